Source: an optimization exercise on an open RTL-to-GDS flow (aim: small area, a short achievable clock period and few clock cycles per item). Production flows keep margins and buffers that such runs may drop.
At most, simulation tests tie the RTL to the original design; equivalence was not proved.
Order is by start time. A run may have started before the one above it ended, and the first run may already hold edits.
The series may have gaps, and a smaller design here may also do less where the tests do not look.
Only the layout flow was run in runs 2 and 3; the RTL was not checked for function there.
Power is estimated from default activity; no workload was simulated.

[flow/config.mk]
export PLATFORM = sky130hd
export DESIGN_NAME = multichannel_running_median
export DESIGN_NICKNAME = multichannel_running_median
export VERILOG_FILES = /design/flow/design.v
export SDC_FILE = /design/flow/constraint.sdc
export NUM_CORES = 4
export LEC_CHECK = 0
export CAP_MARGIN = 20
export CORE_MARGIN = 2
export CORE_UTILIZATION = 40
export PLACE_DENSITY = 0.6
export SLEW_MARGIN = 20
[flow/constraint.sdc]
create_clock -name core_clock -period 5.3 [get_ports {i_clk}]
set_input_delay 1.0600 -clock core_clock [delete_from_list [all_inputs] [get_ports {i_clk}]]
set_output_delay 1.0600 -clock core_clock [all_outputs]
set_load 0.01 [all_outputs]
[flow/design.v]
`default_nettype none
package mrm_pkg;
    localparam int WINDOW      = 3;
    localparam int CHANNELS    = 8;
    localparam int SAMPLE_BITS = 32;
    localparam int CH_W     = 3;
    localparam int SAMPLE_W = 32;
    localparam int KEEP_BITS = (SAMPLE_BITS < SAMPLE_W) ? SAMPLE_BITS : SAMPLE_W;
    localparam int CH_IDX_W = (CHANNELS > 1) ? $clog2(CHANNELS) : 1;
    localparam int RANK_W   = $clog2(WINDOW + 1);
    localparam int MID         = WINDOW / 2;
    localparam bit ODD_WINDOW  = (WINDOW % 2) != 0;
    typedef logic [KEEP_BITS-1:0]             t_sample;
    typedef logic [WINDOW-1:0][KEEP_BITS-1:0] t_row;
    typedef logic [CH_IDX_W-1:0]              t_ch_idx;
    typedef logic [RANK_W-1:0]                t_rank;
endpackage
`default_nettype wire
`default_nettype none
module mrm_median (
    input  wire mrm_pkg::t_row                  i_row,
    output logic signed [mrm_pkg::SAMPLE_W-1:0] o_median
);
    localparam int W  = mrm_pkg::WINDOW;
    localparam int KB = mrm_pkg::KEEP_BITS;
    localparam int RW = mrm_pkg::RANK_W;
    logic [W*KB-1:0]                         flat;
    logic [W*RW-1:0]                         rank;
    logic signed [KB-1:0]                    mid_hi;
    assign flat = i_row;
    always_comb begin
        for (int i = 0; i < W; i++) begin
            logic [RW-1:0] r;
            r = '0;
            for (int j = 0; j < W; j++) begin
                if (j != i) begin
                    if (($signed(flat[j*KB +: KB]) < $signed(flat[i*KB +: KB])) ||
                        ((flat[j*KB +: KB] == flat[i*KB +: KB]) && (j < i))) begin
                        r = r + 1'b1;
                    end
                end
            end
            rank[i*RW +: RW] = r;
        end
    end
    always_comb begin
        mid_hi = '0;
        for (int i = 0; i < W; i++) begin
            if (rank[i*RW +: RW] == RW'(mrm_pkg::MID)) begin
                mid_hi = mid_hi | flat[i*KB +: KB];
            end
        end
    end
    generate
        if (mrm_pkg::ODD_WINDOW) begin : g_odd
            assign o_median = mrm_pkg::SAMPLE_W'(mid_hi);
        end else begin : g_even
            logic signed [KB-1:0] mid_lo;
            logic signed [KB:0]   pair_sum;
            always_comb begin
                mid_lo = '0;
                for (int i = 0; i < W; i++) begin
                    if (rank[i*RW +: RW] == RW'(mrm_pkg::MID - 1)) begin
                        mid_lo = mid_lo | flat[i*KB +: KB];
                    end
                end
                pair_sum = {mid_hi[KB-1], mid_hi} + {mid_lo[KB-1], mid_lo};
            end
            assign o_median = mrm_pkg::SAMPLE_W'($signed(pair_sum[KB:1]));
        end
    endgenerate
endmodule
`default_nettype wire
`default_nettype none
module multichannel_running_median (
    input  wire                                  i_clk,
    input  wire                                  i_rst_n,
    input  wire                                  i_in_valid,
    output logic                                 i_in_ready,
    input  wire  [mrm_pkg::CH_W-1:0]             i_in_channel,
    input  wire  [mrm_pkg::SAMPLE_W-1:0]         i_in_sample,
    output logic                                 o_out_valid,
    input  wire                                  o_out_ready,
    output logic [mrm_pkg::CH_W-1:0]             o_out_channel,
    output logic [mrm_pkg::SAMPLE_W-1:0]         o_out_median
);
    logic                             r_in_valid;
    logic [mrm_pkg::CH_W-1:0]         r_in_channel;
    logic [mrm_pkg::KEEP_BITS-1:0]    r_in_sample;
    logic                             r_out_valid;
    logic [mrm_pkg::CH_W-1:0]         r_out_channel;
    logic signed [mrm_pkg::SAMPLE_W-1:0] r_out_median;
    localparam int ROW_BITS  = mrm_pkg::WINDOW * mrm_pkg::KEEP_BITS;
    localparam int HIST_BITS = ROW_BITS - mrm_pkg::KEEP_BITS;
    logic [mrm_pkg::CHANNELS*HIST_BITS-1:0] r_history;
    logic                             move;
    logic                             accept;
    logic                             ch_used;
    mrm_pkg::t_ch_idx                 ch_idx;
    logic [HIST_BITS-1:0]             old_row;
    logic [ROW_BITS-1:0]              n_row;
    logic signed [mrm_pkg::SAMPLE_W-1:0] row_median;
    logic signed [mrm_pkg::SAMPLE_W-1:0] n_out_median;
    assign move        = r_in_valid && (!r_out_valid || o_out_ready);
    assign i_in_ready  = !r_in_valid || move;
    assign accept      = i_in_valid && i_in_ready;
    assign o_out_valid   = r_out_valid;
    assign o_out_channel = r_out_channel;
    assign o_out_median  = r_out_median;
    always_comb begin
        ch_used = {29'd0, r_in_channel} < mrm_pkg::CHANNELS;
        ch_idx  = r_in_channel[mrm_pkg::CH_IDX_W-1:0];
        old_row = ch_used ? r_history[ch_idx*HIST_BITS +: HIST_BITS] : '0;
        n_row   = {r_in_sample, old_row};
    end
    mrm_median u_median (
        .i_row    (n_row),
        .o_median (row_median)
    );
    assign n_out_median = ch_used ? row_median : '0;
    always_ff @(posedge i_clk) begin
        if (!i_rst_n) begin
            r_in_valid  <= 1'b0;
            r_out_valid <= 1'b0;
        end else begin
            r_in_valid  <= accept || (r_in_valid && !move);
            r_out_valid <= move || (r_out_valid && !o_out_ready);
        end
    end
    always_ff @(posedge i_clk) begin
        if (accept) begin
            r_in_channel <= i_in_channel;
            r_in_sample  <= i_in_sample[mrm_pkg::KEEP_BITS-1:0];
        end
        if (move) begin
            r_out_channel <= r_in_channel;
            r_out_median  <= n_out_median;
        end
    end
    always_ff @(posedge i_clk) begin
        if (!i_rst_n) begin
            r_history <= '0;
        end else if (move && ch_used) begin
            r_history[ch_idx*HIST_BITS +: HIST_BITS] <= n_row[ROW_BITS-1:mrm_pkg::KEEP_BITS];
        end
    end
endmodule
`default_nettype wire
[flow/run.sh]
#!/bin/bash
# synth_recipe.tcl (not shown) runs the flow's synth.tcl, then flattens the netlist and writes it again
# the make line also repeats each setting of config.mk as NAME=value (left out here)
make -C /OpenROAD-flow-scripts/flow DESIGN_CONFIG=/design/flow/config.mk WORK_HOME=/design/flow/orfs CLKGATE_MAP_FILE= SYNTH_SCRIPT=/design/flow/synth_recipe.tcl finish
==> results.toml, run 1 <==
[critical_path]
cp_common_cell = "nand2_1"
critPathCaptureType = "register"
slowest_delay_ns = 0.55
cp.required_ns = 5.67
crit_arrival_ns = 5.40
crit_slowest_cell = "mux4_2"
crit_chain = "buf_12 > mux4_2 > nand2_1 > nand2_1 > ha_1 > nand4_1 > nor4_1 > a21boi_2 > o41ai_2 > o311ai_1 > mux2_4 > xor2_2 > buf_4 > a221o_1"
worstPathMaxFanout = 44
crit_buf_inv = 2
startpoint_type = "register"
worstSetupPathType = "register to register"
cp_top_family = "multiplexers"

[synth]
synth_ff_type = "dfxtp_1"
synth_warnings = 2
syn-num-nets = 2845
ys_types = 53
synth_top_area_share = 0.368
synthTopCellsByArea = "dfxtp_1 (37%), nor2b_1 (12%), mux4_2 (10%), a22oi_1 (10%), edfxtp_1 (7.5%)"
avgSynthCellArea_um2 = 10.3
synth_edf_count = 70
async_reset_ff_frac = 0
ys_seq_area_frac = 0.444
ys_ff_latch = 584
syn_area_mm2 = 0.0279
yosysTopAreaCell = "dfxtp_1"
syn_inst = 2706

[drt]
routed_wl_mm = 87.5
ant_nets = 0
vias_per_cell = 6.04
vias = 21848
dr.pass1.iters = 6
post_drt_wl_per_cell_um = 24.2
drc = 0
drt-initial-drc-count = 2140

[timing]
min_period_over_period = 0.948
finalSetupTns_ns = 0
tightest_slew_ns = 1.18
max_freq_ghz = 0.199
fin_skew_ns = 0.0227
final_hold_viol_count = 0
relSlewSlack = 0.214
setup_viol = 0
finalCriticalPeriod_ns = 5.02
rsz0062_at_grt = "false"
slew_violations = 0

[power_and_ir_drop]
switching_power_mw = 2.37
swShare = 0.241
peakVddDrop_mv = 0.248
power.share.sequential = 0.469
combPwrFrac = 0.080
cellLeakagePower_nw = 10.9
power_mw = 9.84
clock_power_share = 0.451
p_int_mw = 7.47
power.density_mw_per_mm2 = 310

[floorplanning]
num_rows = 96
start_util = 0.406
core_area_mm2 = 0.0688
ios = 76
die_y_um = 268
die_w_um = 268
dieArea_mm2 = 0.0720

[cts]
numClockSinks = 584
cts_tree = "built"
cts_htree_levels = 2
clk_pin_slew_ns = 0.06
cts_resized = 0
clk_path_buf_depth = 3
clk_latency_ns = 0.63
cts_root_buf = "clkbuf_16"
cts_hold_buffers = 0
cts_made_buffers = 61
postCtsSetupBuffers = 0

[global_routing]
antenna_found_initial = 0
gr-usage-all-layers = 0.241
grt_first_pass_wirelength_mm = 133
grt.overflow.total = 0
grt_pass1_vias = 22161
grt_max_degree = 176

[place]
dpl.hpwl_mm = 52.9
gp_congestion = 0.940
placed_cell_area_mm2 = 0.0296
io_buffers = 75

[finish]
area_growth_syn_to_layout_pct = 13.6
nNetsFinal = 2775
drive_gt1_frac = 0.127
final_cell_mix = "nor2b_1 (517), dfxtp_1 (514), a22oi_1 (382)"
antenna_cells = 0
layout_commonest_cell = "nor2b_1"
final_area_mm2 = 0.0317

[job]
maxCapViolations = 0

[min_path]
hp-class = "register to register"

[run_status]
status = "complete, no violations"
[synthesized netlist by cell type (all sizes together) (3+ instances only)]
cell type	n
nand3	12
a221o	32
o211ai	3
ha	100
a2111oi	3
a32oi	129
mux4	128
a22oi	382
o21a	4
edfxtp	70
nor2	15
nor4	5
dfxtp	514
a21o	10
mux2i	34
a21oi	36
buf	53
inv	70
a21boi	6
nand2	276
nand4	24
clkbuf	239
nor2b	518
nor3	10
o21ai	10
[cell families after synthesis]
family | count (synthesis) | share of synthesized area
muxes | 163 | 0.116
DFF | 584 | 0.444
xor gates and xnor gates | 2 | 0.000896
buffers and inverters | 363 | 0.0521
adders and majority gates | 100 | 0.0448
AOI/OAI and AO/OA | 629 | 0.175
and+or+nand+nor | 865 | 0.167
[stage by stage]
step                std cells  setup WS (ns)  hold WS (ns)   util
floorplan                2706          0.721         0.421      -
global placement         3502          0.489         0.476  0.430
global route             3619          0.143         0.530  0.461
detailed placement       3502          0.377         0.489  0.430
finish                   3619          0.277         0.497  0.461
CTS                      3617          0.354         0.501  0.460
[final cells by class]
cell class                 instances  area [um^2]
tap                              931         1160
timing repair buffer             159         1560
clock inverter                    20          208
multi-input combinational       1759        14200
sequential                       584        12400
clock buffer                      95         1890
fill                            6180        37100
inverter                          71          267
[path summary, 6_finish.rpt]
| check | endpoint | startpoint | slack (ns) | depth (start not counted) |
|---|---|---|---|---|
| setup / recovery | r_out_median[1] | r_in_channel[0] | 0.28 | 14 |
| hold / removal | r_history[67] | r_history[67] | 0.50 | 2 |
| hold reg to reg | r_history[67] | r_history[67] | 0.50 | 2 |
| setup reg to reg | r_out_median[1] | r_in_channel[0] | 0.28 | 14 |
[tightest hold or removal path: cells and delay by family, from the launching register on]
kind            cells  cell delay, ns
flops               1            0.31
compound gates      2            0.14
[layer usage]
metal | GRT usage | wire length, um | vias up
met5 | 0 | 0 | -
met4 | 0.101 | 3060 | 0
met3 | 0.0451 | 6400 | 203
met2 | 0.394 | 41100 | 899
met1 | 0.313 | 36900 | 10967
li1 | - | - | 9779
[flip-flops by register name, indices dropped and copies added, names as in the netlist]
register / cells
r_out_channel: 3
r_in_valid: 1
r_in_channel: 3
r_out_valid: 1
r_in_sample: 32
r_history: 512
r_out_median: 32
[power by group through the flow]
stage	Sequential (mW)	Combinational, mW	Clock (mW)
after floorplan	4.65	0.522	0
after global placement	4.70	0.763	0
after detailed placement	4.71	0.778	0
after CTS	4.61	0.780	4.53
after global routing	4.61	0.834	4.69
final	4.61	0.789	4.44
Testbench counts, summed over its fixed seeds: cycles 24,016, items 24,000.
==> inputs of run 2 (changes only) <==
==> flow/design.v (replaced) <==
`default_nettype none
package mrm_pkg;
    localparam int WINDOW   = 3;
    localparam int CHANNELS = 8;
    localparam int CH_W     = 3;
    localparam int SAMPLE_W = 32;
endpackage
`default_nettype wire
`default_nettype none
module mrm_median (
    input  wire  [mrm_pkg::SAMPLE_W-1:0] i_a,
    input  wire  [mrm_pkg::SAMPLE_W-1:0] i_b,
    input  wire  [mrm_pkg::SAMPLE_W-1:0] i_c,
    output logic [mrm_pkg::SAMPLE_W-1:0] o_median
);
    logic lt_ab, lt_ac, lt_bc;
    logic pick_a, pick_b, pick_c;
    assign lt_ab = $signed(i_a) < $signed(i_b);
    assign lt_ac = $signed(i_a) < $signed(i_c);
    assign lt_bc = $signed(i_b) < $signed(i_c);
    assign pick_a = lt_ab ^ lt_ac;
    assign pick_c = !pick_a && (lt_bc != lt_ab);
    assign pick_b = !pick_a && (lt_bc == lt_ab);
    assign o_median = ({mrm_pkg::SAMPLE_W{pick_a}} & i_a) |
                      ({mrm_pkg::SAMPLE_W{pick_b}} & i_b) |
                      ({mrm_pkg::SAMPLE_W{pick_c}} & i_c);
endmodule
`default_nettype wire
`default_nettype none
module multichannel_running_median (
    input  wire                                  i_clk,
    input  wire                                  i_rst_n,
    input  wire                                  i_in_valid,
    output logic                                 i_in_ready,
    input  wire  [mrm_pkg::CH_W-1:0]             i_in_channel,
    input  wire  [mrm_pkg::SAMPLE_W-1:0]         i_in_sample,
    output logic                                 o_out_valid,
    input  wire                                  o_out_ready,
    output logic [mrm_pkg::CH_W-1:0]             o_out_channel,
    output logic [mrm_pkg::SAMPLE_W-1:0]         o_out_median
);
    localparam int NCH = mrm_pkg::CHANNELS;
    localparam int SW  = mrm_pkg::SAMPLE_W;
    localparam int CW  = mrm_pkg::CH_W;
    logic [NCH*SW-1:0] r_h0, r_h1;
    logic [NCH-1:0]    r_v0, r_v1;
    logic              r_m_valid;
    logic [CW-1:0]     r_m_channel;
    logic [SW-1:0]     r_m_a, r_m_b, r_m_c;
    logic              r_q0_valid, r_q1_valid;
    logic [CW-1:0]     r_q0_channel, r_q1_channel;
    logic [SW-1:0]     r_q0_median, r_q1_median;
    logic              r_ready;
    logic              accept, pop, m_move, m_load;
    logic [NCH-1:0]    ch_hot;
    logic [SW-1:0]     rd_a, rd_b;
    logic [SW-1:0]     median;
    assign i_in_ready    = r_ready;
    assign o_out_valid   = r_q0_valid;
    assign o_out_channel = r_q0_channel;
    assign o_out_median  = r_q0_median;
    assign accept = i_in_valid && r_ready;
    assign pop    = r_q0_valid && o_out_ready;
    assign m_move = r_m_valid && (!r_q1_valid || pop);
    assign m_load = !r_m_valid || m_move;
    always_comb begin
        rd_a = '0;
        rd_b = '0;
        for (int c = 0; c < NCH; c++) begin
            ch_hot[c] = i_in_channel == CW'(c);
            rd_a = rd_a | ({SW{ch_hot[c] && r_v0[c]}} & r_h0[c*SW +: SW]);
            rd_b = rd_b | ({SW{ch_hot[c] && r_v1[c]}} & r_h1[c*SW +: SW]);
        end
    end
    always_ff @(posedge i_clk) begin
        for (int c = 0; c < NCH; c++) begin
            if (accept && ch_hot[c]) begin
                r_h0[c*SW +: SW] <= r_h1[c*SW +: SW];
                r_h1[c*SW +: SW] <= i_in_sample;
            end
        end
    end
    always_ff @(posedge i_clk) begin
        if (!i_rst_n) begin
            r_v0 <= '0;
            r_v1 <= '0;
        end else begin
            for (int c = 0; c < NCH; c++) begin
                if (accept && ch_hot[c]) begin
                    r_v0[c] <= r_v1[c];
                    r_v1[c] <= 1'b1;
                end
            end
        end
    end
    always_ff @(posedge i_clk) begin
        if (m_load) begin
            r_m_channel <= i_in_channel;
            r_m_a       <= rd_a;
            r_m_b       <= rd_b;
            r_m_c       <= i_in_sample;
        end
    end
    mrm_median u_median (
        .i_a      (r_m_a),
        .i_b      (r_m_b),
        .i_c      (r_m_c),
        .o_median (median)
    );
    logic n_m_valid, n_q0_valid, n_q1_valid;
    always_comb begin
        n_m_valid  = accept || (r_m_valid && !m_move);
        n_q0_valid = r_q0_valid;
        n_q1_valid = r_q1_valid;
        if (pop) begin
            n_q0_valid = r_q1_valid || m_move;
            n_q1_valid = r_q1_valid && m_move;
        end else if (m_move) begin
            n_q0_valid = 1'b1;
            n_q1_valid = r_q0_valid;
        end
    end
    always_ff @(posedge i_clk) begin
        if (!i_rst_n) begin
            r_m_valid  <= 1'b0;
            r_q0_valid <= 1'b0;
            r_q1_valid <= 1'b0;
            r_ready    <= 1'b1;
        end else begin
            r_m_valid  <= n_m_valid;
            r_q0_valid <= n_q0_valid;
            r_q1_valid <= n_q1_valid;
            r_ready    <= !(n_m_valid && n_q0_valid && n_q1_valid);
        end
    end
    always_ff @(posedge i_clk) begin
        if (pop) begin
            if (r_q1_valid) begin
                r_q0_channel <= r_q1_channel;
                r_q0_median  <= r_q1_median;
            end else begin
                r_q0_channel <= r_m_channel;
                r_q0_median  <= median;
            end
        end else if (!r_q0_valid) begin
            r_q0_channel <= r_m_channel;
            r_q0_median  <= median;
        end
        if (m_move && (r_q1_valid || (r_q0_valid && !pop))) begin
            r_q1_channel <= r_m_channel;
            r_q1_median  <= median;
        end
    end
endmodule
`default_nettype wire
==> results.toml, run 2 <==
[cts]
cts_htree_levels = 3
cts_made_buffers = 68
cts_root_buf = "clkbuf_16"
numClockSinks = 701
cts_resized = 0
cts_hold_buffers = 0
postCtsSetupBuffers = 0
clk_path_buf_depth = 3
cts_tree = "built"
clk_pin_slew_ns = 0.06
clk_latency_ns = 0.62

[finish]
largestRegisters = "r_h0 x256, r_h1 x256"
final_cell_mix = "edfxtp_1 (681), a22oi_1 (256), nor2_1 (106)"
area_growth_syn_to_layout_pct = 15.2
finish.utilization = 0.465
regArea_mm2 = 0.0209
nFillCells = 5840
layout_commonest_cell = "edfxtp_1"
drive_gt1_frac = 0.0908
nNetsFinal = 1966
multi_input_area_mm2 = 0.00627

[critical_path]
worstPathMaxFanout = 16
rr_startpoint = "r_m_b[24]"
critPathLaunch = "r_m_b[24]"
timing.rr.end = "r_q0_median[18]"
startpoint_type = "register"
cp.required_ns = 5.74
crit_arrival_ns = 4.60
critPathCaptureType = "register"
worstSetupPathType = "register to register"
critPathCapture = "r_q0_median[18]"
ff2ff_path_depth = 10
r2r_slack_ns = 1.14

[timing]
final_hold_viol_count = 0
fin_skew_ns = 0.0229
min_period_over_period = 0.784
slew_violations = 0
relSlewSlack = 0.378
finalSetupTns_ns = 0
rsz0062_at_grt = "false"
tightest_slew_ns = 0.927
finalCriticalPeriod_ns = 4.16
max_freq_ghz = 0.241
setup_viol = 0

[global_routing]
grt_max_degree = 68
grt.overflow.total = 0
grt_first_pass_wirelength_mm = 105
gr-usage-all-layers = 0.202
grt_pass1_vias = 16055
antenna_found_initial = 1

[min_path]
hold_path_depth = 0
hp-class = "register to register"

[place]
io_buffers = 75
dpl.hpwl_mm = 42.5
gp_congestion = 0.870

[synth]
ys_seq_area_frac = 0.755
synth_top_cells_by_count = "edfxtp_1 (681), a22oi_1 (256), nor2_1 (114)"
synth.most_common_cell = "edfxtp_1"
ys_types = 54
syn-num-nets = 1871
ys_ff_latch = 701
synth_edf_count = 681
async_reset_ff_frac = 0
synth_warnings = 1
avgSynthCellArea_um2 = 15.9
yosysTopAreaCell = "edfxtp_1"
synth_ff_type = "edfxtp_1"
syn_inst = 1739
syn_area_mm2 = 0.0276
synthTopCellsByArea = "edfxtp_1 (74%), a22oi_1 (7.0%), ha_1 (4.2%), nand4_1 (1.7%), nor2_1 (1.5%)"
synth_top_area_share = 0.740

[floorplanning]
die_y_um = 267
core_area_mm2 = 0.0685
dieArea_mm2 = 0.0712
num_rows = 96
ios = 76
start_util = 0.403
die_w_um = 267

[power_and_ir_drop]
power.density_mw_per_mm2 = 372
cellLeakagePower_nw = 10.9
peakVddDrop_mv = 0.241

[drt]
post_drt_wl_per_cell_um = 25.8
ant_nets = 0
routed_wl_mm = 71.5
vias = 16308
drc = 0
vias_per_cell = 5.89
drt-initial-drc-count = 1687
dr.pass1.iters = 6

[job]
maxCapViolations = 0

[run_status]
status = "complete, no violations"
[run 2: where the power goes]
part / total, mW / internal [mW] / switching, mW
Sequential: 6.34 / 6.26 / 0.0745
Combinational: 0.818 / 0.307 / 0.511
Clock: 4.69 / 2.68 / 2.02
[run 2: worst min path at each step]
stage                         from         endpoint  slack [ns]
finish                     r_h1[1]          r_h0[1]        0.44
CTS                       r_h1[35]         r_h0[35]        0.44
global route             r_h1[229]        r_h0[229]        0.45
global placement         r_h1[230]        r_h0[230]        0.43
detailed placement       r_h1[120]        r_h0[120]        0.43
floorplan           r_m_channel[0]  r_q1_channel[0]        0.42
[run 2: critical path, cell delays in order, from the launching register on]
cell	delay [ns]
edfxtp_1	0.54
ha_1	0.35
nand4_1	0.17
nor4_1	0.77
o21ai_0	0.17
o22ai_1	0.25
mux2_2	0.43
nor2_2	0.61
buf_4	0.34
a222oi_1	0.11
a31oi_1	0.23
[run 2: cells by family (layout without fill, tap and decap cells)]
group | after synthesis | count (layout) | synth area share
AO/OA/AOI/OAI | 464 | 464 | 0.121
XOR/XNOR | 2 | 2 | 0.00131
adder cells (fa/ha/maj) | 93 | 93 | 0.0421
buffers and inverters | 161 | 306 | 0.0229
flip-flops | 701 | 701 | 0.755
multiplexers | 7 | 7 | 0.00272
other | 0 | 1 | 0
AND/OR/NAND/NOR | 311 | 311 | 0.0553
[run 2: cell type report]
| cell class | instances | area share |
|---|---|---|
| Multi-Input combinational cell | 877 | 0.197 |
| Clock buffer | 86 | 0.0569 |
| Sequential cell | 701 | 0.655 |
| Inverter | 67 | 0.00790 |
| Tap cell | 882 | 0.0347 |
| Antenna cell | 1 | 0.0000786 |
| Timing Repair Buffer | 119 | 0.0383 |
| Clock inverter | 34 | 0.0101 |
[run 2: routing by layer]
metal | wire length [um] | GRT usage
met2 | 32700 | 0.315
met1 | 29600 | 0.280
met3 | 7520 | 0.0453
met4 | 1620 | 0.0662
met5 | 10 | 0
[run 2: metrics by stage]
| stage | area, um^2 | worst slack, ns | instances | total power, mW | hold WS [ns] |
|---|---|---|---|---|---|
| 3_3_place_gp | 29700 | 1.24 | 2646 | 7.26 | 0.428 |
| 3_5_place_dp | 29700 | 1.17 | 2646 | 7.28 | 0.434 |
| 2_1_floorplan | 27600 | 0.504 | 1739 | 6.92 | 0.420 |
| 5_1_grt | 31800 | 0.905 | 2766 | 12.2 | 0.452 |
| 4_1_cts | 31800 | 1.16 | 2766 | 11.9 | 0.442 |
| 6_report | 31800 | 1.14 | 2767 | 11.8 | 0.442 |
==> inputs of run 3 (changes only) <==
--- a/flow/config.mk
+++ b/flow/config.mk
@@ -7,2 +7,3 @@
 export LEC_CHECK = 0
+export ABC_CLOCK_PERIOD_IN_PS = 2300
 export CAP_MARGIN = 20
@@ -11,2 +12,3 @@
 export PLACE_DENSITY = 0.6
+export SETUP_SLACK_MARGIN = 3.0
 export SLEW_MARGIN = 20
==> results.toml, run 3 <==
[drt]
ant_nets = 0
drc = 0
vias = 16915
post_drt_wl_per_cell_um = 26.5
drt-initial-drc-count = 1724
vias_per_cell = 5.99
routed_wl_mm = 74.7
dr.pass1.iters = 6

[global_routing]
grt_max_degree = 70
grt_first_pass_wirelength_mm = 109
grt_pass1_vias = 16451
grt.overflow.total = 0
gr-usage-all-layers = 0.209
antenna_found_initial = 9

[timing]
finalCriticalPeriod_ns = 3.17
max_freq_ghz = 0.315
final_hold_viol_count = 0
setup_viol = 0
tightest_slew_ns = 0.937
slew_violations = 0
min_period_over_period = 0.598
finalSetupTns_ns = 0
rsz0062_at_grt = "true"
relSlewSlack = 0.375
fin_skew_ns = 0.0234

[cts]
clk_path_buf_depth = 3
clk_latency_ns = 0.61
cts_hold_buffers = 0
cts_made_buffers = 67
cts_htree_levels = 3
cts_root_buf = "clkbuf_16"
numClockSinks = 701
clk_pin_slew_ns = 0.06
cts_tree = "built"

[power_and_ir_drop]
power.density_mw_per_mm2 = 369
peakVddDrop_mv = 0.251
power_mw = 12.1
cellLeakagePower_nw = 11.4

[synth]
synth_top_cells_by_count = "edfxtp_1 (681), a22oi_1 (256), nor2_1 (114)"
syn-num-nets = 1871
syn_area_mm2 = 0.0276
ys_seq_area_frac = 0.755
synth_warnings = 1
ys_ff_latch = 701
yosysTopAreaCell = "edfxtp_1"
synth.most_common_cell = "edfxtp_1"
synth_top_area_share = 0.740
synth_ff_type = "edfxtp_1"
synthTopCellsByArea = "edfxtp_1 (74%), a22oi_1 (7.0%), ha_1 (4.2%), nand4_1 (1.7%), nor2_1 (1.5%)"
avgSynthCellArea_um2 = 15.9
syn_inst = 1739
async_reset_ff_frac = 0
synth_edf_count = 681
ys_types = 54

[floorplanning]
die_w_um = 267
die_y_um = 267
core_area_mm2 = 0.0685
start_util = 0.403
ios = 76
num_rows = 96
dieArea_mm2 = 0.0712

[critical_path]
rr_startpoint = "r_m_a[1]"
startpoint_type = "register"
timing.rr.end = "r_q0_median[15]"
worstPathMaxFanout = 8
crit_chain = "ha_1 > a2111o_1 > a32oi_2 > a31oi_2 > o21a_4 > buf_6 > xnor2_4 > a222oi_1 > buf_4 > a31oi_1"
cp.required_ns = 5.63
crit_slowest_cell = "edfxtp_1"
worstSetupPathType = "register to register"
crit_arrival_ns = 3.50
ff2ff_path_depth = 10
critPathCaptureType = "register"
slowest_delay_ns = 0.47
r2r_slack_ns = 2.13

[finish]
finish.utilization = 0.479
final_cell_mix = "edfxtp_1 (681), a22oi_1 (255), nor2_1 (104)"
largestRegisters = "r_h0 x256, r_h1 x256"
nFillCells = 5724
area_growth_syn_to_layout_pct = 18.8
final_area_mm2 = 0.0328
fin_cells = 2822
layout_commonest_cell = "edfxtp_1"
drive_gt1_frac = 0.160
nNetsFinal = 2018

[place]
gp_congestion = 0.856
dpl.hpwl_mm = 42.6
io_buffers = 75
placed_cell_area_mm2 = 0.0297
dp.cells = 2644

[min_path]
min_to = "r_h0[230]"
hold_path_depth = 0
hold_start = "r_h1[230]"
hp-class = "register to register"

[run_status]
status = "complete, no violations"

[job]
maxCapViolations = 0
-- run 3: cell counts after synthesis --
Identical to the previous run, type by type.
-- run 3: kinds of logic (layout without fill, tap and decap cells) --
kind of cell,after synthesis,in the layout,share of synthesized area
other,0,1,0
AO/OA/AOI/OAI,464,464,0.121
buffers and inverters,161,356,0.0229
XOR/XNOR,2,5,0.00131
adder cells (fa/ha/maj),93,93,0.0421
flip-flops,701,701,0.755
AND/OR/NAND/NOR,311,313,0.0553
multiplexers,7,7,0.00272
-- run 3: through the flow --
step,hold slack [ns],worst slack [ns]
finish,0.438,2.13
global route,0.449,2.03
CTS,0.440,2.18
detailed placement,0.433,1.39
global placement,0.428,1.38
floorplan,0.420,1.68
-- run 3: layout make-up --
cell class | count | area (um^2) | share of cell area
multi-input combinational | 882 | 6740 | 0.205
clock buffer | 81 | 1790 | 0.0546
tap | 882 | 1100 | 0.0336
inverter | 67 | 251 | 0.00766
clock inverter | 41 | 353 | 0.0108
antenna | 1 | 2.50 | 0.0000763
timing repair buffer | 167 | 1720 | 0.0523
sequential | 701 | 20900 | 0.636
-- run 3: what timing repair did --
action                                  in CTS  in global routing
pin swaps                                   76                 32
endpoints found under the setup margin     724                143
setup buffers                               31                 13
cloned                                      10                  1
gates resized for setup                    207                 49
-- run 3: per-layer routing --
layer  global-route usage  vias up  routed length (um)
met2                0.331      849               35000
met4               0.0645        6                1740
met3               0.0381      127                6610
li1                     -     7329                   -
met5                    0        -                  30
met1                0.294     8604               31300
-- run 3: where the power goes --
group | internal [mW] | leakage, nW | switching, mW
Clock | 2.63 | 1.04 | 2.06
Sequential | 6.26 | 6.69 | 0.0677
Combinational | 0.421 | 3.66 | 0.657
-- run 3: worst max-delay path by stage --
stage,to,startpoint,slack [ns]
3_5_place_dp,r_h1[125],i_in_channel[1],1.39
5_1_grt,r_q0_median[7],r_m_b[31],2.03
6_report,r_q0_median[15],r_m_a[1],2.13
3_3_place_gp,r_h1[125],i_in_channel[1],1.38
2_1_floorplan,r_v0[0],i_in_valid,1.68
4_1_cts,r_q0_median[30],r_m_a[21],2.18
-- run 3: worst max-delay path, delay by kind of cell (launching register included) --
kind,cells,cell delay (ns)
flops,1,0.47
buf+inv,2,0.33
xor+xnor,1,0.21
fa+ha+maj,1,0.33
compound gates,6,1.54
==> inputs of run 4 (changes only) <==
--- a/flow/design.v
+++ b/flow/design.v
@@ -9,3 +9,3 @@
 `default_nettype none
-module mrm_median (
+module mrm_cmp_half (
     input  wire  [mrm_pkg::SAMPLE_W-1:0] i_a,
@@ -13,3 +13,40 @@
     input  wire  [mrm_pkg::SAMPLE_W-1:0] i_c,
-    output logic [mrm_pkg::SAMPLE_W-1:0] o_median
+    output logic [2:0]                   o_hi_lt,
+    output logic [2:0]                   o_hi_eq,
+    output logic [2:0]                   o_lo_lt
+);
+    localparam int W = mrm_pkg::SAMPLE_W;
+    localparam int H = W / 2;
+    function automatic logic [1:0] ult_eq(input logic [H-1:0] x, input logic [H-1:0] y);
+        logic [H-1:0] lt, eq;
+        lt = ~x & y;
+        eq = ~(x ^ y);
+        for (int s = 1; s < H; s = s * 2) begin
+            for (int i = 0; i < H; i = i + 2 * s) begin
+                lt[i] = lt[i+s] | (eq[i+s] & lt[i]);
+                eq[i] = eq[i+s] & eq[i];
+            end
+        end
+        ult_eq = {lt[0], eq[0]};
+    endfunction
+    logic [W-1:0] ua, ub, uc;
+    assign ua = i_a ^ (W'(1) << (W - 1));
+    assign ub = i_b ^ (W'(1) << (W - 1));
+    assign uc = i_c ^ (W'(1) << (W - 1));
+    logic [1:0] ab_hi, ac_hi, bc_hi, ab_lo, ac_lo, bc_lo;
+    assign ab_hi = ult_eq(ua[W-1:H], ub[W-1:H]);
+    assign ac_hi = ult_eq(ua[W-1:H], uc[W-1:H]);
+    assign bc_hi = ult_eq(ub[W-1:H], uc[W-1:H]);
+    assign ab_lo = ult_eq(ua[H-1:0], ub[H-1:0]);
+    assign ac_lo = ult_eq(ua[H-1:0], uc[H-1:0]);
+    assign bc_lo = ult_eq(ub[H-1:0], uc[H-1:0]);
+    assign o_hi_lt = {bc_hi[1], ac_hi[1], ab_hi[1]};
+    assign o_hi_eq = {bc_hi[0], ac_hi[0], ab_hi[0]};
+    assign o_lo_lt = {bc_lo[1], ac_lo[1], ab_lo[1]};
+endmodule
+module mrm_pick (
+    input  wire  [2:0] i_hi_lt,
+    input  wire  [2:0] i_hi_eq,
+    input  wire  [2:0] i_lo_lt,
+    output logic [2:0] o_pick
 );
@@ -17,5 +54,3 @@
     logic pick_a, pick_b, pick_c;
-    assign lt_ab = $signed(i_a) < $signed(i_b);
-    assign lt_ac = $signed(i_a) < $signed(i_c);
-    assign lt_bc = $signed(i_b) < $signed(i_c);
+    assign {lt_bc, lt_ac, lt_ab} = i_hi_lt | (i_hi_eq & i_lo_lt);
     assign pick_a = lt_ab ^ lt_ac;
@@ -23,5 +58,3 @@
     assign pick_b = !pick_a && (lt_bc == lt_ab);
-    assign o_median = ({mrm_pkg::SAMPLE_W{pick_a}} & i_a) |
-                      ({mrm_pkg::SAMPLE_W{pick_b}} & i_b) |
-                      ({mrm_pkg::SAMPLE_W{pick_c}} & i_c);
+    assign o_pick = {pick_c, pick_b, pick_a};
 endmodule
@@ -49,2 +82,6 @@
     logic [SW-1:0]     r_m_a, r_m_b, r_m_c;
+    logic              r_s_valid;
+    logic [CW-1:0]     r_s_channel;
+    logic [SW-1:0]     r_s_a, r_s_b, r_s_c;
+    logic [2:0]        r_s_hi_lt, r_s_hi_eq, r_s_lo_lt;
     logic              r_q0_valid, r_q1_valid;
@@ -53,5 +90,6 @@
     logic              r_ready;
-    logic              accept, pop, m_move, m_load;
+    logic              accept, pop, s_move, s_load, m_move, m_load;
     logic [NCH-1:0]    ch_hot;
     logic [SW-1:0]     rd_a, rd_b;
+    logic [2:0]        hi_lt, hi_eq, lo_lt, pick;
     logic [SW-1:0]     median;
@@ -63,3 +101,5 @@
     assign pop    = r_q0_valid && o_out_ready;
-    assign m_move = r_m_valid && (!r_q1_valid || pop);
+    assign s_move = r_s_valid && (!r_q1_valid || pop);
+    assign s_load = !r_s_valid || s_move;
+    assign m_move = r_m_valid && s_load;
     assign m_load = !r_m_valid || m_move;
@@ -103,11 +143,34 @@
     end
-    mrm_median u_median (
-        .i_a      (r_m_a),
-        .i_b      (r_m_b),
-        .i_c      (r_m_c),
-        .o_median (median)
+    mrm_cmp_half u_cmp (
+        .i_a     (r_m_a),
+        .i_b     (r_m_b),
+        .i_c     (r_m_c),
+        .o_hi_lt (hi_lt),
+        .o_hi_eq (hi_eq),
+        .o_lo_lt (lo_lt)
     );
-    logic n_m_valid, n_q0_valid, n_q1_valid;
+    always_ff @(posedge i_clk) begin
+        if (s_load) begin
+            r_s_channel <= r_m_channel;
+            r_s_a       <= r_m_a;
+            r_s_b       <= r_m_b;
+            r_s_c       <= r_m_c;
+            r_s_hi_lt   <= hi_lt;
+            r_s_hi_eq   <= hi_eq;
+            r_s_lo_lt   <= lo_lt;
+        end
+    end
+    mrm_pick u_pick (
+        .i_hi_lt (r_s_hi_lt),
+        .i_hi_eq (r_s_hi_eq),
+        .i_lo_lt (r_s_lo_lt),
+        .o_pick  (pick)
+    );
+    assign median = ({SW{pick[0]}} & r_s_a) |
+                    ({SW{pick[1]}} & r_s_b) |
+                    ({SW{pick[2]}} & r_s_c);
+    logic n_m_valid, n_s_valid, n_q0_valid, n_q1_valid;
     always_comb begin
         n_m_valid  = accept || (r_m_valid && !m_move);
+        n_s_valid  = m_move || (r_s_valid && !s_move);
         n_q0_valid = r_q0_valid;
@@ -115,5 +178,5 @@
         if (pop) begin
-            n_q0_valid = r_q1_valid || m_move;
-            n_q1_valid = r_q1_valid && m_move;
-        end else if (m_move) begin
+            n_q0_valid = r_q1_valid || s_move;
+            n_q1_valid = r_q1_valid && s_move;
+        end else if (s_move) begin
             n_q0_valid = 1'b1;
@@ -125,2 +188,3 @@
             r_m_valid  <= 1'b0;
+            r_s_valid  <= 1'b0;
             r_q0_valid <= 1'b0;
@@ -130,5 +194,6 @@
             r_m_valid  <= n_m_valid;
+            r_s_valid  <= n_s_valid;
             r_q0_valid <= n_q0_valid;
             r_q1_valid <= n_q1_valid;
-            r_ready    <= !(n_m_valid && n_q0_valid && n_q1_valid);
+            r_ready    <= !(n_m_valid && n_s_valid && n_q0_valid && n_q1_valid);
         end
@@ -141,3 +206,3 @@
             end else begin
-                r_q0_channel <= r_m_channel;
+                r_q0_channel <= r_s_channel;
                 r_q0_median  <= median;
@@ -145,7 +210,7 @@
         end else if (!r_q0_valid) begin
-            r_q0_channel <= r_m_channel;
+            r_q0_channel <= r_s_channel;
             r_q0_median  <= median;
         end
-        if (m_move && (r_q1_valid || (r_q0_valid && !pop))) begin
-            r_q1_channel <= r_m_channel;
+        if (s_move && (r_q1_valid || (r_q0_valid && !pop))) begin
+            r_q1_channel <= r_s_channel;
             r_q1_median  <= median;
--- a/flow/config.mk
+++ b/flow/config.mk
@@ -10,4 +10,6 @@
 export CORE_MARGIN = 2
-export CORE_UTILIZATION = 40
-export PLACE_DENSITY = 0.6
+export CORE_UTILIZATION = 60
+export CTS_CLUSTER_DIAMETER = 60
+export CTS_CLUSTER_SIZE = 28
+export PLACE_DENSITY = 0.75
 export SETUP_SLACK_MARGIN = 3.0
==> results.toml, run 4 <==
[finish]
nNetsFinal = 1950
area_growth_syn_to_layout_pct = 10.3
final_area_mm2 = 0.0338
fin_cells = 2516
layout_commonest_cell = "edfxtp_1"
finish.utilization = 0.672
antenna_cells = 0
largestRegisters = "r_h0 x256, r_h1 x256"
drive_gt1_frac = 0.105
final_cell_mix = "edfxtp_1 (789), a222oi_1 (128), nand3_1 (101)"

[critical_path]
crit_chain = "buf_4 > nor2_1 > and3_2 > buf_6 > a222oi_1 > nand3_1"
crit_arrival_ns = 2.61
slowest_delay_ns = 0.39
worstSetupPathType = "primary input to register"
critPathCaptureType = "register"
cp_top_family = "simple AND/OR/NAND/NOR gates"
crit_buf_inv = 2
r2r_slack_ns = 3.11
crit_slowest_cell = "a222oi_1"
cp.required_ns = 5.64
startpoint_type = "primary input"
worstPathMaxFanout = 26

[synth]
synth_top_cells_by_count = "edfxtp_1 (789), a222oi_1 (128), nand2_1 (103)"
yosysTopAreaCell = "edfxtp_1"
synthXorXnorAreaFrac = 0.00135
synth_comb_area_leader = "compound AO/OA/AOI/OAI gates"
ys_seq_area_frac = 0.787
synth-compound-area-share = 0.0924
avgSynthCellArea_um2 = 17.7
ys_ff_latch = 810
synthTopCellsByArea = "edfxtp_1 (77%), a222oi_1 (4.2%), ha_1 (3.8%), nand3_1 (1.7%), a22oi_1 (1.6%)"
ys_types = 50
syn_inst = 1733
synthAdderAreaFrac = 0.0383
yosys.area_share.simple = 0.0466
syn-num-nets = 1865
synth_edf_count = 789
synth_warnings = 2
synth.area.mux_share = 0.0111
synth_top_area_share = 0.773
synth_ff_type = "edfxtp_1"
async_reset_ff_frac = 0
synth.most_common_cell = "edfxtp_1"
syn_area_mm2 = 0.0307

[drt]
routed_wl_mm = 68.9
top_layer_used = "met5"
drt-initial-drc-count = 2879
post_drt_wl_per_cell_um = 27.4
dr_wl_met3_mm = 8.72
vias_per_cell = 6.63
vias = 16680
drc = 0
wl_met2_mm = 31.3
ant_nets = 0
dr.pass1.iters = 10
m1WireLength_mm = 27.0

[global_routing]
grt_first_pass_wirelength_mm = 103
grt.overflow.total = 0
gr-usage-all-layers = 0.264
antenna_found_initial = 1
grt_pass1_vias = 16558
grt_max_degree = 97

[place]
dpl.hpwl_mm = 40.1
gp_congestion = 0.842
dp.cells = 2434
io_buffers = 75
placed_cell_area_mm2 = 0.0323

[timing]
finalCriticalPeriod_ns = 2.28
final_hold_viol_count = 0
rsz0062_at_grt = "false"
fin_skew_ns = 0.0355
tightest_slew_ns = 0.755
slew_violations = 0
max_freq_ghz = 0.439
finalSetupTns_ns = 0
relSlewSlack = 0.495
setup_viol = 0
min_period_over_period = 0.429

[power_and_ir_drop]
swShare = 0.226
power_mw = 12.0
power.share.sequential = 0.614
power.density_mw_per_mm2 = 354
cellLeakagePower_nw = 11.5
combPwrFrac = 0.078
clock_power_share = 0.307
peakVddDrop_mv = 0.222
switching_power_mw = 2.71
p_int_mw = 9.25

[floorplanning]
start_util = 0.610
dieArea_mm2 = 0.0529
die_y_um = 230
core_area_mm2 = 0.0503
num_rows = 82
die_w_um = 230
ios = 76

[min_path]
hp-class = "register to register"

[cts]
clk_pin_slew_ns = 0.10
clk_path_buf_depth = 3
cts_root_buf = "clkbuf_16"
cts_hold_buffers = 0
clk_latency_ns = 0.62
cts_tree = "built"
cts_made_buffers = 41
numClockSinks = 810
cts_htree_levels = 2

[run_status]
status = "complete, no violations"

[job]
maxCapViolations = 0
==> run 4: path summary, 6_finish.rpt <==
kind	end	cells past startpoint	from
setup reg to reg	r_s_lo_lt[0]	6	r_m_a[5]
hold / removal	r_s_channel[2]	0	r_m_channel[2]
hold reg to reg	r_s_channel[2]	0	r_m_channel[2]
setup / recovery	r_m_a[31]	6	i_in_channel[1]
==> run 4: cell families (layout without fill, tap and decap cells) <==
family / count (synthesis) / count (layout)
AO/OA/AOI/OAI: 362 / 362
XOR/XNOR: 3 / 3
adder cells (fa/ha/maj): 94 / 94
buffers and inverters: 151 / 261
flip-flops: 810 / 810
multiplexers: 34 / 34
AND/OR/NAND/NOR: 279 / 280
==> run 4: layout make-up <==
class / instances / area [um^2]
Inverter: 65 / 244
Timing Repair Buffer: 127 / 1180
Clock buffer: 46 / 1110
Multi-Input combinational cell: 773 / 6020
Clock inverter: 23 / 280
Sequential cell: 810 / 24100
Fill cell: 3236 / 16500
Tap cell: 672 / 841
==> run 4: layer usage <==
layer,up-vias,global-route usage
li1,7257,-
met1,8244,0.383
met2,1043,0.401
met3,134,0.0621
met4,2,0.0819
met5,-,0
==> run 4: power groups by stage <==
stage                     combinational [mW]  sequential (mW)  clock [mW]
after CTS                              0.942             7.35        3.72
final                                  0.938             7.35        3.67
after detailed placement               0.981             7.50           0
after floorplan                        0.585             7.51           0
after global placement                 0.957             7.49           0
after global routing                    1.02             7.37        3.93
==> run 4: repair_timing <==
action	in CTS	in global routing
pin swaps	2	5
gates resized for setup	151	26
gates cloned	2	0
endpoints found under the setup margin	795	214
setup buffers	9	2
==> run 4: metrics by stage <==
step / setup slack (ns) / hold slack (ns)
after CTS: 3.00 / 0.415
final: 3.02 / 0.418
after global placement: 1.56 / 0.403
after global routing: 3.00 / 0.422
after detailed placement: 1.46 / 0.422
after floorplan: -0.0417 / 0.400
Testbench counts for the RTL of run 4, summed over its fixed seeds: cycles 24,024, items 24,000.
==> inputs of run 5 (changes only) <==
--- a/flow/design.v
+++ b/flow/design.v
@@ -200,15 +200,12 @@
     end
-    always_ff @(posedge i_clk) begin
-        if (pop) begin
-            if (r_q1_valid) begin
-                r_q0_channel <= r_q1_channel;
-                r_q0_median  <= r_q1_median;
-            end else begin
-                r_q0_channel <= r_s_channel;
-                r_q0_median  <= median;
-            end
-        end else if (!r_q0_valid) begin
-            r_q0_channel <= r_s_channel;
-            r_q0_median  <= median;
-        end
+    logic           q0_take_q1, q0_hold, q0_take_new;
+    logic [CW+SW-1:0] q0_next;
+    assign q0_take_q1  = pop && r_q1_valid;
+    assign q0_hold     = !pop && r_q0_valid;
+    assign q0_take_new = !q0_take_q1 && !q0_hold;
+    assign q0_next     = ({(CW+SW){q0_take_q1}}  & {r_q1_channel, r_q1_median}) |
+                         ({(CW+SW){q0_hold}}     & {r_q0_channel, r_q0_median}) |
+                         ({(CW+SW){q0_take_new}} & {r_s_channel, median});
+    always_ff @(posedge i_clk) begin
+        {r_q0_channel, r_q0_median} <= q0_next;
         if (s_move && (r_q1_valid || (r_q0_valid && !pop))) begin
--- a/flow/config.mk
+++ b/flow/config.mk
@@ -10,7 +10,7 @@
 export CORE_MARGIN = 2
-export CORE_UTILIZATION = 60
+export CORE_UTILIZATION = 70
 export CTS_CLUSTER_DIAMETER = 60
 export CTS_CLUSTER_SIZE = 28
-export PLACE_DENSITY = 0.75
-export SETUP_SLACK_MARGIN = 3.0
+export PLACE_DENSITY = 0.85
+export SETUP_SLACK_MARGIN = 3.4
 export SLEW_MARGIN = 20
==> results.toml, run 5 <==
[job]
maxCapViolations = 0

[global_routing]
grt.overflow.total = 0
antenna_found_initial = 7
grt_pass1_vias = 19480
grt_max_degree = 74
grt_first_pass_wirelength_mm = 131
gr-usage-all-layers = 0.389

[power_and_ir_drop]
power.density_mw_per_mm2 = 346
power_mw = 13.4
cellLeakagePower_nw = 13.4
peakVddDrop_mv = 0.382

[timing]
tightest_slew_ns = 1.06
min_period_over_period = 0.449
max_freq_ghz = 0.420
finalCriticalPeriod_ns = 2.38
final_hold_viol_count = 0
relSlewSlack = 0.292
slew_violations = 0
rsz0062_at_grt = "true"
finalSetupTns_ns = 0
fin_skew_ns = 0.0496
setup_viol = 0
hold_ws_ns = 0.450

[synth]
syn-num-nets = 1974
syn_area_mm2 = 0.0315
ys_types = 51
yosysTopAreaCell = "edfxtp_1"
avgSynthCellArea_um2 = 17.1
ys_ff_latch = 810
async_reset_ff_frac = 0
synth_edf_count = 754
synth_warnings = 2
synth_ff_type = "edfxtp_1"
synth_top_cells_by_count = "edfxtp_1 (754), a22oi_1 (128), ha_1 (93)"
synth.most_common_cell = "edfxtp_1"
synthTopCellsByArea = "edfxtp_1 (72%), a221oi_2 (4.0%), ha_1 (3.7%), dfxtp_1 (3.6%), a22oi_1 (3.0%)"
synth_top_area_share = 0.718
syn_inst = 1842
ys_seq_area_frac = 0.754

[finish]
nNetsFinal = 2215
fin_cells = 2712
layout_commonest_cell = "edfxtp_1"
drive_gt1_frac = 0.288
area_growth_syn_to_layout_pct = 22.3
final_cell_mix = "edfxtp_1 (754), a22oi_1 (125), buf_4 (93)"
largestRegisters = "r_h0 x256, r_h1 x256"
nFillCells = 1504
finish.utilization = 0.870

[critical_path]
critPathLaunch = "r_m_b[23]"
worstSetupPathType = "register to register"
worstPathMaxFanout = 3
timing.rr.end = "r_s_hi_lt[2]"
rr_startpoint = "r_m_b[23]"
critPathCaptureType = "register"
crit_arrival_ns = 2.77
startpoint_type = "register"
ff2ff_path_depth = 6
critPathCapture = "r_s_hi_lt[2]"
r2r_slack_ns = 2.92
cp.required_ns = 5.69

[floorplanning]
core_area_mm2 = 0.0443
num_rows = 77
ios = 76
die_y_um = 216
start_util = 0.711
dieArea_mm2 = 0.0467
die_w_um = 216

[cts]
cts_htree_levels = 2
cts_tree = "built"
clk_path_buf_depth = 3
clk_latency_ns = 0.67
numClockSinks = 810
cts_made_buffers = 41
clk_pin_slew_ns = 0.12
cts_root_buf = "clkbuf_16"

[min_path]
hold_path_depth = 0
hp-class = "register to register"

[drt]
vias = 22227
drc = 0
ant_nets = 0
vias_per_cell = 8.20
routed_wl_mm = 113
drt-initial-drc-count = 4615
post_drt_wl_per_cell_um = 41.7
dr.pass1.iters = 7

[place]
io_buffers = 75
dpl.hpwl_mm = 43.0
gp_congestion = 0.885
dp.cells = 2455

[run_status]
status = "complete, no violations"
run 5: layout make-up:
class | count | area (um^2) | area share
repair buffers | 293 | 4010 | 0.104
well taps | 592 | 741 | 0.0192
multi-input cells | 873 | 8370 | 0.217
clock buffers | 52 | 1110 | 0.0288
flip-flops and latches | 810 | 23800 | 0.618
inverters | 64 | 240 | 0.00623
clock inverters | 24 | 258 | 0.00669
diodes | 4 | 10.0 | 0.000260
run 5: worst min path at each step:
stage | start | end
2_1_floorplan | r_m_channel[0] | r_s_channel[0]
3_3_place_gp | r_m_channel[2] | r_s_channel[2]
3_5_place_dp | r_m_channel[2] | r_s_channel[2]
4_1_cts | r_m_channel[1] | r_s_channel[1]
5_1_grt | r_m_channel[1] | r_s_channel[1]
6_report | r_m_channel[1] | r_s_channel[1]
run 5: cells by family (layout without fill, tap and decap cells):
logic type,after synthesis,in the layout,synth area share
simple gates,275,278,0.0479
xor+xnor,2,2,0.00139
mux,34,34,0.0108
fa+ha+maj,93,93,0.0369
flops,810,810,0.754
other cells,0,4,0
compound gates,466,466,0.125
buf+inv,162,433,0.0242
run 5: repair_timing:
action / 4_1_cts / 5_1_grt
hold buffers: 0 / 0
pin swaps: 71 / 103
gates resized for setup: 418 / 158
setup buffers: 76 / 55
cloned: 19 / 27
endpoints found under the setup margin: 950 / 585
run 5: power breakdown:
group,leakage [nW],switching [mW],total (mW),internal [mW]
Combinational,4.92,1.05,1.99,0.946
Sequential,7.85,0.210,7.49,7.28
Clock,0.668,2.28,3.88,1.60
run 5: stage by stage:
| step | setup slack [ns] | instance area, um^2 |
|---|---|---|
| 5_1_grt | 2.92 | 38500 |
| 2_1_floorplan | -0.0516 | 31700 |
| 3_5_place_dp | 1.25 | 33100 |
| 3_3_place_gp | 1.34 | 33100 |
| 4_1_cts | 3.15 | 36500 |
| 6_report | 2.92 | 38600 |
run 5: per-layer routing:
| layer | vias to the layer above | global-route usage | wire [um] |
|---|---|---|---|
| met1 | 10379 | 0.513 | 33300 |
| met4 | 6 | 0.198 | 11100 |
| li1 | 7930 | - | - |
| met2 | 3033 | 0.590 | 47400 |
| met5 | - | 0 | 38 |
| met3 | 879 | 0.125 | 21200 |
run 5: critical path: stages, from the launching register on:
cell and delay (ns):
edfxtp_1 0.67, inv_2 0.13, ha_4 0.29, a21oi_1 0.31
o21ai_0 0.27, a21oi_2 0.32, o221ai_4 0.12
Testbench counts for the RTL of run 5, summed over its fixed seeds: cycles 24,024, items 24,000.
==> inputs of run 6 (changes only) <==
--- a/flow/design.v
+++ b/flow/design.v
@@ -14,3 +14,3 @@
     output logic [2:0]                   o_hi_lt,
-    output logic [2:0]                   o_hi_eq,
+    output logic [2:0]                   o_hi_le,
     output logic [2:0]                   o_lo_lt
@@ -19,13 +19,13 @@
     localparam int H = W / 2;
-    function automatic logic [1:0] ult_eq(input logic [H-1:0] x, input logic [H-1:0] y);
-        logic [H-1:0] lt, eq;
+    function automatic logic [1:0] ult_le(input logic [H-1:0] x, input logic [H-1:0] y);
+        logic [H-1:0] lt, le;
         lt = ~x & y;
-        eq = ~(x ^ y);
+        le = ~x | y;
         for (int s = 1; s < H; s = s * 2) begin
             for (int i = 0; i < H; i = i + 2 * s) begin
-                lt[i] = lt[i+s] | (eq[i+s] & lt[i]);
-                eq[i] = eq[i+s] & eq[i];
-            end
-        end
-        ult_eq = {lt[0], eq[0]};
+                lt[i] = lt[i+s] | (le[i+s] & lt[i]);
+                le[i] = lt[i+s] | (le[i+s] & le[i]);
+            end
+        end
+        ult_le = {lt[0], le[0]};
     endfunction
@@ -36,10 +36,10 @@
     logic [1:0] ab_hi, ac_hi, bc_hi, ab_lo, ac_lo, bc_lo;
-    assign ab_hi = ult_eq(ua[W-1:H], ub[W-1:H]);
-    assign ac_hi = ult_eq(ua[W-1:H], uc[W-1:H]);
-    assign bc_hi = ult_eq(ub[W-1:H], uc[W-1:H]);
-    assign ab_lo = ult_eq(ua[H-1:0], ub[H-1:0]);
-    assign ac_lo = ult_eq(ua[H-1:0], uc[H-1:0]);
-    assign bc_lo = ult_eq(ub[H-1:0], uc[H-1:0]);
+    assign ab_hi = ult_le(ua[W-1:H], ub[W-1:H]);
+    assign ac_hi = ult_le(ua[W-1:H], uc[W-1:H]);
+    assign bc_hi = ult_le(ub[W-1:H], uc[W-1:H]);
+    assign ab_lo = ult_le(ua[H-1:0], ub[H-1:0]);
+    assign ac_lo = ult_le(ua[H-1:0], uc[H-1:0]);
+    assign bc_lo = ult_le(ub[H-1:0], uc[H-1:0]);
     assign o_hi_lt = {bc_hi[1], ac_hi[1], ab_hi[1]};
-    assign o_hi_eq = {bc_hi[0], ac_hi[0], ab_hi[0]};
+    assign o_hi_le = {bc_hi[0], ac_hi[0], ab_hi[0]};
     assign o_lo_lt = {bc_lo[1], ac_lo[1], ab_lo[1]};
@@ -48,3 +48,3 @@
     input  wire  [2:0] i_hi_lt,
-    input  wire  [2:0] i_hi_eq,
+    input  wire  [2:0] i_hi_le,
     input  wire  [2:0] i_lo_lt,
@@ -54,3 +54,3 @@
     logic pick_a, pick_b, pick_c;
-    assign {lt_bc, lt_ac, lt_ab} = i_hi_lt | (i_hi_eq & i_lo_lt);
+    assign {lt_bc, lt_ac, lt_ab} = i_hi_lt | (i_hi_le & i_lo_lt);
     assign pick_a = lt_ab ^ lt_ac;
@@ -85,3 +85,3 @@
     logic [SW-1:0]     r_s_a, r_s_b, r_s_c;
-    logic [2:0]        r_s_hi_lt, r_s_hi_eq, r_s_lo_lt;
+    logic [2:0]        r_s_hi_lt, r_s_hi_le, r_s_lo_lt;
     logic              r_q0_valid, r_q1_valid;
@@ -93,3 +93,3 @@
     logic [SW-1:0]     rd_a, rd_b;
-    logic [2:0]        hi_lt, hi_eq, lo_lt, pick;
+    logic [2:0]        hi_lt, hi_le, lo_lt, pick;
     logic [SW-1:0]     median;
@@ -148,3 +148,3 @@
         .o_hi_lt (hi_lt),
-        .o_hi_eq (hi_eq),
+        .o_hi_le (hi_le),
         .o_lo_lt (lo_lt)
@@ -158,3 +158,3 @@
             r_s_hi_lt   <= hi_lt;
-            r_s_hi_eq   <= hi_eq;
+            r_s_hi_le   <= hi_le;
             r_s_lo_lt   <= lo_lt;
@@ -164,3 +164,3 @@
         .i_hi_lt (r_s_hi_lt),
-        .i_hi_eq (r_s_hi_eq),
+        .i_hi_le (r_s_hi_le),
         .i_lo_lt (r_s_lo_lt),
@@ -200,12 +200,15 @@
     end
-    logic           q0_take_q1, q0_hold, q0_take_new;
-    logic [CW+SW-1:0] q0_next;
-    assign q0_take_q1  = pop && r_q1_valid;
-    assign q0_hold     = !pop && r_q0_valid;
-    assign q0_take_new = !q0_take_q1 && !q0_hold;
-    assign q0_next     = ({(CW+SW){q0_take_q1}}  & {r_q1_channel, r_q1_median}) |
-                         ({(CW+SW){q0_hold}}     & {r_q0_channel, r_q0_median}) |
-                         ({(CW+SW){q0_take_new}} & {r_s_channel, median});
-    always_ff @(posedge i_clk) begin
-        {r_q0_channel, r_q0_median} <= q0_next;
+    always_ff @(posedge i_clk) begin
+        if (pop) begin
+            if (r_q1_valid) begin
+                r_q0_channel <= r_q1_channel;
+                r_q0_median  <= r_q1_median;
+            end else begin
+                r_q0_channel <= r_s_channel;
+                r_q0_median  <= median;
+            end
+        end else if (!r_q0_valid) begin
+            r_q0_channel <= r_s_channel;
+            r_q0_median  <= median;
+        end
         if (s_move && (r_q1_valid || (r_q0_valid && !pop))) begin
--- a/flow/config.mk
+++ b/flow/config.mk
@@ -10,7 +10,7 @@
 export CORE_MARGIN = 2
-export CORE_UTILIZATION = 70
+export CORE_UTILIZATION = 60
 export CTS_CLUSTER_DIAMETER = 60
 export CTS_CLUSTER_SIZE = 28
-export PLACE_DENSITY = 0.85
-export SETUP_SLACK_MARGIN = 3.4
+export PLACE_DENSITY = 0.75
+export SETUP_SLACK_MARGIN = 3.0
 export SLEW_MARGIN = 20
==> results.toml, run 6 <==
[drt]
ant_nets = 0
drt-initial-drc-count = 2367
dr.pass1.iters = 6
vias_per_cell = 6.55
drc = 0
vias = 16762
routed_wl_mm = 69.3
post_drt_wl_per_cell_um = 27.1

[finish]
nNetsFinal = 1902
layout_commonest_cell = "edfxtp_1"
antenna_cells = 0
largestRegisters = "r_h0 x256, r_h1 x256"
final_area_mm2 = 0.0341
area_growth_syn_to_layout_pct = 12.9
drive_gt1_frac = 0.147
fin_cells = 2561
final_cell_mix = "edfxtp_1 (789), a22oi_1 (255), nand4_1 (64)"

[synth]
synth_warnings = 2
ys_ff_latch = 810
ys_types = 49
syn-num-nets = 1782
synth.most_common_cell = "edfxtp_1"
yosysTopAreaCell = "edfxtp_1"
syn_area_mm2 = 0.0302
ys_seq_area_frac = 0.798
synthTopCellsByArea = "edfxtp_1 (78%), a22oi_1 (6.4%), maj3_1 (1.4%), dfxtp_1 (1.4%), nand4_1 (1.3%)"
synth_ff_type = "edfxtp_1"
synth_edf_count = 789
avgSynthCellArea_um2 = 17.3
synth_top_cells_by_count = "edfxtp_1 (789), a22oi_1 (259), clkbuf_1 (70)"
async_reset_ff_frac = 0
synth_top_area_share = 0.784
syn_inst = 1743

[cts]
cts_root_buf = "clkbuf_16"
numClockSinks = 810
cts_tree = "built"
cts_hold_buffers = 0
clk_pin_slew_ns = 0.10
clk_latency_ns = 0.61
cts_made_buffers = 42
cts_htree_levels = 2
clk_path_buf_depth = 3

[floorplanning]
die_w_um = 228
core_area_mm2 = 0.0500
dieArea_mm2 = 0.0522
ios = 76
num_rows = 82
start_util = 0.605
die_y_um = 228

[place]
placed_cell_area_mm2 = 0.0321
dpl.hpwl_mm = 40.6
io_buffers = 75
gp_congestion = 0.881
dp.cells = 2452

[critical_path]
crit_slowest_cell = "edfxtp_1"
ff2ff_path_depth = 6
startpoint_type = "register"
crit_buf_inv = 0
cp_top_family = "adder cells"
worstPathMaxFanout = 5
critPathLaunch = "r_m_c[17]"
timing.rr.end = "r_s_hi_le[2]"
crit_chain = "nor3b_2 > o2bb2ai_1 > maj3_1 > maj3_2 > a221oi_1 > o21ai_1"
slowest_delay_ns = 0.55
r2r_slack_ns = 2.98
critPathCaptureType = "register"
rr_startpoint = "r_m_c[17]"
cp.required_ns = 5.64
worstSetupPathType = "register to register"
crit_arrival_ns = 2.66

[power_and_ir_drop]
p_int_mw = 9.35
swShare = 0.227
peakVddDrop_mv = 0.226
power.density_mw_per_mm2 = 355
switching_power_mw = 2.75
power.share.sequential = 0.614
clock_power_share = 0.306
power_mw = 12.1
combPwrFrac = 0.080
cellLeakagePower_nw = 11.3

[min_path]
hold_path_depth = 0
hold_start = "r_m_channel[0]"
hp-class = "register to register"
min_to = "r_s_channel[0]"

[timing]
rsz0062_at_grt = "true"
finalCriticalPeriod_ns = 2.32
tightest_slew_ns = 0.805
setup_viol = 0
final_hold_viol_count = 0
min_period_over_period = 0.438
fin_skew_ns = 0.0261
slew_violations = 0
max_freq_ghz = 0.431
relSlewSlack = 0.462
finalSetupTns_ns = 0

[global_routing]
grt_pass1_vias = 16567
antenna_found_initial = 1
grt_max_degree = 67
grt_first_pass_wirelength_mm = 103
gr-usage-all-layers = 0.264
grt.overflow.total = 0

[run_status]
status = "complete, no violations"

[job]
maxCapViolations = 0
## run 6: changes by cell type after synthesis, moves of 35 or more
cell,before,now
dfxtp_1,56,21
a221oi_2,85,1
a22o_1,64,1
edfxtp_1,754,789
maj3_1,0,43
nand3_1,70,10
a22oi_1,128,259
nand4_1,16,64
ha_1,93,0
mux2_2,0,35
clkbuf_1,35,70
## run 6: final cells by class
class                      count  area (um^2)
sequential                   810        24100
fill                        3196        15800
multi-input combinational    801         5970
timing repair buffer         150         1550
clock buffer                  44         1060
tap                          672          841
clock inverter                26          349
inverter                      56          214
timing repair inverter         2         12.5
## run 6: logic make-up after synthesis
group / count (synthesis) / synth area share
AOI/OAI and AO/OA: 418 / 0.0967
DFF: 810 / 0.798
and+or+nand+nor: 255 / 0.0447
xor gates and xnor gates: 3 / 0.00137
buffers and inverters: 134 / 0.0170
muxes: 69 / 0.0243
adders and majority gates: 54 / 0.0183
## run 6: power groups by stage
stage	Clock, mW	Sequential [mW]	Combinational, mW
6_report	3.70	7.43	0.968
5_1_grt	3.96	7.46	1.06
3_3_place_gp	0	7.57	0.991
3_5_place_dp	0	7.58	1.01
2_1_floorplan	0	7.61	0.499
4_1_cts	3.75	7.43	0.980
## run 6: repair_timing
item / in CTS / in global routing
cloned: 6 / 3
pin swaps: 11 / 6
hold endpoints to repair: 0 / 0
setup buffers: 16 / 14
gates resized for setup: 141 / 63
setup endpoints to repair: 841 / 296
## run 6: worst register-to-register path, stage by stage, from the launching register on
cell	delay, ns
edfxtp_1	0.55
nor3b_2	0.24
o2bb2ai_1	0.11
maj3_1	0.37
maj3_2	0.34
a221oi_1	0.31
o21ai_1	0.13
## run 6: how the worst max path moves through the flow
stage | to | slack, ns | cells past startpoint
global route | r_s_hi_lt[2] | 2.96 | 6
floorplan | r_v0[0] | 1.71 | 6
global placement | r_m_a[25] | 1.59 | 5
detailed placement | r_m_a[28] | 1.48 | 5
finish | r_s_hi_le[2] | 2.98 | 6
CTS | r_h0[119] | 2.94 | 6
## run 6: per-stage QoR
step	setup WS [ns]	hold WS, ns	utilization
after floorplan	1.71	0.400	-
after global placement	1.59	0.409	0.642
after detailed placement	1.48	0.425	0.642
after CTS	2.94	0.429	0.678
after global routing	2.96	0.438	0.683
final	2.98	0.423	0.683
## run 6: metal layers
layer	vias up	GRT usage	share of wire
met4	0	0.0880	0.021
li1	7238	-	-
met3	102	0.0450	0.11
met5	-	0	0
met1	8468	0.383	0.39
met2	954	0.412	0.47
Testbench counts for the RTL of run 6, summed over its fixed seeds: cycles 24,024, items 24,000.
==> inputs of run 7 (changes only) <==
==> flow/design.v: back to that of run 4 <==
--- a/flow/config.mk
+++ b/flow/config.mk
@@ -10,3 +10,3 @@
 export CORE_MARGIN = 2
-export CORE_UTILIZATION = 60
+export CORE_UTILIZATION = 62
 export CTS_CLUSTER_DIAMETER = 60
@@ -14,3 +14,3 @@
 export PLACE_DENSITY = 0.75
-export SETUP_SLACK_MARGIN = 3.0
+export SETUP_SLACK_MARGIN = 3.15
 export SLEW_MARGIN = 20
==> results.toml, run 7 <==
[synth]
syn-num-nets = 1865
synth.area.mux_share = 0.0111
synthTopCellsByArea = "edfxtp_1 (77%), a222oi_1 (4.2%), ha_1 (3.8%), nand3_1 (1.7%), a22oi_1 (1.6%)"
synthAdderAreaFrac = 0.0383
yosys.area_share.simple = 0.0466
synth_top_area_share = 0.773
synth-compound-area-share = 0.0924
ys_ff_latch = 810
yosysTopAreaCell = "edfxtp_1"
ys_seq_area_frac = 0.787
synth_comb_area_leader = "compound AO/OA/AOI/OAI gates"
synth_top_cells_by_count = "edfxtp_1 (789), a222oi_1 (128), nand2_1 (103)"
synthXorXnorAreaFrac = 0.00135
syn_inst = 1733
avgSynthCellArea_um2 = 17.7
async_reset_ff_frac = 0
ys_types = 50
synth.most_common_cell = "edfxtp_1"
synth_ff_type = "edfxtp_1"
synth_edf_count = 789
syn_area_mm2 = 0.0307
synth_warnings = 2

[finish]
nNetsFinal = 1977
largestRegisters = "r_h0 x256, r_h1 x256"
antenna_cells = 0
area_growth_syn_to_layout_pct = 11.5
final_cell_mix = "edfxtp_1 (789), a222oi_1 (128), nand2_1 (101), nand3_1 (101), ha_1 (89)"
nFillCells = 3019
drive_gt1_frac = 0.124
layout_commonest_cell = "edfxtp_1"
final_area_mm2 = 0.0342

[critical_path]
worstSetupPathType = "register to output port"
ff2ff_path_depth = 6
worstPathMaxFanout = 1
slowest_delay_ns = 0.41
r2r_slack_ns = 3.12
timing.rr.end = "r_s_lo_lt[0]"
crit_chain = "buf_2"
crit_buf_inv = 1
cp_top_family = "flip-flops"
cp.required_ns = 4.24
crit_slowest_cell = "edfxtp_1"
critPathCaptureType = "output port"
startpoint_type = "register"
rr_startpoint = "r_m_b[13]"
crit_arrival_ns = 1.18

[power_and_ir_drop]
power.density_mw_per_mm2 = 355
peakVddDrop_mv = 0.219
cellLeakagePower_nw = 11.7

[drt]
routed_wl_mm = 70.1
post_drt_wl_per_cell_um = 27.6
vias_per_cell = 6.69
drc = 0
vias = 17005
ant_nets = 0
drt-initial-drc-count = 2898
dr.pass1.iters = 7

[floorplanning]
die_w_um = 226
ios = 76
dieArea_mm2 = 0.0512
start_util = 0.627
die_y_um = 226
core_area_mm2 = 0.0488
num_rows = 81

[cts]
clk_latency_ns = 0.62
cts_tree = "built"
cts_htree_levels = 2
cts_root_buf = "clkbuf_16"
clk_path_buf_depth = 3
cts_made_buffers = 43
clk_pin_slew_ns = 0.10
numClockSinks = 810

[place]
placed_cell_area_mm2 = 0.0323
gp_congestion = 0.876
dpl.hpwl_mm = 41.0
io_buffers = 75

[timing]
finalCriticalPeriod_ns = 2.24
final_hold_viol_count = 0
setup_viol = 0
hold_ws_ns = 0.434
slew_violations = 0
tightest_slew_ns = 0.846
rsz0062_at_grt = "true"
min_period_over_period = 0.423
relSlewSlack = 0.434
fin_skew_ns = 0.0305
max_freq_ghz = 0.446

[global_routing]
grt_pass1_vias = 16300
grt_max_degree = 67
grt_first_pass_wirelength_mm = 103
gr-usage-all-layers = 0.277
antenna_found_initial = 2
grt.overflow.total = 0

[min_path]
hp-class = "register to register"
hold_start = "r_m_channel[2]"
hold_path_depth = 0
min_to = "r_s_channel[2]"

[run_status]
status = "complete, no violations"

[job]
maxCapViolations = 0
==> run 7: area by class of cell <==
type	count	area, um^2	area share
sequential	810	24100	0.705
timing repair buffer	149	1380	0.0404
inverter	65	244	0.00714
tap	664	831	0.0243
clock inverter	27	333	0.00973
clock buffer	50	1120	0.0329
multi-input combinational	776	6160	0.180
==> run 7: through the flow <==
step                      utilization  setup TNS [ns]  setup slack [ns]  instances  total power, mW
after global placement          0.662               0              1.13       2429             8.44
after floorplan                     -           -4.12           -0.0417       1733             8.09
final                           0.700               0              3.06       2541             12.1
after detailed placement        0.662               0             0.951       2429             8.48
after CTS                       0.695               0              3.03       2527             12.1
after global routing            0.700               0              3.03       2541             12.5
==> run 7: how the worst max path moves through the flow <==
stage | endpoint | start | slack, ns | cells past startpoint
2_1_floorplan | r_m_a[0] | o_out_ready | -0.04 | 3
3_3_place_gp | r_m_b[8] | i_in_channel[0] | 1.13 | 6
3_5_place_dp | r_m_b[5] | i_in_channel[1] | 0.95 | 6
4_1_cts | o_out_median[3] | r_q0_median[3] | 3.03 | 1
5_1_grt | o_out_median[0] | r_q0_median[0] | 3.03 | 1
6_report | o_out_median[3] | r_q0_median[3] | 3.06 | 1
==> run 7: report_power, final <==
part / internal [mW] / switching, mW / leakage [nW] / total (mW)
clock: 1.64 / 2.14 / 0.702 / 3.78
combinational: 0.383 / 0.616 / 3.06 / 0.999
sequential: 7.25 / 0.100 / 7.97 / 7.35
==> run 7: cell families (layout without fill, tap and decap cells) <==
group	after synthesis	count (layout)
DFF	810	810
AOI/OAI and AO/OA	362	362
and+or+nand+nor	279	281
buffers and inverters	151	291
adders and majority gates	94	94
muxes	34	34
xor gates and xnor gates	3	5
==> run 7: repair_timing <==
action | CTS | global route
hold endpoints to repair | 0 | 0
setup buffers | 16 | 14
resized for setup | 201 | 22
pin swaps | 12 | 10
hold buffers | 0 | 0
gates cloned | 5 | 0
endpoints found under the setup margin | 892 | 138
==> run 7: metal layers <==
layer | track usage | wire (um) | up-vias
met5 | 0 | 12 | -
met4 | 0.0783 | 1490 | 2
met3 | 0.0606 | 9440 | 118
met2 | 0.417 | 31900 | 1181
met1 | 0.416 | 27300 | 8361
li1 | - | - | 7343
Testbench counts for the RTL of run 7, summed over its fixed seeds: cycles 24,024, items 24,000.
==> inputs of run 8 (changes only) <==
--- a/flow/config.mk
+++ b/flow/config.mk
@@ -14,3 +14,3 @@
 export PLACE_DENSITY = 0.75
-export SETUP_SLACK_MARGIN = 3.15
+export SETUP_SLACK_MARGIN = 3.3
 export SLEW_MARGIN = 20
==> results.toml, run 8 <==
[run_status]
status = "complete, no violations"

[timing]
setup_viol = 0
slew_violations = 0
layout_setup_ws_ns = 3.07
rsz0062_at_grt = "true"
final_hold_viol_count = 0
finalSetupTns_ns = 0
fin_skew_ns = 0.0479
relSlewSlack = 0.465
min_period_over_period = 0.421
max_freq_ghz = 0.448
tightest_slew_ns = 0.801
finalCriticalPeriod_ns = 2.23

[drt]
ant_nets = 0
vias_per_cell = 6.76
post_drt_wl_per_cell_um = 28.8
vias = 17278
routed_wl_mm = 73.6
drt-initial-drc-count = 2966
dr.pass1.iters = 10
drc = 0

[critical_path]
slowest_delay_ns = 0.41
crit_arrival_ns = 1.17
critPathCaptureType = "output port"
critical_path_depth = 1
ff2ff_path_depth = 6
r2r_slack_ns = 3.13
cp_top_family = "flip-flops"
cp.required_ns = 4.24
rr_startpoint = "r_m_a[5]"
critPathCapture = "o_out_median[10]"
crit_buf_inv = 1
critPathLaunch = "r_q0_median[10]"
worstSetupPathType = "register to output port"
timing.rr.end = "r_s_lo_lt[1]"
crit_slowest_cell = "edfxtp_1"
startpoint_type = "register"
worstPathMaxFanout = 1
crit_chain = "buf_2"

[cts]
cts_tree = "built"
numClockSinks = 810
clk_latency_ns = 0.64
clk_path_buf_depth = 3
cts_htree_levels = 2
clk_pin_slew_ns = 0.11
cts_root_buf = "clkbuf_16"
cts_hold_buffers = 0
cts_made_buffers = 42

[finish]
final_cell_mix = "edfxtp_1 (789), a222oi_1 (128), nand2_1 (101), nand3_1 (101), ha_1 (79)"
final_area_mm2 = 0.0347
drive_gt1_frac = 0.152
antenna_cells = 0
area_growth_syn_to_layout_pct = 13.1
largestRegisters = "r_h0 x256, r_h1 x256"
nNetsFinal = 1996
layout_commonest_cell = "edfxtp_1"

[global_routing]
grt_first_pass_wirelength_mm = 105
grt_pass1_vias = 16566
gr-usage-all-layers = 0.283
grt.overflow.total = 0
grt_max_degree = 67
antenna_found_initial = 0

[synth]
async_reset_ff_frac = 0
synth_top_cells_by_count = "edfxtp_1 (789), a222oi_1 (128), nand2_1 (103)"
avgSynthCellArea_um2 = 17.7
ys_ff_latch = 810
ys_seq_area_frac = 0.787
syn_inst = 1733
syn_area_mm2 = 0.0307
ys_types = 50
yosysTopAreaCell = "edfxtp_1"
synth_ff_type = "edfxtp_1"
synth_edf_count = 789
syn-num-nets = 1865
synth_top_area_share = 0.773
synthTopCellsByArea = "edfxtp_1 (77%), a222oi_1 (4.2%), ha_1 (3.8%), nand3_1 (1.7%), a22oi_1 (1.6%)"
synth.most_common_cell = "edfxtp_1"
synth_warnings = 2

[place]
pre_cts_ws_ns = 1.21
io_buffers = 75
dpl.hpwl_mm = 40.2
gp_congestion = 0.860
placed_cell_area_mm2 = 0.0323

[floorplanning]
dieArea_mm2 = 0.0512
ios = 76
die_y_um = 226
start_util = 0.627
core_area_mm2 = 0.0488
num_rows = 81
die_w_um = 226

[job]
maxCapViolations = 0

[min_path]
hold_path_depth = 0
hp-class = "register to register"

[power_and_ir_drop]
peakVddDrop_mv = 0.252
power.density_mw_per_mm2 = 348
cellLeakagePower_nw = 11.9
## run 8: repair_timing
action	CTS	global route
resized for setup	237	45
gates cloned	8	7
pin swaps	24	24
endpoints found under the setup margin	983	245
setup buffers	33	16
## run 8: layout make-up
class / instances / area, um^2
Clock buffer: 45 / 1060
Clock inverter: 28 / 299
Fill cell: 2995 / 14200
Inverter: 65 / 244
Multi-Input combinational cell: 779 / 6430
Sequential cell: 810 / 24100
Tap cell: 664 / 831
Timing Repair Buffer: 166 / 1690
## run 8: routing by layer
layer	up-vias	wire, um	GRT usage
met5	-	0	0
met2	1183	33900	0.431
li1	7385	-	-
met3	153	9690	0.0582
met1	8557	27700	0.413
met4	0	2350	0.0951
## run 8: kinds of logic after synthesis
family          Yosys count  synth area share
xor+xnor                  3           0.00135
buf+inv                 151            0.0236
fa+ha+maj                94            0.0383
mux                      34            0.0111
compound gates          362            0.0924
simple gates            279            0.0466
flops                   810             0.787
## run 8: how the worst min path moves through the flow
stage          slack (ns)           start              to
2_1_floorplan        0.40  r_m_channel[0]  r_s_channel[0]
3_3_place_gp         0.41  r_m_channel[0]  r_s_channel[0]
3_5_place_dp         0.41  r_m_channel[1]  r_s_channel[1]
4_1_cts              0.43  r_m_channel[1]  r_s_channel[1]
5_1_grt              0.44  r_m_channel[1]  r_s_channel[1]
6_report             0.42        r_h1[48]        r_h0[48]
## run 8: power by group
part | switching, mW | internal, mW
combinational | 0.632 | 0.411
clock | 2.06 | 1.59
sequential | 0.102 | 7.25
total | 2.80 | 9.25
## run 8: metrics by stage
stage          power (mW)  utilization  hold slack (ns)  cells
6_report             12.1        0.710            0.419   2557
5_1_grt              12.4        0.710            0.436   2557
3_3_place_gp         8.45        0.661            0.405   2420
4_1_cts              12.0        0.700            0.432   2534
3_5_place_dp         8.48        0.661            0.412   2420
2_1_floorplan        8.09            -            0.400   1733
==> inputs of run 9 (changes only) <==
--- a/flow/config.mk
+++ b/flow/config.mk
@@ -10,7 +10,7 @@
 export CORE_MARGIN = 2
-export CORE_UTILIZATION = 62
+export CORE_UTILIZATION = 64
 export CTS_CLUSTER_DIAMETER = 60
 export CTS_CLUSTER_SIZE = 28
-export PLACE_DENSITY = 0.75
-export SETUP_SLACK_MARGIN = 3.3
+export PLACE_DENSITY = 0.78
+export SETUP_SLACK_MARGIN = 3.2
 export SLEW_MARGIN = 20
==> results.toml, run 9 <==
[timing]
finalCriticalPeriod_ns = 2.23
setup_viol = 0
fin_skew_ns = 0.0382
relSlewSlack = 0.469
max_freq_ghz = 0.449
tightest_slew_ns = 0.796
slew_violations = 0
finalSetupTns_ns = 0
min_period_over_period = 0.420
final_hold_viol_count = 0
rsz0062_at_grt = "true"

[drt]
drt-initial-drc-count = 2762
drc = 0
vias_per_cell = 6.88
routed_wl_mm = 71.2
ant_nets = 0
vias = 17149
dr.pass1.iters = 9
post_drt_wl_per_cell_um = 28.6

[critical_path]
worstSetupPathType = "register to output port"
slowest_delay_ns = 0.40
startpoint_type = "register"
critPathCaptureType = "output port"
crit_chain = "buf_2"
crit_arrival_ns = 1.17
crit_slowest_cell = "edfxtp_1"
cp.required_ns = 4.24
r2r_slack_ns = 3.16
cp_top_family = "flip-flops"
worstPathMaxFanout = 1
crit_buf_inv = 1

[finish]
largestRegisters = "r_h0 x256, r_h1 x256"
final_cell_mix = "edfxtp_1 (789), a222oi_1 (128), nand2_1 (101), nand3_1 (101), ha_1 (88)"
drive_gt1_frac = 0.130
nNetsFinal = 1973
layout_commonest_cell = "edfxtp_1"
finish.utilization = 0.721
area_growth_syn_to_layout_pct = 11.9

[min_path]
hp-class = "register to register"

[synth]
avgSynthCellArea_um2 = 17.7
synth.area.mux_share = 0.0111
async_reset_ff_frac = 0
synthTopCellsByArea = "edfxtp_1 (77%), a222oi_1 (4.2%), ha_1 (3.8%), nand3_1 (1.7%), a22oi_1 (1.6%)"
synthXorXnorAreaFrac = 0.00135
ys_ff_latch = 810
synth_warnings = 2
ys_types = 50
yosys.area_share.simple = 0.0466
synthAdderAreaFrac = 0.0383
synth_edf_count = 789
synth_top_area_share = 0.773
synth-compound-area-share = 0.0924
syn_inst = 1733
syn-num-nets = 1865
yosysTopAreaCell = "edfxtp_1"
synth.most_common_cell = "edfxtp_1"
synth_top_cells_by_count = "edfxtp_1 (789), a222oi_1 (128), nand2_1 (103)"
syn_area_mm2 = 0.0307
synth_comb_area_leader = "compound AO/OA/AOI/OAI gates"
synth_ff_type = "edfxtp_1"
ys_seq_area_frac = 0.787

[floorplanning]
num_rows = 80
start_util = 0.645
ios = 76
die_w_um = 223
die_y_um = 223
core_area_mm2 = 0.0475
dieArea_mm2 = 0.0497

[power_and_ir_drop]
cellLeakagePower_nw = 11.8
power.density_mw_per_mm2 = 360
peakVddDrop_mv = 0.217

[run_status]
status = "complete, no violations"

[cts]
cts_hold_buffers = 0
clk_path_buf_depth = 3
cts_made_buffers = 45
cts_tree = "built"
numClockSinks = 810
cts_htree_levels = 2
clk_latency_ns = 0.63
clk_pin_slew_ns = 0.09
cts_root_buf = "clkbuf_16"

[place]
io_buffers = 75
dpl.hpwl_mm = 40.2
gp_congestion = 0.928

[global_routing]
grt_pass1_vias = 17039
grt_max_degree = 67
gr-usage-all-layers = 0.286
grt.overflow.total = 0
grt_first_pass_wirelength_mm = 104
antenna_found_initial = 2

[job]
maxCapViolations = 0
[run 9: cell counts after synthesis]
Identical to the previous run, type by type.
[run 9: final timing paths]
kind / start / to / cells after the start
setup / recovery: r_q0_median[8] / o_out_median[8] / 1
hold / removal: r_m_channel[1] / r_s_channel[1] / 0
setup reg to reg: r_m_b[13] / r_s_lo_lt[0] / 6
hold reg to reg: r_m_channel[1] / r_s_channel[1] / 0
[run 9: cell type report]
type                    instances  area (um^2)
diodes                          1         2.50
fillers                      2738        13300
repair buffers                142         1360
flip-flops and latches        810        24100
well taps                     615          769
multi-input cells             777         6210
inverters                      65          244
clock inverters                31          395
clock buffers                  52         1190
[run 9: what timing repair did]
item	CTS	global route
setup endpoints to repair	941	242
pin swaps	15	9
setup buffers	19	9
cloned	6	3
hold endpoints to repair	0	0
gates resized for setup	224	33
[run 9: logic make-up after synthesis]
| family | count (synthesis) |
|---|---|
| AND/OR/NAND/NOR | 279 |
| AO/OA/AOI/OAI | 362 |
| XOR/XNOR | 3 |
| adder cells (fa/ha/maj) | 94 |
| multiplexers | 34 |
| flip-flops | 810 |
| buffers and inverters | 151 |
[run 9: layer usage]
metal | wire, um | global-route usage | vias to the layer above
met3 | 9620 | 0.0768 | 133
met4 | 1670 | 0.0870 | 0
li1 | - | - | 7323
met5 | 0 | 0 | -
met2 | 33600 | 0.450 | 1140
met1 | 26300 | 0.399 | 8553
[run 9: report_power, final]
part / total [mW] / switching [mW] / internal (mW)
Combinational: 0.993 / 0.616 / 0.377
Clock: 4.00 / 2.19 / 1.81
Sequential: 7.36 / 0.103 / 7.25
Total: 12.3 / 2.91 / 9.44
[run 9: per-stage QoR]
| step | instances | hold slack [ns] | area, um^2 | setup WS (ns) | power [mW] |
|---|---|---|---|---|---|
| finish | 2493 | 0.422 | 34300 | 3.07 | 12.3 |
| global route | 2493 | 0.436 | 34300 | 3.05 | 12.7 |
| CTS | 2480 | 0.430 | 34100 | 3.05 | 12.3 |
| detailed placement | 2372 | 0.406 | 32200 | 1.20 | 8.47 |
| global placement | 2372 | 0.401 | 32200 | 1.39 | 8.43 |
| floorplan | 1733 | 0.400 | 30700 | -0.0417 | 8.09 |
==> inputs of run 10 (changes only) <==
--- a/flow/config.mk
+++ b/flow/config.mk
@@ -10,6 +10,6 @@
 export CORE_MARGIN = 2
-export CORE_UTILIZATION = 64
+export CORE_UTILIZATION = 66
 export CTS_CLUSTER_DIAMETER = 60
 export CTS_CLUSTER_SIZE = 28
-export PLACE_DENSITY = 0.78
+export PLACE_DENSITY = 0.8
 export SETUP_SLACK_MARGIN = 3.2
==> results.toml, run 10 <==
[timing]
final_hold_viol_count = 0
min_period_over_period = 0.419
slew_violations = 0
layout_setup_ws_ns = 3.08
tightest_slew_ns = 0.868
setup_viol = 0
max_freq_ghz = 0.450
finalCriticalPeriod_ns = 2.22
relSlewSlack = 0.419
fin_skew_ns = 0.0278
rsz0062_at_grt = "true"

[floorplanning]
core_area_mm2 = 0.0456
dieArea_mm2 = 0.0482
num_rows = 78
ios = 76
die_y_um = 220
start_util = 0.673
die_w_um = 220

[synth]
synth_comb_area_leader = "compound AO/OA/AOI/OAI gates"
synth.most_common_cell = "edfxtp_1"
yosys.area_share.simple = 0.0466
synth_edf_count = 789
synth.area.mux_share = 0.0111
syn-num-nets = 1865
async_reset_ff_frac = 0
synth_warnings = 2
ys_seq_area_frac = 0.787
ys_types = 50
synth_top_area_share = 0.773
synthXorXnorAreaFrac = 0.00135
avgSynthCellArea_um2 = 17.7
yosysTopAreaCell = "edfxtp_1"
synthTopCellsByArea = "edfxtp_1 (77%), a222oi_1 (4.2%), ha_1 (3.8%), nand3_1 (1.7%), a22oi_1 (1.6%)"
syn_area_mm2 = 0.0307
synth-compound-area-share = 0.0924
ys_ff_latch = 810
synth_top_cells_by_count = "edfxtp_1 (789), a222oi_1 (128), nand2_1 (103)"
syn_inst = 1733
synth_ff_type = "edfxtp_1"
synthAdderAreaFrac = 0.0383

[power_and_ir_drop]
peakVddDrop_mv = 0.289
switching_power_mw = 2.83
combPwrFrac = 0.094
p_int_mw = 9.34
clock_power_share = 0.302
power.share.sequential = 0.604
cellLeakagePower_nw = 11.9
swShare = 0.233
power.density_mw_per_mm2 = 353

[run_status]
status = "complete, no violations"

[place]
placed_cell_area_mm2 = 0.0322
dp.cells = 2363
io_buffers = 75
gp_congestion = 0.911
pre_cts_ws_ns = 1.06
dpl.hpwl_mm = 40.8

[global_routing]
antenna_found_initial = 0
grt_first_pass_wirelength_mm = 106
grt.overflow.total = 0
gr-usage-all-layers = 0.302
grt_pass1_vias = 17146
grt_max_degree = 67

[finish]
antenna_cells = 0
area_growth_syn_to_layout_pct = 12.5
nFillCells = 2406
final_cell_mix = "edfxtp_1 (789), a222oi_1 (128), nand3_1 (101)"
layout_commonest_cell = "edfxtp_1"
regArea_mm2 = 0.0241
final_area_mm2 = 0.0345
fin_cells = 2494
multi_input_area_mm2 = 0.00615
largestRegisters = "r_h0 x256, r_h1 x256"
finish.utilization = 0.757
nNetsFinal = 1998
drive_gt1_frac = 0.136

[drt]
drc = 0
dr.pass1.iters = 9
drt-initial-drc-count = 3240
vias = 17851
vias_per_cell = 7.16
routed_wl_mm = 76.1
post_drt_wl_per_cell_um = 30.5
ant_nets = 0

[critical_path]
critPathCaptureType = "output port"
worstPathMaxFanout = 1
worstSetupPathType = "register to output port"
cp_top_family = "flip-flops"
cp.required_ns = 4.24
crit_arrival_ns = 1.16
crit_slowest_cell = "edfxtp_1"
crit_chain = "buf_2"
crit_buf_inv = 1
slowest_delay_ns = 0.41
startpoint_type = "register"

[cts]
clk_path_buf_depth = 3
numClockSinks = 810
cts_hold_buffers = 0
cts_tree = "built"
cts_root_buf = "clkbuf_16"
clk_latency_ns = 0.61
clk_pin_slew_ns = 0.10
cts_made_buffers = 41
cts_htree_levels = 2

[min_path]
hp-class = "register to register"

[job]
maxCapViolations = 0
[run 10: timing repair]
item                                    4_1_cts  5_1_grt
setup buffers                                16       29
gates resized for setup                     223       31
endpoints found under the setup margin      938      240
gates cloned                                  5       10
pin swaps                                    11       14
[run 10: kinds of logic (layout without fill, tap and decap cells)]
| group | Yosys count | count (layout) |
|---|---|---|
| AOI/OAI and AO/OA | 362 | 362 |
| DFF | 810 | 810 |
| and+or+nand+nor | 279 | 282 |
| adders and majority gates | 94 | 94 |
| buffers and inverters | 151 | 309 |
| muxes | 34 | 34 |
| xor gates and xnor gates | 3 | 3 |
[run 10: cell type report]
cell class / count / share of cell area
Clock buffer: 44 / 0.0301
Clock inverter: 27 / 0.00925
Tap cell: 600 / 0.0218
Multi-Input combinational cell: 775 / 0.178
Inverter: 65 / 0.00708
Sequential cell: 810 / 0.699
Timing Repair Buffer: 173 / 0.0541
[run 10: worst paths after layout]
path | depth (start not counted) | slack [ns] | end | startpoint
max | 1 | 3.08 | o_out_median[14] | r_q0_median[14]
min | 0 | 0.44 | r_s_channel[2] | r_m_channel[2]
max reg2reg | 7 | 3.16 | r_s_lo_lt[1] | r_m_a[5]
min reg2reg | 0 | 0.44 | r_s_channel[2] | r_m_channel[2]
[run 10: stage by stage]
stage                     hold slack, ns  total power [mW]  setup TNS, ns
after floorplan                    0.400              8.09          -4.12
after global placement             0.402              8.43              0
after detailed placement           0.405              8.48              0
after CTS                          0.427              12.1              0
after global routing               0.428              12.5              0
final                              0.436              12.2              0
[run 10: worst register-to-register path, stage by stage, from the launching register on]
cell      delay (ns)
edfxtp_1        0.50
inv_2           0.10
buf_4           0.12
ha_4            0.20
a21oi_2         0.17
o21ai_1         0.10
a221o_1         0.35
or3_1           0.36
[run 10: layer usage]
layer / track usage / routed length [um]
met1: 0.428 / 26800
met3: 0.0749 / 11200
met2: 0.462 / 35400
met4: 0.117 / 2700
met5: 0 / 0
[run 10: power by group through the flow]
stage / combinational [mW] / clock [mW] / sequential (mW)
floorplan: 0.585 / 0 / 7.51
global placement: 0.948 / 0 / 7.48
detailed placement: 0.982 / 0 / 7.50
CTS: 1.04 / 3.66 / 7.35
global route: 1.22 / 3.89 / 7.37
finish: 1.14 / 3.68 / 7.36
==> inputs of run 11 (changes only) <==
--- a/flow/config.mk
+++ b/flow/config.mk
@@ -10,7 +10,7 @@
 export CORE_MARGIN = 2
-export CORE_UTILIZATION = 66
+export CORE_UTILIZATION = 64
 export CTS_CLUSTER_DIAMETER = 60
 export CTS_CLUSTER_SIZE = 28
-export PLACE_DENSITY = 0.8
-export SETUP_SLACK_MARGIN = 3.2
+export PLACE_DENSITY = 0.78
+export SETUP_SLACK_MARGIN = 3.1
 export SLEW_MARGIN = 20
==> results.toml, run 11 <==
[cts]
cts_made_buffers = 45
cts_htree_levels = 2
clk_path_buf_depth = 3
cts_root_buf = "clkbuf_16"
cts_tree = "built"
numClockSinks = 810
clk_pin_slew_ns = 0.10
clk_latency_ns = 0.63
cts_hold_buffers = 0

[drt]
drt-initial-drc-count = 2909
drc = 0
dr.pass1.iters = 9
vias_per_cell = 6.86
routed_wl_mm = 70.3
post_drt_wl_per_cell_um = 28.3
ant_nets = 0
vias = 17040

[finish]
regArea_mm2 = 0.0241
nFillCells = 2768
layout_commonest_cell = "edfxtp_1"
largestRegisters = "r_h0 x256, r_h1 x256"
nNetsFinal = 1963
finish.utilization = 0.716
drive_gt1_frac = 0.116
multi_input_area_mm2 = 0.00611
final_cell_mix = "edfxtp_1 (789), a222oi_1 (128), nand2_1 (101), nand3_1 (101), ha_1 (92)"
area_growth_syn_to_layout_pct = 11.0
final_area_mm2 = 0.0340

[floorplanning]
core_area_mm2 = 0.0475
ios = 76
die_w_um = 223
dieArea_mm2 = 0.0497
die_y_um = 223
num_rows = 80
start_util = 0.645

[synth]
ys_seq_area_frac = 0.787
synthTopCellsByArea = "edfxtp_1 (77%), a222oi_1 (4.2%), ha_1 (3.8%), nand3_1 (1.7%), a22oi_1 (1.6%)"
synth_top_area_share = 0.773
synth.most_common_cell = "edfxtp_1"
syn_inst = 1733
yosysTopAreaCell = "edfxtp_1"
async_reset_ff_frac = 0
avgSynthCellArea_um2 = 17.7
ys_ff_latch = 810
synth_warnings = 2
syn_area_mm2 = 0.0307
synth_top_cells_by_count = "edfxtp_1 (789), a222oi_1 (128), nand2_1 (103)"
synth_edf_count = 789
syn-num-nets = 1865
ys_types = 50
synth_ff_type = "edfxtp_1"

[timing]
setup_viol = 0
final_hold_viol_count = 0
rsz0062_at_grt = "true"
tightest_slew_ns = 0.950
fin_skew_ns = 0.0365
max_freq_ghz = 0.448
finalCriticalPeriod_ns = 2.23
relSlewSlack = 0.366
slew_violations = 0
min_period_over_period = 0.421
layout_setup_ws_ns = 3.07

[critical_path]
crit_slowest_cell = "edfxtp_1"
cp_top_family = "compound AO/OA/AOI/OAI gates"
crit_arrival_ns = 2.59
worstPathMaxFanout = 2
crit_buf_inv = 1
critPathCaptureType = "register"
slowest_delay_ns = 0.49
crit_chain = "inv_1 > ha_1 > a21o_1 > a21o_1 > a221o_1 > or3_1"
worstSetupPathType = "register to register"
cp.required_ns = 5.66
cp_common_cell = "a21o_1"
startpoint_type = "register"

[power_and_ir_drop]
cellLeakagePower_nw = 11.7
power.density_mw_per_mm2 = 362
peakVddDrop_mv = 0.219

[place]
dpl.hpwl_mm = 40.2
gp_congestion = 0.928
io_buffers = 75
pre_cts_ws_ns = 1.20
placed_cell_area_mm2 = 0.0322

[global_routing]
grt_first_pass_wirelength_mm = 104
antenna_found_initial = 2
grt_pass1_vias = 16954
grt_max_degree = 101
grt.overflow.total = 0
gr-usage-all-layers = 0.285

[run_status]
status = "complete, no violations"

[min_path]
hp-class = "register to register"

[job]
maxCapViolations = 0
==> run 11: cell counts after synthesis <==
Identical to the previous run, type by type.
==> run 11: path summary, 6_finish.rpt <==
kind,endpoint,start,cells past startpoint,slack (ns)
worst max-delay path,r_s_lo_lt[0],r_m_a[13],6,3.07
worst min-delay path,r_s_channel[1],r_m_channel[1],0,0.43
worst max register to register,r_s_lo_lt[0],r_m_a[13],6,3.07
worst min register to register,r_s_channel[1],r_m_channel[1],0,0.43
==> run 11: timing repair <==
action                                  in CTS  in global routing
cloned                                       6                  0
setup buffers                               16                  5
gates resized for setup                    198                 20
pin swaps                                    6                  4
endpoints found under the setup margin     927                217
==> run 11: report_power, final <==
group          total [mW]  internal, mW  switching, mW
sequential           7.36          7.25          0.103
combinational       0.971         0.366          0.605
clock                3.98          1.81           2.18
==> run 11: area by class of cell <==
type,count,share of cell area
inverters,65,0.00717
diodes,1,0.0000735
clock buffers,52,0.0351
well taps,615,0.0226
clock inverters,31,0.0116
flip-flops and latches,810,0.709
repair buffers,132,0.0351
multi-input cells,777,0.180
==> run 11: cells by family (layout without fill, tap and decap cells) <==
family          after synthesis  count (layout)  share of synthesized area
flops                       810             810                      0.787
compound gates              362             362                     0.0924
simple gates                279             282                     0.0466
buf+inv                     151             280                     0.0236
fa+ha+maj                    94              94                     0.0383
mux                          34              34                     0.0111
xor+xnor                      3               5                    0.00135
other cells                   0               1                          0
==> run 11: metrics by stage <==
| stage | setup TNS, ns | total power, mW | instances | hold WS (ns) |
|---|---|---|---|---|
| after detailed placement | 0 | 8.47 | 2372 | 0.406 |
| after CTS | 0 | 12.3 | 2477 | 0.430 |
| after floorplan | -4.12 | 8.09 | 1733 | 0.400 |
| final | 0 | 12.3 | 2483 | 0.427 |
| after global placement | 0 | 8.43 | 2372 | 0.401 |
| after global routing | 0 | 12.7 | 2483 | 0.436 |
==> run 11: per-layer routing <==
layer | global-route usage | part of all wire | vias up
li1 | - | - | 7299
met1 | 0.396 | 0.37 | 8434
met2 | 0.448 | 0.47 | 1155
met3 | 0.0775 | 0.14 | 152
met4 | 0.0844 | 0.024 | 0
met5 | 0 | 0 | -

re-timing with driven ports:
In the flow no input, the clock included, has a driving cell. The finished layouts below were timed again as built, in two steps. Step 1 assumes that a clkbuf_16 drives the clock port and a buf_2 every other input. Step 2, shift: input delay + t, output delay - t, t = (earliest + latest rising clock arrival at the registers) / 2. This alone moves slack from input paths to output paths. Slacks: ideal / step 1 / step 2; pairs: ideal / step 1.
run	t, ns	setup WS [ns]	worst setup path after step 2	slew at the worst register clock pin (ns)	cell pins on the clock port's net
run 1	0.688	0.277 / 0.277 / 0.277	register to register	0.06 / 0.06	1
run 2	0.667	1.144 / 1.144 / 1.144	register to register	0.06 / 0.06	1
run 3	0.660	2.129 / 2.129 / 2.056	input to register	0.07 / 0.07	1
run 4	0.655	3.024 / 2.970 / 2.371	input to register	0.10 / 0.10	1
run 5	0.712	2.918 / 2.918 / 2.352	input to register	0.12 / 0.12	1
run 6	0.653	2.979 / 2.979 / 2.370	input to register	0.10 / 0.10	1
run 7	0.667	3.057 / 2.998 / 2.429	input to register	0.10 / 0.10	1
run 8	0.672	3.069 / 3.014 / 2.568	input to register	0.11 / 0.11	1
run 9	0.666	3.075 / 3.019 / 2.511	input to register	0.10 / 0.10	1
run 10	0.645	3.078 / 3.025 / 2.471	input to register	0.11 / 0.11	1
run 11	0.663	3.067 / 3.030 / 2.424	input to register	0.10 / 0.10	1
After both steps setup and hold are still met in every run listed. The setup slack of run 4, which loses most, moves by -0.054 ns with the drivers and by -0.653 ns with both steps.
